What follows belongs to an exercise in optimizing a design on an open flow for a short achievable clock period and few clock cycles; a production flow would make more cautious choices. The RTL was checked by simulation tests, not by an equivalence proof against the original design. Order is by start time. A run may have started before the one above it ended, and the first run may already hold edits. Some runs may be left out. An edit can pass the tests and still lose a function that they never use. No activity file was given, so power comes from the tool's default toggle rates.

==> flow/design.v <==
typedef logic [31:0] word_t;
typedef logic [4:0]  reg_addr_t;
typedef logic [6:0]  opcode_t;
localparam int NUM_REGS   = 32;
localparam int INSN_BYTES = 4;
localparam opcode_t OPC_LUI    = 7'b0110111;
localparam opcode_t OPC_JAL    = 7'b1101111;
localparam opcode_t OPC_JALR   = 7'b1100111;
localparam opcode_t OPC_BRANCH = 7'b1100011;
localparam opcode_t OPC_LOAD   = 7'b0000011;
localparam opcode_t OPC_STORE  = 7'b0100011;
localparam opcode_t OPC_OP_IMM = 7'b0010011;
localparam opcode_t OPC_OP     = 7'b0110011;
typedef logic [3:0] alu_op_e;
localparam alu_op_e ALU_ADD  = 4'd0;
localparam alu_op_e ALU_SUB  = 4'd1;
localparam alu_op_e ALU_AND  = 4'd2;
localparam alu_op_e ALU_OR   = 4'd3;
localparam alu_op_e ALU_XOR  = 4'd4;
localparam alu_op_e ALU_SLL  = 4'd5;
localparam alu_op_e ALU_SRL  = 4'd6;
localparam alu_op_e ALU_SRA  = 4'd7;
localparam alu_op_e ALU_SLT  = 4'd8;
localparam alu_op_e ALU_SLTU = 4'd9;
localparam alu_op_e ALU_EQ   = 4'd10;
localparam alu_op_e ALU_NE   = 4'd11;
localparam alu_op_e ALU_LT   = 4'd12;
localparam alu_op_e ALU_GE   = 4'd13;
localparam alu_op_e ALU_LTU  = 4'd14;
localparam alu_op_e ALU_GEU  = 4'd15;
typedef logic [1:0] wb_sel_e;
localparam wb_sel_e WB_ALU = 2'd0;
localparam wb_sel_e WB_IMM = 2'd1;
localparam wb_sel_e WB_MEM = 2'd2;
localparam wb_sel_e WB_PC4 = 2'd3;
typedef logic [2:0] core_state_e;
localparam core_state_e ST_IDLE      = 3'd0;
localparam core_state_e ST_FETCH     = 3'd1;
localparam core_state_e ST_DECODE    = 3'd2;
localparam core_state_e ST_EXECUTE   = 3'd3;
localparam core_state_e ST_MEMORY    = 3'd4;
localparam core_state_e ST_WRITEBACK = 3'd5;
`timescale 1ns/1ps
module rv_decode (
  input  logic        CLK,
  input  logic        RST_N,
  input  core_state_e i_state,
  input  word_t       i_insn,
  output reg_addr_t   o_rd,
  output reg_addr_t   o_rs1,
  output reg_addr_t   o_rs2,
  output word_t       o_imm,
  output alu_op_e     o_alu_op,
  output logic        o_use_imm,
  output wb_sel_e     o_wb_sel,
  output logic        o_rd_we,
  output logic        o_is_store,
  output logic        o_is_branch,
  output logic        o_is_jal,
  output logic        o_is_jalr
);
  opcode_t opcode;
  logic [2:0] funct3;
  word_t imm_i, imm_s, imm_b, imm_u, imm_j;
  word_t imm_d;
  alu_op_e alu_op_d;
  logic use_imm_d, rd_we_d, is_store_d, is_branch_d, is_jal_d, is_jalr_d;
  wb_sel_e wb_sel_d;
  function automatic alu_op_e arith_op(input logic [2:0] f3, input logic alt);
    case (f3)
      3'b000:  arith_op = alt ? ALU_SUB : ALU_ADD;
      3'b001:  arith_op = ALU_SLL;
      3'b010:  arith_op = ALU_SLT;
      3'b011:  arith_op = ALU_SLTU;
      3'b100:  arith_op = ALU_XOR;
      3'b101:  arith_op = alt ? ALU_SRA : ALU_SRL;
      3'b110:  arith_op = ALU_OR;
      default: arith_op = ALU_AND;
    endcase
  endfunction
  function automatic alu_op_e branch_op(input logic [2:0] f3);
    case (f3)
      3'b001:  branch_op = ALU_NE;
      3'b100:  branch_op = ALU_LT;
      3'b101:  branch_op = ALU_GE;
      3'b110:  branch_op = ALU_LTU;
      3'b111:  branch_op = ALU_GEU;
      default: branch_op = ALU_EQ;
    endcase
  endfunction
  assign opcode = i_insn[6:0];
  assign funct3 = i_insn[14:12];
  assign imm_i = {{20{i_insn[31]}}, i_insn[31:20]};
  assign imm_s = {{20{i_insn[31]}}, i_insn[31:25], i_insn[11:7]};
  assign imm_b = {{19{i_insn[31]}}, i_insn[31], i_insn[7], i_insn[30:25], i_insn[11:8], 1'b0};
  assign imm_u = {i_insn[31:12], 12'b0};
  assign imm_j = {{11{i_insn[31]}}, i_insn[31], i_insn[19:12], i_insn[20],
                  i_insn[30:21], 1'b0};
  always_comb begin
    imm_d       = imm_i;
    alu_op_d    = ALU_ADD;
    use_imm_d   = 1'b1;
    wb_sel_d    = WB_ALU;
    rd_we_d     = 1'b0;
    is_store_d  = 1'b0;
    is_branch_d = 1'b0;
    is_jal_d    = 1'b0;
    is_jalr_d   = 1'b0;
    case (opcode)
      OPC_LUI: begin
        imm_d    = imm_u;
        wb_sel_d = WB_IMM;
        rd_we_d  = 1'b1;
      end
      OPC_JAL: begin
        imm_d    = imm_j;
        wb_sel_d = WB_PC4;
        rd_we_d  = 1'b1;
        is_jal_d = 1'b1;
      end
      OPC_JALR: begin
        wb_sel_d  = WB_PC4;
        rd_we_d   = 1'b1;
        is_jalr_d = 1'b1;
      end
      OPC_BRANCH: begin
        imm_d       = imm_b;
        alu_op_d    = branch_op(funct3);
        use_imm_d   = 1'b0;
        is_branch_d = 1'b1;
      end
      OPC_LOAD: begin
        wb_sel_d = WB_MEM;
        rd_we_d  = 1'b1;
      end
      OPC_STORE: begin
        imm_d      = imm_s;
        is_store_d = 1'b1;
      end
      OPC_OP_IMM: begin
        alu_op_d = arith_op(funct3, (funct3 == 3'b101) && i_insn[30]);
        rd_we_d  = 1'b1;
      end
      OPC_OP: begin
        alu_op_d  = arith_op(funct3, i_insn[30]);
        use_imm_d = 1'b0;
        rd_we_d   = 1'b1;
      end
      default: ;
    endcase
  end
  always_ff @(posedge CLK) begin
    if (!RST_N) begin
      o_alu_op    <= ALU_ADD;
      o_use_imm   <= 1'b0;
      o_wb_sel    <= WB_ALU;
      o_rd_we     <= 1'b0;
      o_is_store  <= 1'b0;
      o_is_branch <= 1'b0;
      o_is_jal    <= 1'b0;
      o_is_jalr   <= 1'b0;
    end else if (i_state == ST_DECODE) begin
      o_alu_op    <= alu_op_d;
      o_use_imm   <= use_imm_d;
      o_wb_sel    <= wb_sel_d;
      o_rd_we     <= rd_we_d;
      o_is_store  <= is_store_d;
      o_is_branch <= is_branch_d;
      o_is_jal    <= is_jal_d;
      o_is_jalr   <= is_jalr_d;
    end
  end
  always_ff @(posedge CLK) begin
    if (i_state == ST_DECODE) begin
      o_rd  <= i_insn[11:7];
      o_rs1 <= i_insn[19:15];
      o_rs2 <= i_insn[24:20];
      o_imm <= imm_d;
    end
  end
endmodule
`timescale 1ns/1ps
module rv_alu (
  input  logic    CLK,
  input  logic    RST_N,
  input  alu_op_e i_op,
  input  word_t   i_a,
  input  word_t   i_b,
  output word_t   o_result
);
  logic [4:0] shamt;
  logic lt_s, lt_u, eq;
  word_t result_d;
  assign shamt = i_b[4:0];
  assign lt_s  = $signed(i_a) < $signed(i_b);
  assign lt_u  = i_a < i_b;
  assign eq    = i_a == i_b;
  always_comb begin
    case (i_op)
      ALU_ADD:  result_d = i_a + i_b;
      ALU_SUB:  result_d = i_a - i_b;
      ALU_AND:  result_d = i_a & i_b;
      ALU_OR:   result_d = i_a | i_b;
      ALU_XOR:  result_d = i_a ^ i_b;
      ALU_SLL:  result_d = i_a << shamt;
      ALU_SRL:  result_d = i_a >> shamt;
      ALU_SRA:  result_d = word_t'($signed(i_a) >>> shamt);
      ALU_SLT:  result_d = {31'b0, lt_s};
      ALU_SLTU: result_d = {31'b0, lt_u};
      ALU_EQ:   result_d = {31'b0, eq};
      ALU_NE:   result_d = {31'b0, !eq};
      ALU_LT:   result_d = {31'b0, lt_s};
      ALU_GE:   result_d = {31'b0, !lt_s};
      ALU_LTU:  result_d = {31'b0, lt_u};
      ALU_GEU:  result_d = {31'b0, !lt_u};
      default:  result_d = '0;
    endcase
  end
  always_ff @(posedge CLK) begin
    if (!RST_N) begin
      o_result <= '0;
    end else begin
      o_result <= result_d;
    end
  end
endmodule
`timescale 1ns/1ps
module rv_regfile (
  input  logic      CLK,
  input  logic      RST_N,
  input  reg_addr_t i_rs1,
  input  reg_addr_t i_rs2,
  input  reg_addr_t i_rd,
  input  logic      i_we,
  input  word_t     i_wdata,
  output word_t     o_rs1_data,
  output word_t     o_rs2_data
);
  word_t regs [NUM_REGS];
  always_ff @(posedge CLK) begin
    if (!RST_N) begin
      for (int i = 0; i < NUM_REGS; i++) begin
        regs[i] <= '0;
      end
    end else if (i_we && (i_rd != '0)) begin
      regs[i_rd] <= i_wdata;
    end
  end
  assign o_rs1_data = (i_rs1 == '0) ? '0 : regs[i_rs1];
  assign o_rs2_data = (i_rs2 == '0) ? '0 : regs[i_rs2];
endmodule
`timescale 1ns/1ps
module rv_sequencer (
  input  logic        CLK,
  input  logic        RST_N,
  input  logic        i_is_branch,
  input  logic        i_is_jal,
  input  logic        i_is_jalr,
  input  logic        i_taken,
  input  word_t       i_rs1_data,
  input  word_t       i_imm,
  output core_state_e o_state,
  output word_t       o_pc,
  output word_t       o_pc_plus4,
  output word_t       o_imem_addr
);
  core_state_e state_next;
  word_t next_pc;
  word_t seq_pc;
  always_comb begin
    case (o_state)
      ST_IDLE:      state_next = ST_FETCH;
      ST_FETCH:     state_next = ST_DECODE;
      ST_DECODE:    state_next = ST_EXECUTE;
      ST_EXECUTE:   state_next = ST_MEMORY;
      ST_MEMORY:    state_next = ST_WRITEBACK;
      ST_WRITEBACK: state_next = ST_FETCH;
      default:      state_next = ST_IDLE;
    endcase
  end
  always_ff @(posedge CLK) begin
    if (!RST_N) begin
      o_state <= ST_IDLE;
    end else begin
      o_state <= state_next;
    end
  end
  assign seq_pc = o_pc + INSN_BYTES;
  always_comb begin
    if (i_is_jal || (i_is_branch && i_taken)) begin
      next_pc = o_pc + i_imm;
    end else if (i_is_jalr) begin
      next_pc = (i_rs1_data + i_imm) & ~word_t'(1);
    end else begin
      next_pc = seq_pc;
    end
  end
  always_ff @(posedge CLK) begin
    if (!RST_N) begin
      o_pc       <= '0;
      o_pc_plus4 <= '0;
    end else if (o_state == ST_MEMORY) begin
      o_pc       <= next_pc;
      o_pc_plus4 <= seq_pc;
    end
  end
  assign o_imem_addr = o_pc >> $clog2(INSN_BYTES);
endmodule
`timescale 1ns/1ps
module rv_core_top (
  input  logic  CLK,
  input  logic  RST_N,
  input  word_t i_imem_data,
  input  word_t i_mem_data,
  output word_t o_imem_addr,
  output word_t o_mem_addr,
  output word_t o_mem_data,
  output logic  o_mem_we
);
  core_state_e state;
  reg_addr_t rd, rs1, rs2;
  word_t imm, rs1_data, rs2_data, alu_b, alu_result, pc_plus4, wb_data;
  alu_op_e alu_op;
  wb_sel_e wb_sel;
  logic use_imm, rd_we, is_store, is_branch, is_jal, is_jalr, rf_we;
  rv_decode rv_decode_inst (
    .CLK         (CLK),
    .RST_N       (RST_N),
    .i_state     (state),
    .i_insn      (i_imem_data),
    .o_rd        (rd),
    .o_rs1       (rs1),
    .o_rs2       (rs2),
    .o_imm       (imm),
    .o_alu_op    (alu_op),
    .o_use_imm   (use_imm),
    .o_wb_sel    (wb_sel),
    .o_rd_we     (rd_we),
    .o_is_store  (is_store),
    .o_is_branch (is_branch),
    .o_is_jal    (is_jal),
    .o_is_jalr   (is_jalr)
  );
  assign alu_b = use_imm ? imm : rs2_data;
  rv_alu rv_alu_inst (
    .CLK      (CLK),
    .RST_N    (RST_N),
    .i_op     (alu_op),
    .i_a      (rs1_data),
    .i_b      (alu_b),
    .o_result (alu_result)
  );
  always_comb begin
    case (wb_sel)
      WB_IMM:  wb_data = imm;
      WB_MEM:  wb_data = i_mem_data;
      WB_PC4:  wb_data = pc_plus4;
      default: wb_data = alu_result;
    endcase
  end
  assign rf_we = rd_we && (state == ST_WRITEBACK);
  rv_regfile rv_regfile_inst (
    .CLK        (CLK),
    .RST_N      (RST_N),
    .i_rs1      (rs1),
    .i_rs2      (rs2),
    .i_rd       (rd),
    .i_we       (rf_we),
    .i_wdata    (wb_data),
    .o_rs1_data (rs1_data),
    .o_rs2_data (rs2_data)
  );
  rv_sequencer rv_sequencer_inst (
    .CLK         (CLK),
    .RST_N       (RST_N),
    .i_is_branch (is_branch),
    .i_is_jal    (is_jal),
    .i_is_jalr   (is_jalr),
    .i_taken     (alu_result[0]),
    .i_rs1_data  (rs1_data),
    .i_imm       (imm),
    .o_state     (state),
    .o_pc        (),
    .o_pc_plus4  (pc_plus4),
    .o_imem_addr (o_imem_addr)
  );
  assign o_mem_addr = alu_result;
  assign o_mem_data = rs2_data;
  assign o_mem_we   = is_store && (state == ST_MEMORY);
endmodule
==> flow/run.sh <==
#!/bin/bash
# synth_recipe.tcl (not shown) runs the flow's synth.tcl, then flattens the netlist and writes it again
# the make line also repeats each setting of config.mk as NAME=value (left out here)
make -C /OpenROAD-flow-scripts/flow DESIGN_CONFIG=/design/flow/config.mk WORK_HOME=/design/flow/orfs CLKGATE_MAP_FILE= SYNTH_SCRIPT=/design/flow/synth_recipe.tcl finish
==> flow/config.mk <==
export PLATFORM = sky130hd
export DESIGN_NAME = rv_core_top
export DESIGN_NICKNAME = rv_core_top
export VERILOG_FILES = /design/flow/design.v
export SDC_FILE = /design/flow/constraint.sdc
export NUM_CORES = 4
export LEC_CHECK = 0
export CAP_MARGIN = 20
export CORE_MARGIN = 2
export CORE_UTILIZATION = 40
export SLEW_MARGIN = 20
==> flow/constraint.sdc <==
create_clock -name core_clock -period 11.0 [get_ports {CLK}]
set_input_delay 2.2000 -clock core_clock [delete_from_list [all_inputs] [get_ports {CLK}]]
set_output_delay 2.2000 -clock core_clock [all_outputs]
set_load 0.01 [all_outputs]
==> notes.md, run 1 <==
placer congestion estimate=1.03; Post-synth EDFFs=1,071; Die Wd=430 µm; post-synthesis sequential area ratio=47.7%; HPWL after detailed placement=207,000 µm; RSZ-0062 raised after global routing=false; P&R area growth vs syn=11.9%; clock-pin slew on the worst setup and hold paths=0.06 ns; Post-CTS Setup Bufs=0; Leakage Power=29.4 nW; Most used DFF post-synth=edfxtp_1; Crit Path Class=reg -> reg; commonest non-fill, non-tap cell in the layout=nor2_1; router iterations before antenna repair=7; worst-margin pin slew=between 1 and 1.5 ns; DRT iter0 DRCs=9,503; cells along the critical path=buf_12, mux4_2, mux4_2, mux2i_1, nor2_1, mux2i_1, ha_1, nand4_1, nor4_1, nand3_1, xnor2_1, and3_1, a21oi_1, o311a_1, o21ai_0, a211oi_1, a21oi_1; met3 Usage GRT=10.0%; status=timing/DRC/antenna clean; Worst EP arrival=8.66 ns; met1 Use GR=43.4%; critical path's slowest cell=nor4_1; max incr delay on CP=0.95 ns; Multi-input gate area=0.0352 mm²; Routed Antenna Nets=0; Power Density=218 mW/mm²; CP Max Fanout=roughly 120; Core Box Area=0.180 mm²; crit path time final=~8 ns; Max-Cap Viols=0; Root Buffer Master=clkbuf_16; fin nets=6,449; Final Slew Violations=0; Synth Register Bits=1,192; Cells after Synth=6,245; drt via density=6.78; met2 Usage GRT=52.1%; final setup vio count=0; chip height=430 µm; WL final=327,000 µm; # hold bufs at CTS=0; first-pass GRT wire length=449,000 µm; vias in the first global route=56,600; IO Port Bufs=160; Hold Violations, Final=0; Setup WS pre-CTS=3.49 ns; fillers=16,600; htree depth=4; Seq. cell area=0.0346 mm²; drt drc=0; global routing's busiest layer=met2; routed via count=59,100; Async SR Flop Fraction=0%; die area=0.184 mm²; synthesized area=0.0724 mm²; Yosys cell types=96; final worst slack=between 2 and 3 ns; total track usage=approximately 35%; Yosys warnings=5; TritonCTS buffer count=between 100 and 150; initial cell density of the core=between 40% and 50%; I/O pins=~160; Max Fclk=0.125 GHz; total grt overflow=0; crit path launch type=flip-flop; Relative slew margins=between 10% and 20%; CTS tree=done; share of cells above drive strength 1=18.4%; crit end category=flip-flop; Clock Skews=0.0347 ns; Mean Syn Cell Area=11.6 µm²; initial antenna violation count=6; setup TNS=0 ns; clock latency on the worst-skew pair=roughly 0.8 ns; VDD IR max=between 150 and 200 µV; Min-Delay Path Class=reg -> reg; most frequent cells in the layout=1,292 x nor2_1, 1,071 x edfxtp_1, 506 x mux4_2; largest net degree at the start of global routing=119; clk buf depth=3; Crit path required time=between 10 and 15 ns; post_cts resized=0; site row count=156; routed length per instance=37.5 µm; Final Cycle Share=72.8%; clk sinks=1,192
==> synthesized netlist by cell type, types with 12 or more instances <==
master,n,share of area [%]
nand2_1,382,2.0
dfxtp_1,121,3.3
buf_2,67,0.46
xor2_1,38,0.46
and3_1,30,0.26
clkbuf_1,372,1.9
a2111oi_0,16,0.19
or3_1,12,0.10
o221ai_1,27,0.33
o211ai_1,41,0.42
a21oi_1,228,1.6
o21a_1,22,0.23
a211oi_1,63,0.65
o22ai_1,39,0.34
a21o_1,77,0.80
nor2_1,1294,6.7
mux2_2,71,1.1
mux4_2,506,16
o31ai_1,15,0.16
buf_4,66,0.68
ha_1,159,2.7
a22oi_1,60,0.62
xnor2_1,47,0.57
inv_1,129,0.67
edfxtp_1,1071,44
nand2b_1,34,0.29
nor2b_1,39,0.34
nor3_1,72,0.50
nand3_1,103,0.71
nor4_1,16,0.14
buf_1,62,0.32
o21bai_1,16,0.17
a221oi_1,22,0.27
or2_2,12,0.10
and2_1,25,0.22
o21ai_0,206,1.4
mux2i_1,400,5.5
a31oi_1,35,0.30
==> final cells by class <==
type	instances	area share, %
diodes	2	0.00617
clock buffers	169	4.46
clock inverters	87	0.949
inverters	135	0.636
multi-input cells	4368	43.4
flip-flops and latches	1192	42.7
well taps	2370	3.66
repair buffers	384	4.17
==> flip-flops by register name, summed over array words and instances, names as in the netlist, 4 cells and up, named ones only <==
signal and count:
rv_alu_inst.o_result 32, rv_decode_inst.o_alu_op 4, rv_decode_inst.o_imm 32, rv_decode_inst.o_rd 5
rv_decode_inst.o_rs1 5, rv_decode_inst.o_rs2 5, rv_regfile_inst.regs 1024, rv_sequencer_inst.o_pc 32
rv_sequencer_inst.o_pc_plus4 32
==> per-stage QoR <==
stage	area [µm²]	instances	total power, mW	utilization (%)	hold WS, ns
final	81100	8707	17.7	45.0	0.460
after global routing	81100	8706	18.1	44.9	0.486
after CTS	81100	8705	17.4	44.9	0.460
after detailed placement	76700	8449	12.9	42.5	0.451
after global placement	76600	8447	12.9	42.5	0.445
after floorplan	72500	6278	10.0	-	0.432
==> metal layers <==
metal	wire length [µm]	share of wire (%)
met1	116000	35
met4	26100	8.0
met3	43000	13
met5	36	0.011
met2	142000	43
==> path summary, 6_finish.rpt <==
| kind | to | start | cells after the start | slack, ns |
|---|---|---|---|---|
| worst min-delay path | rv_sequencer_inst.o_pc_plus4[3]$_SDFFE_PN0P_ | rv_sequencer_inst.o_pc_plus4[3]$_SDFFE_PN0P_ | 2 | 0.46 |
| worst min register to register | rv_sequencer_inst.o_pc_plus4[3]$_SDFFE_PN0P_ | rv_sequencer_inst.o_pc_plus4[3]$_SDFFE_PN0P_ | 2 | 0.46 |
| worst max-delay path | rv_alu_inst.o_result[0]$_SDFF_PN0_ | flip-flop | 17 | 2.99 |
| worst max register to register | rv_alu_inst.o_result[0]$_SDFF_PN0_ | flip-flop | 17 | 2.99 |
==> where the power goes <==
part / switching (mW) / internal [mW] / total (mW)
clock network: 2.06 / 2.51 / 4.58
registers: 0.274 / 5.15 / 5.43
logic: 5.08 / 2.58 / 7.66
total: 7.41 / 10.3 / 17.7
==> worst max-delay path: cells and delay by family, from the launching register on <==
kind / cells / cell delay [ns]
buffers and inverters: 1 / 0.61
XOR/XNOR: 1 / 0.24
AO/OA/AOI/OAI: 5 / 0.77
flip-flops: 1 / 0.78
multiplexers: 4 / 2.34
adder cells (fa/ha/maj): 1 / 0.71
AND/OR/NAND/NOR: 5 / 2.20
==> cell families (layout without fill, tap and decap cells) <==
logic type	count (synthesis)	count (layout)	synth area share (%)
multiplexers	982	982	22.5
XOR/XNOR	85	85	1.03
adder cells (fa/ha/maj)	163	163	2.86
buffers and inverters	718	775	4.38
flip-flops	1192	1192	47.7
other	1	36	0.00518
AO/OA/AOI/OAI	1029	1029	9.51
AND/OR/NAND/NOR	2075	2075	12.0
Testbench counts, summed over its fixed seeds: cycles 355,840.
==> run 2: changes to the inputs <==
==> flow/design.v (replaced) <==
typedef logic [31:0] word_t;
typedef logic [4:0]  reg_addr_t;
typedef logic [6:0]  opcode_t;
localparam int NUM_REGS   = 32;
localparam int INSN_BYTES = 4;
localparam opcode_t OPC_LUI    = 7'b0110111;
localparam opcode_t OPC_JAL    = 7'b1101111;
localparam opcode_t OPC_JALR   = 7'b1100111;
localparam opcode_t OPC_BRANCH = 7'b1100011;
localparam opcode_t OPC_LOAD   = 7'b0000011;
localparam opcode_t OPC_STORE  = 7'b0100011;
localparam opcode_t OPC_OP_IMM = 7'b0010011;
localparam opcode_t OPC_OP     = 7'b0110011;
typedef logic [3:0] alu_op_e;
localparam alu_op_e ALU_ADD  = 4'd0;
localparam alu_op_e ALU_SUB  = 4'd1;
localparam alu_op_e ALU_AND  = 4'd2;
localparam alu_op_e ALU_OR   = 4'd3;
localparam alu_op_e ALU_XOR  = 4'd4;
localparam alu_op_e ALU_SLL  = 4'd5;
localparam alu_op_e ALU_SRL  = 4'd6;
localparam alu_op_e ALU_SRA  = 4'd7;
localparam alu_op_e ALU_SLT  = 4'd8;
localparam alu_op_e ALU_SLTU = 4'd9;
localparam alu_op_e ALU_EQ   = 4'd10;
localparam alu_op_e ALU_NE   = 4'd11;
localparam alu_op_e ALU_LT   = 4'd12;
localparam alu_op_e ALU_GE   = 4'd13;
localparam alu_op_e ALU_LTU  = 4'd14;
localparam alu_op_e ALU_GEU  = 4'd15;
typedef logic [1:0] wb_sel_e;
localparam wb_sel_e WB_ALU = 2'd0;
localparam wb_sel_e WB_IMM = 2'd1;
localparam wb_sel_e WB_MEM = 2'd2;
localparam wb_sel_e WB_PC4 = 2'd3;
typedef logic [2:0] core_state_e;
localparam core_state_e ST_IDLE      = 3'd0;
localparam core_state_e ST_FETCH     = 3'd1;
localparam core_state_e ST_DECODE    = 3'd2;
localparam core_state_e ST_EXECUTE   = 3'd3;
localparam core_state_e ST_MEMORY    = 3'd4;
localparam core_state_e ST_WRITEBACK = 3'd5;
`timescale 1ns/1ps
module rv_core_top (
  input  logic  CLK,
  input  logic  RST_N,
  input  word_t i_imem_data,
  input  word_t i_mem_data,
  output word_t o_imem_addr,
  output word_t o_mem_addr,
  output word_t o_mem_data,
  output logic  o_mem_we
);
  logic rst_q;
  always_ff @(posedge CLK) rst_q <= RST_N;
  logic rst;
  assign rst = !rst_q;
  logic        e_redirect;
  word_t       e_target;
  logic        d_redirect;
  word_t       d_target;
  logic        consume;
  localparam int BTB_N = 32;
  word_t       pcF;
  logic [BTB_N-1:0]       btb_v;
  logic [BTB_N-1:0][6:0]  btb_tag;
  logic [BTB_N-1:0][11:0] btb_tgt;
  logic [4:0]  f_idx;
  logic        f_hit;
  word_t       f_pred;
  assign f_idx  = pcF[6:2];
  assign f_hit  = btb_v[f_idx] && (btb_tag[f_idx] == pcF[13:7]);
  assign f_pred = f_hit ? {pcF[31:14], btb_tgt[f_idx], 2'b00} : pcF + 32'd4;
  assign o_imem_addr = {2'b00, pcF[31:2]};
  logic  vI, hI;
  word_t pcI, npcI;
  logic  [1:0]       q_v;
  logic  [1:0][31:0] q_ins;
  logic  [1:0][31:0] q_pc;
  logic  [1:0][31:0] q_npc;
  logic  [1:0]       q_hit;
  logic [1:0] n_next;
  logic       issue;
  assign n_next = {1'b0, q_v[0]} + {1'b0, q_v[1]} - {1'b0, consume} + {1'b0, vI};
  assign issue  = (n_next <= 2'd1);
  always_ff @(posedge CLK) begin
    if (rst) begin
      pcF <= '0;
      vI  <= 1'b0;
    end else begin
      if (e_redirect)      pcF <= e_target;
      else if (d_redirect) pcF <= d_target;
      else if (issue)      pcF <= f_pred;
      vI <= issue && !e_redirect && !d_redirect;
    end
    pcI  <= pcF;
    npcI <= f_pred;
    hI   <= f_hit;
  end
  always_ff @(posedge CLK) begin
    if (rst || e_redirect || d_redirect) begin
      q_v[0] <= 1'b0;
      q_v[1] <= 1'b0;
    end else if (consume) begin
      if (q_v[1]) begin
        q_v[0]   <= 1'b1;
        q_ins[0] <= q_ins[1];
        q_pc[0]  <= q_pc[1];
        q_npc[0] <= q_npc[1];
        q_hit[0] <= q_hit[1];
        q_v[1]   <= vI;
        q_ins[1] <= i_imem_data;
        q_pc[1]  <= pcI;
        q_npc[1] <= npcI;
        q_hit[1] <= hI;
      end else begin
        q_v[0]   <= vI;
        q_ins[0] <= i_imem_data;
        q_pc[0]  <= pcI;
        q_npc[0] <= npcI;
        q_hit[0] <= hI;
        q_v[1]   <= 1'b0;
      end
    end else begin
      if (!q_v[0]) begin
        q_v[0]   <= vI;
        q_ins[0] <= i_imem_data;
        q_pc[0]  <= pcI;
        q_npc[0] <= npcI;
        q_hit[0] <= hI;
      end else if (!q_v[1]) begin
        q_v[1]   <= vI;
        q_ins[1] <= i_imem_data;
        q_pc[1]  <= pcI;
        q_npc[1] <= npcI;
        q_hit[1] <= hI;
      end
    end
  end
  word_t d_ins, d_pc, d_npc;
  logic  d_v, d_hit;
  assign d_v   = q_v[0];
  assign d_ins = q_ins[0];
  assign d_pc  = q_pc[0];
  assign d_npc = q_npc[0];
  assign d_hit = q_hit[0];
  opcode_t   d_opc;
  logic [2:0] d_f3;
  reg_addr_t d_rs1, d_rs2, d_rd;
  assign d_opc = d_ins[6:0];
  assign d_f3  = d_ins[14:12];
  assign d_rs1 = d_ins[19:15];
  assign d_rs2 = d_ins[24:20];
  assign d_rd  = d_ins[11:7];
  logic d_lui, d_jal, d_jalr, d_br, d_ld, d_st, d_opi, d_op;
  assign d_lui  = (d_opc == OPC_LUI);
  assign d_jal  = (d_opc == OPC_JAL);
  assign d_jalr = (d_opc == OPC_JALR);
  assign d_br   = (d_opc == OPC_BRANCH);
  assign d_ld   = (d_opc == OPC_LOAD);
  assign d_st   = (d_opc == OPC_STORE);
  assign d_opi  = (d_opc == OPC_OP_IMM);
  assign d_op   = (d_opc == OPC_OP);
  word_t imm_i, imm_s, imm_b, imm_u, imm_j;
  assign imm_i = {{20{d_ins[31]}}, d_ins[31:20]};
  assign imm_s = {{20{d_ins[31]}}, d_ins[31:25], d_ins[11:7]};
  assign imm_b = {{19{d_ins[31]}}, d_ins[31], d_ins[7], d_ins[30:25], d_ins[11:8], 1'b0};
  assign imm_u = {d_ins[31:12], 12'b0};
  assign imm_j = {{11{d_ins[31]}}, d_ins[31], d_ins[19:12], d_ins[20], d_ins[30:21], 1'b0};
  logic d_use1, d_use2, d_we;
  assign d_use1 = d_jalr | d_br | d_ld | d_st | d_opi | d_op;
  assign d_use2 = d_br | d_st | d_op;
  assign d_we   = (d_lui | d_jal | d_jalr | d_ld | d_opi | d_op) && (d_rd != 5'd0);
  logic      e_v, e_we, e_ld;
  reg_addr_t e_rd;
  logic      m_v, m_we, m_ld;
  reg_addr_t m_rd;
  word_t     m_res;
  logic      w_v, w_we, w_ld;
  reg_addr_t w_rd;
  word_t     w_res;
  word_t     w_data;
  assign w_data = w_ld ? i_mem_data : w_res;
  logic stall;
  always_comb begin
    stall = 1'b0;
    if (e_v && e_ld && e_we &&
        ((d_use1 && d_rs1 == e_rd) || (d_use2 && d_rs2 == e_rd))) stall = 1'b1;
    if (m_v && m_ld && m_we &&
        ((d_use1 && d_rs1 == m_rd) || (d_use2 && d_rs2 == m_rd))) stall = 1'b1;
  end
  assign consume = d_v && !stall && !e_redirect;
  logic [31:1][31:0] regs;
  always_ff @(posedge CLK) begin
    if (rst) begin
      regs <= '0;
    end else if (w_v && w_we) begin
      regs[w_rd] <= w_data;
    end
  end
  word_t rf1, rf2;
  always_comb begin
    rf1 = '0;
    rf2 = '0;
    for (int i = 1; i < 32; i++) begin
      if (d_rs1 == 5'(i)) rf1 = regs[i];
      if (d_rs2 == 5'(i)) rf2 = regs[i];
    end
  end
  word_t rv1, rv2;
  always_comb begin
    if (d_rs1 == 5'd0)                         rv1 = '0;
    else if (m_v && m_we && m_rd == d_rs1)     rv1 = m_res;
    else if (w_v && w_we && w_rd == d_rs1)     rv1 = w_data;
    else                                       rv1 = rf1;
    if (d_rs2 == 5'd0)                         rv2 = '0;
    else if (m_v && m_we && m_rd == d_rs2)     rv2 = m_res;
    else if (w_v && w_we && w_rd == d_rs2)     rv2 = w_data;
    else                                       rv2 = rf2;
  end
  logic d_f1, d_f2;
  assign d_f1 = e_v && e_we && (e_rd == d_rs1);
  assign d_f2 = e_v && e_we && (e_rd == d_rs2);
  word_t d_pc4, d_bt;
  assign d_pc4 = d_pc + 32'd4;
  assign d_bt  = d_pc + (d_jal ? imm_j : imm_b);
  always_comb begin
    d_redirect = 1'b0;
    d_target   = d_bt;
    if (consume) begin
      if ((d_jal || (d_br && d_ins[31])) && !d_hit) begin
        d_redirect = 1'b1;
        d_target   = d_bt;
      end else if (!d_jal && !d_br && !d_jalr && d_hit) begin
        d_redirect = 1'b1;
        d_target   = d_pc4;
      end
    end
  end
  localparam int R_ADD = 0, R_AND = 1, R_OR = 2, R_XOR = 3, R_SLL = 4, R_SR = 5,
                 R_SLT = 6, R_SLTU = 7, R_B = 8, R_LINK = 9;
  logic [9:0] d_rsel;
  logic       d_sub, d_sra;
  always_comb begin
    d_rsel = '0;
    d_sub  = 1'b0;
    d_sra  = 1'b0;
    if (d_opi || d_op) begin
      case (d_f3)
        3'b000: begin d_rsel[R_ADD] = 1'b1; d_sub = d_op && d_ins[30]; end
        3'b001: d_rsel[R_SLL]  = 1'b1;
        3'b010: d_rsel[R_SLT]  = 1'b1;
        3'b011: d_rsel[R_SLTU] = 1'b1;
        3'b100: d_rsel[R_XOR]  = 1'b1;
        3'b101: begin d_rsel[R_SR] = 1'b1; d_sra = d_ins[30]; end
        3'b110: d_rsel[R_OR]   = 1'b1;
        default: d_rsel[R_AND] = 1'b1;
      endcase
    end else if (d_lui) begin
      d_rsel[R_B] = 1'b1;
    end else if (d_jal || d_jalr) begin
      d_rsel[R_LINK] = 1'b1;
    end else begin
      d_rsel[R_ADD] = 1'b1;
    end
  end
  word_t      e_a, e_b, e_s, e_pc4, e_bt, e_npc, e_pc;
  logic       e_fa, e_fb, e_fs;
  logic [9:0] e_rsel;
  logic       e_sub, e_sra;
  logic       e_br, e_jal, e_jalr, e_st, e_hit;
  logic [2:0] e_f3;
  always_ff @(posedge CLK) begin
    if (rst) begin
      e_v <= 1'b0;
    end else begin
      e_v <= consume;
    end
    e_rd   <= d_rd;
    e_we   <= d_we;
    e_ld   <= d_ld;
    e_st   <= d_st;
    e_br   <= d_br;
    e_jal  <= d_jal;
    e_jalr <= d_jalr;
    e_f3   <= d_f3;
    e_hit  <= d_hit;
    e_rsel <= d_rsel;
    e_sub  <= d_sub;
    e_sra  <= d_sra;
    e_pc   <= d_pc;
    e_pc4  <= d_pc4;
    e_bt   <= d_bt;
    e_npc  <= d_redirect ? d_target : d_npc;
    e_a    <= rv1;
    e_fa   <= d_f1 && d_use1;
    if (d_op || d_br) begin
      e_b  <= rv2;
      e_fb <= d_f2;
    end else begin
      e_b  <= d_lui ? imm_u : (d_st ? imm_s : imm_i);
      e_fb <= 1'b0;
    end
    e_s    <= rv2;
    e_fs   <= d_f2 && d_use2;
  end
  word_t a, b, s;
  assign a = e_fa ? m_res : e_a;
  assign b = e_fb ? m_res : e_b;
  assign s = e_fs ? m_res : e_s;
  word_t sum;
  assign sum = e_sub ? (a - b) : (a + b);
  logic eq, lt, ltu;
  assign eq  = (a == b);
  assign lt  = ($signed(a) < $signed(b));
  assign ltu = (a < b);
  word_t sr;
  assign sr = word_t'($signed({e_sra & a[31], a}) >>> b[4:0]);
  word_t alu;
  always_comb begin
    alu = '0;
    if (e_rsel[R_ADD])  alu = alu | sum;
    if (e_rsel[R_AND])  alu = alu | (a & b);
    if (e_rsel[R_OR])   alu = alu | (a | b);
    if (e_rsel[R_XOR])  alu = alu | (a ^ b);
    if (e_rsel[R_SLL])  alu = alu | (a << b[4:0]);
    if (e_rsel[R_SR])   alu = alu | sr;
    if (e_rsel[R_SLT])  alu = alu | {31'b0, lt};
    if (e_rsel[R_SLTU]) alu = alu | {31'b0, ltu};
    if (e_rsel[R_B])    alu = alu | b;
    if (e_rsel[R_LINK]) alu = alu | e_pc4;
  end
  logic taken;
  always_comb begin
    case (e_f3)
      3'b001:  taken = !eq;
      3'b100:  taken = lt;
      3'b101:  taken = !lt;
      3'b110:  taken = ltu;
      3'b111:  taken = !ltu;
      default: taken = eq;
    endcase
  end
  logic npc_is_bt, npc_is_pc4;
  assign npc_is_bt  = (e_npc == e_bt);
  assign npc_is_pc4 = (e_npc == e_pc4);
  always_comb begin
    e_redirect = 1'b0;
    e_target   = e_pc4;
    if (e_v) begin
      if (e_br) begin
        e_redirect = taken ? !npc_is_bt : !npc_is_pc4;
        e_target   = taken ? e_bt : e_pc4;
      end else if (e_jal) begin
        e_redirect = !npc_is_bt;
        e_target   = e_bt;
      end else if (e_jalr) begin
        e_redirect = 1'b1;
        e_target   = {sum[31:1], 1'b0};
      end else begin
        e_redirect = !npc_is_pc4;
        e_target   = e_pc4;
      end
    end
  end
  always_ff @(posedge CLK) begin
    if (rst) begin
      btb_v <= '0;
    end else if (e_v && (e_jal || e_br)) begin
      if (e_jal || taken) begin
        btb_v[e_pc[6:2]]   <= 1'b1;
        btb_tag[e_pc[6:2]] <= e_pc[13:7];
        btb_tgt[e_pc[6:2]] <= e_bt[13:2];
      end else if (e_hit) begin
        btb_v[e_pc[6:2]]   <= 1'b0;
      end
    end
  end
  word_t mem_addr_q, mem_data_q;
  logic  mem_we_q;
  always_ff @(posedge CLK) begin
    if (!RST_N) begin
      mem_we_q <= 1'b0;
    end else begin
      mem_we_q <= e_v && e_st && !rst;
    end
    mem_addr_q <= sum;
    mem_data_q <= s;
  end
  assign o_mem_addr = mem_addr_q;
  assign o_mem_data = mem_data_q;
  assign o_mem_we   = mem_we_q;
  always_ff @(posedge CLK) begin
    if (rst) begin
      m_v <= 1'b0;
      w_v <= 1'b0;
    end else begin
      m_v <= e_v;
      w_v <= m_v;
    end
    m_rd  <= e_rd;
    m_we  <= e_we;
    m_ld  <= e_ld;
    m_res <= alu;
    w_rd  <= m_rd;
    w_we  <= m_we;
    w_ld  <= m_ld;
    w_res <= m_res;
  end
endmodule
==> notes.md, run 2 <==
VDD IR max=196 µV (+27%); vias in the first global route=99,300 (+75%); area leader, netlist=dfxtp_1; Critical Path Most Common Cell=ha_1; chip height=541 µm (+26%); Final Slew Violations=0 (unchanged); Post-synth EDFFs=802 (-25%); clk buf depth=4 (+1); Max Fclk=0.119 GHz (-4.6%); synthesized area=0.115 mm² (+59%); clock-pin slew on the worst setup and hold paths=0.06 ns (about the same); placer congestion estimate=1.01 (-2.0%); clk sinks=2,306 (+93%); I/O pins=163 (unchanged); # hold bufs at CTS=0 (unchanged); Setup WS pre-CTS=2.79 ns (-0.703 ns); routed length per instance=34.7 µm (-7.5%); crit path launch type=flip-flop; Clock Skews=0.0679 ns (+0.0332 ns); Post-synth top cells=1,587 x nor2_1, 1,504 x dfxtp_1, 957 x a211oi_1; P_sw=15.4 mW (+110%); die area=0.293 mm² (+59%); P_int=19.2 mW (+88%); fillers=27,000 (+62%); Most used DFF post-synth=dfxtp_1; fin nets=11,900 (+84%); crit end category=flip-flop; Yosys cell types=95 (-1.0%); Hold Violations, Final=0 (unchanged); htree depth=5 (+1); Crit path required time=11.78 ns (+0.13 ns); Synth top area share=26.1% (-18 points); worst-margin pin slew=1.32 ns (+0.128 ns); CTS tree=done; Yosys warnings=1 (-4); Cells after Synth=12,000 (+92%); RSZ-0062 raised after global routing=false; Die Wd=541 µm (+26%); first-pass GRT wire length=755,000 µm (+68%); WL final=544,000 µm (+67%); DRT iter0 DRCs=18,600 (+96%); Power Density=265 mW/mm² (+22%); commonest non-fill, non-tap cell in the layout=nor2_1; clock network fraction of total power=26.7% (+0.8 points); sequential share of power=31.5% (+0.8 points); routed via count=107,000 (+81%); Crit Path Class=reg -> reg; Leakage Power=45.1 nW (+53%); Min Hold Slack=0.362 ns (-0.0972 ns); Sw Share=44.5% (+2.5 points); initial antenna violation count=43 (+37); Post-Layout Cell Count=15,700 (+80%); post-synthesis sequential area ratio=47.0% (-0.79 points); Most flops, register=regs; placed cells=15,200 (+79%); Max-Cap Viols=0 (unchanged); P&R area growth vs syn=13.1%; drt via density=6.80 (+0.28%); Mean Syn Cell Area=9.65 µm² (-17%); Routed Antenna Nets=0 (unchanged); Post-CTS Setup Bufs=0 (unchanged); most frequent cells in the layout=1,517 x nor2_1, 1,489 x dfxtp_1, 957 x a211oi_1; Final Cycle Share=76.4% (+3.5 points); critical path's slowest cell=nand2_1; crit path time final=8.40 ns (+0.388 ns); Async SR Flop Fraction=0% (unchanged); Synth area leaders=dfxtp_1 26%, edfxtp_1 21%, a211oi_1 6.2%; IO Port Bufs=160 (unchanged); router iterations before antenna repair=9 (+2); post_cts resized=0 (unchanged); final setup vio count=0 (unchanged); TritonCTS buffer count=267 (+92%); status=timing/DRC/antenna clean; Relative slew margins=11.8% (-6.3 points); Root Buffer Master=clkbuf_16; CP Max Fanout=23 (-81%); HPWL after detailed placement=357,000 µm (+72%); Comb pwr share=41.8% (-1.6 points); share of cells above drive strength 1=13.1% (-5.3 points); site row count=197 (+26%); Synth Register Bits=2,306 (+93%); Core Box Area=0.288 mm² (+59%); total grt overflow=0 (unchanged); drt drc=0 (unchanged); Min-Delay Path Class=reg -> reg; final worst slack=2.60 ns (-0.388 ns); top-count cell post-synth=nor2_1; Largest register FFs=992 (-3.1%); max incr delay on CP=0.71 ns (-0.24 ns); Worst EP arrival=9.18 ns (+0.52 ns); initial cell density of the core=40.1% (about the same); largest net degree at the start of global routing=200 (+68%); clock latency on the worst-skew pair=0.95 ns (+0.14 ns); cells along the critical path=buf_4, mux2i_1, ha_1, or3_1, or4_4, nor4b_1, o221ai_1, a21oi_2, o311a_1, nand2_4, nand2b_1, ha_1, ha_1, a21oi_1, xnor2_1, nand2_1, buf_4, o21ai_0, a21oi_1, a21boi_0; total track usage=35.6% (+0.92 points)
## run 2: cell families after synthesis
group                    share of synthesized area (%)
AO/OA/AOI/OAI                                     24.0
XOR/XNOR                                          1.75
adder cells (fa/ha/maj)                           1.78
buffers and inverters                             4.31
flip-flops                                        47.0
multiplexers                                      8.77
other                                          0.00325
AND/OR/NAND/NOR                                   12.4
## run 2: layout make-up
type	count	area (µm²)	share of cell area [%]
clock buffer	371	7720	5.91
antenna	29	72.6	0.0556
sequential	2306	54200	41.5
clock inverter	108	1170	0.894
timing repair buffer	500	4380	3.36
multi-input combinational	8400	57500	44.1
inverter	178	686	0.525
tap	3781	4730	3.62
## run 2: through the flow
stage           TNS, ns  util, %  instance area [µm²]  total power [mW]
4_1_cts               0     45.3               130000              34.0
6_report              0     45.4               131000              34.6
2_1_floorplan  -4350.92        -               116000              18.1
5_1_grt               0     45.4               130000              35.3
3_3_place_gp          0     42.2               121000              24.8
3_5_place_dp          0     42.2               121000              24.8
## run 2: path summary, 6_finish.rpt
| check | slack (ns) | cells after the start | from | end |
|---|---|---|---|---|
| max | 2.60 | 20 | e_fa$_DFF_P_ | pcF[24]$_SDFFE_PN0P_ |
| min | 0.36 | 0 | e_ld$_DFF_P_ | m_ld$_DFF_P_ |
| min reg2reg | 0.36 | 0 | e_ld$_DFF_P_ | m_ld$_DFF_P_ |
| max reg2reg | 2.60 | 20 | e_fa$_DFF_P_ | pcF[24]$_SDFFE_PN0P_ |
## run 2: layer usage
layer  vias to the layer above  wire length, µm  GRT usage [%]
met5                         -              126              0
met4                        18            40500           22.2
met3                      1950            66700           9.80
met2                      8026           224000           51.0
met1                     52100           213000           47.2
li1                      44500                -              -
## run 2: power groups by stage
stage                     logic (mW)  clock network, mW  registers [mW]
final                           14.5               9.23            10.9
after detailed placement        13.8                  0            11.1
after floorplan                 7.56                  0            10.5
after global placement          13.8                  0            11.1
after CTS                       13.8               9.26            10.9
after global routing            14.7               9.58            11.0
## run 2: worst max-delay path: cells and delay by family (launching register included)
kind                     cells  cell delay [ns]
AND/OR/NAND/NOR              6             2.82
XOR/XNOR                     1             0.65
flip-flops                   1             0.69
adder cells (fa/ha/maj)      3             1.01
multiplexers                 1             0.44
AO/OA/AOI/OAI                7             1.70
buffers and inverters        2             0.89
Testbench counts for the RTL of run 2, summed over its fixed seeds: cycles 83,864.
==> run 3: changes to the inputs <==
==> flow/design.v (replaced) <==
typedef logic [31:0] word_t;
typedef logic [4:0]  reg_addr_t;
typedef logic [6:0]  opcode_t;
localparam int NUM_REGS   = 32;
localparam int INSN_BYTES = 4;
localparam opcode_t OPC_LUI    = 7'b0110111;
localparam opcode_t OPC_JAL    = 7'b1101111;
localparam opcode_t OPC_JALR   = 7'b1100111;
localparam opcode_t OPC_BRANCH = 7'b1100011;
localparam opcode_t OPC_LOAD   = 7'b0000011;
localparam opcode_t OPC_STORE  = 7'b0100011;
localparam opcode_t OPC_OP_IMM = 7'b0010011;
localparam opcode_t OPC_OP     = 7'b0110011;
typedef logic [3:0] alu_op_e;
localparam alu_op_e ALU_ADD  = 4'd0;
localparam alu_op_e ALU_SUB  = 4'd1;
localparam alu_op_e ALU_AND  = 4'd2;
localparam alu_op_e ALU_OR   = 4'd3;
localparam alu_op_e ALU_XOR  = 4'd4;
localparam alu_op_e ALU_SLL  = 4'd5;
localparam alu_op_e ALU_SRL  = 4'd6;
localparam alu_op_e ALU_SRA  = 4'd7;
localparam alu_op_e ALU_SLT  = 4'd8;
localparam alu_op_e ALU_SLTU = 4'd9;
localparam alu_op_e ALU_EQ   = 4'd10;
localparam alu_op_e ALU_NE   = 4'd11;
localparam alu_op_e ALU_LT   = 4'd12;
localparam alu_op_e ALU_GE   = 4'd13;
localparam alu_op_e ALU_LTU  = 4'd14;
localparam alu_op_e ALU_GEU  = 4'd15;
typedef logic [1:0] wb_sel_e;
localparam wb_sel_e WB_ALU = 2'd0;
localparam wb_sel_e WB_IMM = 2'd1;
localparam wb_sel_e WB_MEM = 2'd2;
localparam wb_sel_e WB_PC4 = 2'd3;
typedef logic [2:0] core_state_e;
localparam core_state_e ST_IDLE      = 3'd0;
localparam core_state_e ST_FETCH     = 3'd1;
localparam core_state_e ST_DECODE    = 3'd2;
localparam core_state_e ST_EXECUTE   = 3'd3;
localparam core_state_e ST_MEMORY    = 3'd4;
localparam core_state_e ST_WRITEBACK = 3'd5;
`timescale 1ns/1ps
module rv_core_top (
  input  logic  CLK,
  input  logic  RST_N,
  input  word_t i_imem_data,
  input  word_t i_mem_data,
  output word_t o_imem_addr,
  output word_t o_mem_addr,
  output word_t o_mem_data,
  output logic  o_mem_we
);
  function automatic logic [32:0] add32(input word_t x, input word_t y, input logic cin);
    logic [31:0] g, p, gg, pp, c;
    g  = x & y;
    p  = x ^ y;
    gg = g;
    pp = p;
    for (int d = 1; d < 32; d = d * 2) begin
      for (int i = 31; i >= d; i--) begin
        gg[i] = gg[i] | (pp[i] & gg[i-d]);
        pp[i] = pp[i] & pp[i-d];
      end
    end
    for (int i = 0; i < 32; i++) c[i] = gg[i] | (pp[i] & cin);
    add32 = {c[31], p ^ {c[30:0], cin}};
  endfunction
  function automatic logic [10:0] add10c(input logic [9:0] x, input logic [9:0] y);
    logic [9:0] g, p, gg, pp;
    g  = x & y;
    p  = x ^ y;
    gg = g;
    pp = p;
    for (int d = 1; d < 10; d = d * 2) begin
      for (int i = 9; i >= d; i--) begin
        gg[i] = gg[i] | (pp[i] & gg[i-d]);
        pp[i] = pp[i] & pp[i-d];
      end
    end
    add10c = {gg[9], p ^ {gg[8:0], 1'b0}};
  endfunction
  function automatic logic [9:0] add10(input logic [9:0] x, input logic [9:0] y);
    logic [9:0] g, p, gg, pp;
    g  = x & y;
    p  = x ^ y;
    gg = g;
    pp = p;
    for (int d = 1; d < 10; d = d * 2) begin
      for (int i = 9; i >= d; i--) begin
        gg[i] = gg[i] | (pp[i] & gg[i-d]);
        pp[i] = pp[i] & pp[i-d];
      end
    end
    add10 = p ^ {gg[8:0], 1'b0};
  endfunction
  function automatic logic [11:0] add12(input logic [11:0] x, input logic [11:0] y);
    logic [11:0] g, p, gg, pp;
    g  = x & y;
    p  = x ^ y;
    gg = g;
    pp = p;
    for (int d = 1; d < 12; d = d * 2) begin
      for (int i = 11; i >= d; i--) begin
        gg[i] = gg[i] | (pp[i] & gg[i-d]);
        pp[i] = pp[i] & pp[i-d];
      end
    end
    add12 = p ^ {gg[10:0], 1'b0};
  endfunction
  function automatic logic ltu32(input word_t x, input word_t y);
    logic [31:0] g, p;
    logic [15:0] g1, p1;
    logic [7:0]  g2, p2;
    logic [3:0]  g3, p3;
    logic [1:0]  g4, p4;
    g = x & ~y;
    p = x ^ ~y;
    for (int i = 0; i < 16; i++) begin
      g1[i] = g[2*i+1] | (p[2*i+1] & g[2*i]);
      p1[i] = p[2*i+1] & p[2*i];
    end
    for (int i = 0; i < 8; i++) begin
      g2[i] = g1[2*i+1] | (p1[2*i+1] & g1[2*i]);
      p2[i] = p1[2*i+1] & p1[2*i];
    end
    for (int i = 0; i < 4; i++) begin
      g3[i] = g2[2*i+1] | (p2[2*i+1] & g2[2*i]);
      p3[i] = p2[2*i+1] & p2[2*i];
    end
    for (int i = 0; i < 2; i++) begin
      g4[i] = g3[2*i+1] | (p3[2*i+1] & g3[2*i]);
      p4[i] = p3[2*i+1] & p3[2*i];
    end
    ltu32 = !(g4[1] | (p4[1] & g4[0]) | (p4[1] & p4[0]));
  endfunction
  logic rst_q;
  always_ff @(posedge CLK) rst_q <= RST_N;
  logic rst;
  assign rst = !rst_q;
  logic       e_redirect;
  logic [9:0] e_target10;
  logic       d_redirect;
  logic [9:0] d_target10;
  logic       consume_d;
  logic       consume;
  localparam int BTB_N = 32;
  logic [9:0] fa;      
  logic [BTB_N-1:0]       btb_v;
  logic [BTB_N-1:0][4:0]  btb_tag;
  logic [BTB_N-1:0][9:0]  btb_tgt;
  logic       f_hit;
  logic [9:0] f_pred;
  assign f_hit  = btb_v[fa[4:0]] && (btb_tag[fa[4:0]] == fa[9:5]);
  assign f_pred = f_hit ? btb_tgt[fa[4:0]] : add10(fa, 10'd1);
  assign o_imem_addr = {22'b0, fa};
  logic       vI, hI;
  logic [9:0] pI;
  logic replay;
  always_ff @(posedge CLK) begin
    if (rst) begin
      fa <= '0;
      vI <= 1'b0;
    end else begin
      if (e_redirect)      fa <= e_target10;
      else if (replay)     fa <= pc_d[11:2];
      else if (d_redirect) fa <= d_target10;
      else                 fa <= f_pred;
      vI <= !e_redirect && !replay && !d_redirect;
    end
    hI <= f_hit;
    pI <= f_pred;
  end
  word_t      d_ins;
  logic       d_v, d_hit;
  logic [9:0] d_pred;
  assign d_v    = vI;
  assign d_ins  = i_imem_data;
  assign d_hit  = hI;
  assign d_pred = pI;
  word_t pc_d;    
  opcode_t    d_opc;
  logic [2:0] d_f3;
  reg_addr_t  d_rs1, d_rs2, d_rd;
  assign d_opc = d_ins[6:0];
  assign d_f3  = d_ins[14:12];
  assign d_rs1 = d_ins[19:15];
  assign d_rs2 = d_ins[24:20];
  assign d_rd  = d_ins[11:7];
  logic d_lui, d_jal, d_jalr, d_br, d_ld, d_st, d_opi, d_op;
  assign d_lui  = (d_opc == OPC_LUI);
  assign d_jal  = (d_opc == OPC_JAL);
  assign d_jalr = (d_opc == OPC_JALR);
  assign d_br   = (d_opc == OPC_BRANCH);
  assign d_ld   = (d_opc == OPC_LOAD);
  assign d_st   = (d_opc == OPC_STORE);
  assign d_opi  = (d_opc == OPC_OP_IMM);
  assign d_op   = (d_opc == OPC_OP);
  word_t imm_i, imm_s, imm_b, imm_u, imm_j, imm_bj;
  assign imm_i  = {{20{d_ins[31]}}, d_ins[31:20]};
  assign imm_s  = {{20{d_ins[31]}}, d_ins[31:25], d_ins[11:7]};
  assign imm_b  = {{19{d_ins[31]}}, d_ins[31], d_ins[7], d_ins[30:25], d_ins[11:8], 1'b0};
  assign imm_u  = {d_ins[31:12], 12'b0};
  assign imm_j  = {{11{d_ins[31]}}, d_ins[31], d_ins[19:12], d_ins[20], d_ins[30:21], 1'b0};
  assign imm_bj = d_jal ? imm_j : imm_b;
  logic d_use1, d_use2, d_we;
  assign d_use1 = d_jalr | d_br | d_ld | d_st | d_opi | d_op;
  assign d_use2 = d_br | d_st | d_op;
  assign d_we   = (d_lui | d_jal | d_jalr | d_ld | d_opi | d_op) && (d_rd != 5'd0);
  logic      e_v, e_we, e_ld;
  reg_addr_t e_rd;
  logic      m_v, m_we, m_ld;
  reg_addr_t m_rd;
  word_t     m_res;
  logic      w_v, w_we, w_ld;
  reg_addr_t w_rd;
  word_t     w_res;
  word_t     w_data;
  assign w_data = w_ld ? i_mem_data : w_res;
  logic dep_e1, dep_e2, dep_m1, dep_m2;
  assign dep_e1 = d_use1 && e_v && e_we && (e_rd == d_rs1);
  assign dep_e2 = d_use2 && e_v && e_we && (e_rd == d_rs2);
  assign dep_m1 = d_use1 && m_v && m_we && (m_rd == d_rs1);
  assign dep_m2 = d_use2 && m_v && m_we && (m_rd == d_rs2);
  logic stall;
  assign stall = (e_ld && (dep_e1 || dep_e2)) || (m_ld && (dep_m1 || dep_m2));
  assign consume_d = d_v && !stall;
  assign replay    = d_v && stall;
  assign consume   = consume_d && !e_redirect;
  logic [31:0][31:0] regs;    
  always_ff @(posedge CLK) begin
    if (rst) begin
      regs <= '0;
    end else begin
      for (int i = 1; i < 32; i++) if (w_v && w_we && w_rd == 5'(i)) regs[i] <= w_data;
    end
  end
  word_t rf1, rf2;
  always_comb begin
    rf1 = '0;
    rf2 = '0;
    for (int i = 1; i < 32; i++) begin
      rf1 = rf1 | (regs[i] & {32{d_rs1 == 5'(i)}});
      rf2 = rf2 | (regs[i] & {32{d_rs2 == 5'(i)}});
    end
  end
  logic byp_m1, byp_m2, byp_w1, byp_w2;
  assign byp_m1 = m_v && m_we && (m_rd == d_rs1);
  assign byp_m2 = m_v && m_we && (m_rd == d_rs2);
  assign byp_w1 = w_v && w_we && (w_rd == d_rs1);
  assign byp_w2 = w_v && w_we && (w_rd == d_rs2);
  word_t rv1, rv2;
  assign rv1 = byp_m1 ? m_res : (byp_w1 ? w_data : rf1);
  assign rv2 = byp_m2 ? m_res : (byp_w2 ? w_data : rf2);
  logic d_f1, d_f2;
  assign d_f1 = dep_e1;
  assign d_f2 = dep_e2;
  word_t d_pc4;
  logic [32:0] d_pc4_c;
  assign d_pc4_c = add32(pc_d, 32'd4, 1'b0);
  assign d_pc4   = d_pc4_c[31:0];
  logic [10:0] d_bt10_c;
  logic [9:0]  d_bt10;
  logic        d_hi_same;
  logic [10:0] d_jt10_c, d_bb10_c;
  assign d_jt10_c  = add10c(pc_d[11:2], imm_j[11:2]);
  assign d_bb10_c  = add10c(pc_d[11:2], imm_b[11:2]);
  assign d_bt10_c  = d_jal ? d_jt10_c : d_bb10_c;
  assign d_bt10    = d_bt10_c[9:0];
  assign d_hi_same = d_bt10_c[10] ? (&imm_bj[31:12]) : !(|imm_bj[31:12]);
  word_t d_npc;
  assign d_npc = d_hit ? {pc_d[31:12], d_pred, 2'b00} : d_pc4;
  logic d_red_bt, d_red_pc4;
  assign d_red_bt   = consume_d && (d_jal || (d_br && d_ins[31])) && !d_hit;
  assign d_red_pc4  = 1'b0;
  assign d_redirect = d_red_bt;
  assign d_target10 = d_bt10;
  localparam int R_ADD = 0, R_AND = 1, R_OR = 2, R_XOR = 3, R_SLL = 4, R_SR = 5,
                 R_SLT = 6, R_SLTU = 7, R_B = 8, R_LINK = 9, R_SUB = 10;
  logic [10:0] d_rsel;
  logic       d_sub, d_sra;
  always_comb begin
    d_rsel = '0;
    d_sub  = 1'b0;
    d_sra  = 1'b0;
    if (d_opi || d_op) begin
      case (d_f3)
        3'b000: begin
          d_sub = d_op && d_ins[30];
          d_rsel[R_ADD] = !d_sub;
          d_rsel[R_SUB] = d_sub;
        end
        3'b001: d_rsel[R_SLL]  = 1'b1;
        3'b010: d_rsel[R_SLT]  = 1'b1;
        3'b011: d_rsel[R_SLTU] = 1'b1;
        3'b100: d_rsel[R_XOR]  = 1'b1;
        3'b101: begin d_rsel[R_SR] = 1'b1; d_sra = d_ins[30]; end
        3'b110: d_rsel[R_OR]   = 1'b1;
        default: d_rsel[R_AND] = 1'b1;
      endcase
    end else if (d_lui) begin
      d_rsel[R_B] = 1'b1;
    end else if (d_jal || d_jalr) begin
      d_rsel[R_LINK] = 1'b1;
    end else begin
      d_rsel[R_ADD] = 1'b1;
    end
  end
  logic [5:0] d_cond;    
  always_comb begin
    d_cond = '0;
    case (d_f3)
      3'b001:  d_cond[1] = 1'b1;
      3'b100:  d_cond[2] = 1'b1;
      3'b101:  d_cond[3] = 1'b1;
      3'b110:  d_cond[4] = 1'b1;
      3'b111:  d_cond[5] = 1'b1;
      default: d_cond[0] = 1'b1;
    endcase
  end
  word_t      e_a, e_b, e_s, e_pc4, e_imm, e_pc;
  logic [9:0] e_pred;
  logic [9:0] e_bt10;
  logic       e_hi_same;
  logic       e_fa, e_fb, e_fs;
  logic [10:0] e_rsel;
  logic       e_sub, e_sra;
  logic       e_br, e_jal, e_jalr, e_st, e_hit, e_nbt, e_npc4;
  logic [5:0] e_cond;
  always_ff @(posedge CLK) begin
    if (rst) begin
      e_v <= 1'b0;
    end else begin
      e_v <= consume;
    end
    e_rd   <= d_rd;
    e_we   <= d_we;
    e_ld   <= d_ld;
    e_st   <= d_st;
    e_br   <= d_br;
    e_jal  <= d_jal;
    e_jalr <= d_jalr;
    e_cond <= d_cond;
    e_hit  <= d_hit;
    e_rsel <= d_rsel;
    e_sub  <= d_sub;
    e_sra  <= d_sra;
    e_pc   <= pc_d;
    e_pc4  <= d_pc4;
    e_imm  <= imm_bj;
    e_pred <= d_pred;
    e_bt10 <= d_bt10;
    e_hi_same <= d_hi_same;
    e_nbt  <= d_red_bt;
    e_npc4 <= d_red_pc4;
    e_a    <= rv1;
    e_fa   <= d_f1;
    if (d_op || d_br) begin
      e_b  <= rv2;
      e_fb <= d_f2;
    end else begin
      e_b  <= d_lui ? imm_u : (d_st ? imm_s : imm_i);
      e_fb <= 1'b0;
    end
    e_s    <= rv2;
    e_fs   <= d_f2;
  end
  word_t ca, cb, a, b, s;
  assign ca = e_fa ? m_res : e_a;
  assign cb = e_fb ? m_res : e_b;
  assign a  = ca;
  assign b  = cb;
  assign s  = e_fs ? m_res : e_s;
  logic [32:0] sum_c, dif_c;
  word_t sum, dif;
  assign sum_c = add32(a, b, 1'b0);
  assign sum   = sum_c[31:0];
  assign dif_c = add32(a, ~b, 1'b1);
  assign dif   = dif_c[31:0];
  logic lt, ltu;
  assign ltu = ltu32(a, b);
  assign lt  = (a[31] ^ b[31]) ? a[31] : ltu;
  word_t sr;
  assign sr = word_t'($signed({e_sra & a[31], a}) >>> b[4:0]);
  word_t alu;
  always_comb begin
    alu = '0;
    if (e_rsel[R_ADD])  alu = alu | sum;
    if (e_rsel[R_SUB])  alu = alu | dif;
    if (e_rsel[R_AND])  alu = alu | (a & b);
    if (e_rsel[R_OR])   alu = alu | (a | b);
    if (e_rsel[R_XOR])  alu = alu | (a ^ b);
    if (e_rsel[R_SLL])  alu = alu | (a << b[4:0]);
    if (e_rsel[R_SR])   alu = alu | sr;
    if (e_rsel[R_SLT])  alu = alu | {31'b0, lt};
    if (e_rsel[R_SLTU]) alu = alu | {31'b0, ltu};
    if (e_rsel[R_B])    alu = alu | b;
    if (e_rsel[R_LINK]) alu = alu | e_pc4;
  end
  logic c_eq, c_lt, c_ltu, taken;
  assign c_eq  = (ca == cb);
  assign c_ltu = ltu32(ca, cb);
  assign c_lt  = (ca[31] ^ cb[31]) ? ca[31] : c_ltu;
  assign taken = (e_cond[0] & c_eq)  | (e_cond[1] & !c_eq) |
                 (e_cond[2] & c_lt)  | (e_cond[3] & !c_lt) |
                 (e_cond[4] & c_ltu) | (e_cond[5] & !c_ltu);
  logic [11:0] jalr12;
  logic [9:0]  jalr10;
  assign jalr12 = add12(ca[11:0], cb[11:0]);
  assign jalr10 = jalr12[11:2];
  logic [32:0] e_bt_c;
  word_t       e_bt;
  assign e_bt_c = add32(e_pc, e_imm, 1'b0);
  assign e_bt   = e_bt_c[31:0];
  logic npc_is_bt, npc_is_pc4;
  assign npc_is_bt  = e_nbt || (e_hit && !e_npc4 && e_hi_same && (e_pred == e_bt10));
  assign npc_is_pc4 = e_npc4 || (!e_nbt && !e_hit);
  logic red_t, red_n;    
  always_comb begin
    red_t = 1'b0;
    red_n = 1'b0;
    if (e_v) begin
      if (e_br) begin
        red_t = !npc_is_bt;
        red_n = !npc_is_pc4;
      end else if (e_jal) begin
        red_t = !npc_is_bt;
        red_n = !npc_is_bt;
      end else if (e_jalr) begin
        red_t = 1'b1;
        red_n = 1'b1;
      end else begin
        red_t = !npc_is_pc4;
        red_n = !npc_is_pc4;
      end
    end
  end
  assign e_redirect = taken ? red_t : red_n;
  always_comb begin
    if (e_jalr)                     e_target10 = jalr10;
    else if (e_jal || (e_br && taken)) e_target10 = e_bt10;
    else                            e_target10 = e_pc4[11:2];
  end
  logic  m_red, m_jalr, m_tobt, d_red_q, d_red_bt_q;
  word_t m_bt, m_pc4;
  word_t mem_addr_q, mem_data_q;
  logic  mem_we_q;
  always_ff @(posedge CLK) begin
    if (rst) begin
      m_red   <= 1'b0;
      d_red_q <= 1'b0;
    end else begin
      m_red   <= e_redirect;
      d_red_q <= d_redirect && !e_redirect;
    end
    m_jalr     <= e_jalr;
    m_tobt     <= e_jal || (e_br && taken);
    m_bt       <= e_bt;
    m_pc4      <= e_pc4;
    d_red_bt_q <= d_red_bt;
  end
  word_t m_target;
  assign m_target = m_jalr ? {mem_addr_q[31:1], 1'b0} : (m_tobt ? m_bt : m_pc4);
  always_ff @(posedge CLK) begin
    if (rst)            pc_d <= '0;
    else if (m_red)     pc_d <= m_target;
    else if (d_red_q)   pc_d <= d_red_bt_q ? e_bt : e_pc4;
    else if (consume_d) pc_d <= d_npc;    
  end
  logic       bu_we, bu_set;
  logic [4:0] bu_idx, bu_tag;
  logic [9:0] bu_tgt;
  always_ff @(posedge CLK) begin
    if (rst) begin
      bu_we <= 1'b0;
    end else begin
      bu_we <= e_v && (e_jal || e_br) && (e_jal || taken || e_hit);
    end
    bu_set <= e_jal || taken;
    bu_idx <= e_pc[6:2];
    bu_tag <= e_pc[11:7];
    bu_tgt <= e_bt[11:2];
  end
  always_ff @(posedge CLK) begin
    if (rst) begin
      btb_v <= '0;
    end else if (bu_we) begin
      btb_v[bu_idx] <= bu_set;
    end
    if (bu_we) begin
      btb_tag[bu_idx] <= bu_tag;
      btb_tgt[bu_idx] <= bu_tgt;
    end
  end
  always_ff @(posedge CLK) begin
    if (!RST_N) begin
      mem_we_q <= 1'b0;
    end else begin
      mem_we_q <= e_v && e_st && !rst;
    end
    mem_addr_q <= sum;
    mem_data_q <= s;
  end
  assign o_mem_addr = mem_addr_q;
  assign o_mem_data = mem_data_q;
  assign o_mem_we   = mem_we_q;
  always_ff @(posedge CLK) begin
    if (rst) begin
      m_v <= 1'b0;
      w_v <= 1'b0;
    end else begin
      m_v <= e_v;
      w_v <= m_v;
    end
    m_rd  <= e_rd;
    m_we  <= e_we;
    m_ld  <= e_ld;
    m_res <= alu;
    w_rd  <= m_rd;
    w_we  <= m_we;
    w_ld  <= m_ld;
    w_res <= m_res;
  end
endmodule
==> flow/flow/run.sh (new file) <==
#!/bin/bash
set -uo pipefail
bash standard.sh SETUP_SLACK_MARGIN=8 finish > standard_flow.log 2>&1
==> flow/standard.sh (new file) <==
#!/bin/bash
# synth_recipe.tcl (not shown) runs the flow's synth.tcl, then flattens the netlist and writes it again
# the make line also repeats each setting of config.mk as NAME=value (left out here)
make -C /OpenROAD-flow-scripts/flow DESIGN_CONFIG=/design/flow/config.mk WORK_HOME=/design/flow/orfs CLKGATE_MAP_FILE= SYNTH_SCRIPT=/design/flow/synth_recipe.tcl "${@:-finish}"
--- a/flow/config.mk
+++ b/flow/config.mk
@@ -7,5 +7,7 @@
 export LEC_CHECK = 0
+export ABC_CLOCK_PERIOD_IN_PS = 3000
 export CAP_MARGIN = 20
 export CORE_MARGIN = 2
-export CORE_UTILIZATION = 40
+export CORE_UTILIZATION = 30
+export PLACE_DENSITY = 0.4
 export SLEW_MARGIN = 20
removed: flow/run.sh
==> notes.md, run 3 <==
Mean Syn Cell Area=9.47 µm² (-1.8%); HPWL after detailed placement=363,000 µm (+1.5%); share of cells above drive strength 1=32.9% (+20 points); Critical Path Most Common Cell=buf_12; setup TNS=0 ns (unchanged); die area=0.337 mm² (+15%); commonest non-fill, non-tap cell in the layout=dfxtp_1; Leakage Power=50.1 nW (+11%); CP Max Fanout=6 (-74%); total track usage=35.5% (-0.081 points); Final Slew Violations=0 (unchanged); largest net degree at the start of global routing=189 (-5.5%); drt via density=6.45 (-5.1%); Yosys cell types=103 (+8.4%); Post-Layout Cell Count=16,100 (+2.7%); Synth area leaders=dfxtp_1 31%, edfxtp_1 14%, a211oi_1 7.8%; Max-Cap Viols=0 (unchanged); Root Buffer Master=clkbuf_16; most frequent cells in the layout=1,445 x dfxtp_1, 1,272 x nor2_1, 1,018 x a211oi_1; critical path's slowest cell=nor3_4; I/O pins=163 (unchanged); Post-synth EDFFs=480 (-40%); Largest register FFs=992 (unchanged); placer congestion estimate=0.967 (-4.3%); crit path time final=4.41 ns (-3.99 ns); top-count cell post-synth=dfxtp_1; initial cell density of the core=30.1% (-10 points); drt drc=0 (unchanged); clock-pin slew on the worst setup and hold paths=0.06 ns (about the same); CTS tree=done; max incr delay on CP=0.56 ns (-0.15 ns); total grt overflow=0 (unchanged); DRT iter0 DRCs=15,800 (-15%); IO Port Bufs=140 (-13%); area leader, netlist=dfxtp_1; Routed Antenna Nets=0 (unchanged); Hold Violations, Final=0 (unchanged); Crit Path Class=in -> reg; placed cells=14,400 (-4.9%); Max Fclk=0.227 GHz (+90%); chip height=580 µm (+7.2%); Cells after Synth=10,500 (-12%); Die Wd=580 µm (+7.2%); Yosys warnings=1 (unchanged); Core Box Area=0.331 mm² (+15%); VDD IR max=159 µV (-19%); Synth top area share=30.9% (+4.8 points); Synth Register Bits=2,017 (-13%); site row count=211 (+7.1%); crit end category=flip-flop; Post-synth top cells=1,537 x dfxtp_1, 1,519 x nor2_1, 1,032 x a211oi_1; initial antenna violation count=57 (+33%); Most flops, register=regs; Relative slew margins=16.9% (+5.1 points); first-pass GRT wire length=841,000 µm (+11%); synthesized area=0.0996 mm² (-14%); Min-Delay Path Class=reg -> reg; Clock Skews=0.104 ns (+0.0359 ns); post-synthesis sequential area ratio=45.3% (-1.6 points); cells along the critical path=buf_8, buf_12, clkinvlp_4, nand2_8, nor2_4, buf_12, buf_16, a22o_1, a221oi_2, nand4_1, nor3_4, buf_4, a21oi_2, mux2_4, a31o_4; routed length per instance=39.4 µm (+13%); Worst EP arrival=5.22 ns (-3.96 ns); fin nets=11,700 (-1.2%); Tot Pwr=21.3 mW (-38%); WL final=634,000 µm (+17%); clk sinks=2,017 (-13%); vias in the first global route=96,800 (-2.5%); P&R area growth vs syn=42.2%; TritonCTS buffer count=239 (-10%); status=timing/DRC/antenna clean; clk buf depth=4 (unchanged); routed via count=104,000 (-2.6%); crit path launch type=input pin; clock latency on the worst-skew pair=0.98 ns (+0.03 ns); Final Cycle Share=40.1% (-36 points); # hold bufs at CTS=0 (unchanged); router iterations before antenna repair=14 (+5); RSZ-0062 raised after global routing=true; Crit path required time=11.81 ns (+0.03 ns); Most used DFF post-synth=dfxtp_1; Power Density=150 mW/mm² (-43%); Async SR Flop Fraction=0% (unchanged); worst-margin pin slew=1.25 ns (-0.0783 ns); final setup vio count=0 (unchanged); htree depth=4 (-1)
[run 3: changes by cell type after synthesis, sizes merged, moves of 75 or more]
| cell | previous run | this run |
|---|---|---|
| a21oi | 563 | 306 |
| o21ai | 655 | 323 |
| mux2 | 373 | 159 |
| edfxtp | 802 | 480 |
| nand4 | 70 | 170 |
| o22ai | 156 | 55 |
| nand2 | 904 | 723 |
| a221oi | 100 | 278 |
| a22o | 425 | 536 |
| mux2i | 169 | 248 |
| a211oi | 958 | 1033 |
[run 3: what timing repair did]
item                                    in CTS  in global routing
gates cloned                               121                 16
pin swaps                                  673                455
endpoints found under the setup margin    1702               1444
resized for setup                         2812                664
setup buffers                              849                233
[run 3: cells by family after synthesis]
logic type                 count (synthesis)  share of synthesized area, %
DFF                                     2017                          45.3
other                                      1                       0.00376
and+or+nand+nor                         2920                          12.5
muxes                                    537                          7.23
AOI/OAI and AO/OA                       3549                          26.8
buffers and inverters                   1167                          4.58
xor gates and xnor gates                 169                          1.49
adders and majority gates                159                          2.03
[run 3: where the power goes]
part / internal, mW / switching [mW]
clock: 5.05 / 3.51
combinational: 1.89 / 2.99
sequential: 7.69 / 0.168
total: 14.6 / 6.67
[run 3: layer usage]
metal  share of wire (%)  vias to the layer above  GRT usage [%]
li1                    -                    42300              -
met1                  40                    51400           46.0
met2                  40                     7769           50.4
met3                  12                     2404           11.7
met4                 7.9                       46           22.3
met5                0.11                        -          0.326
[run 3: critical path, delay by kind of cell]
family	cells	cell delay, ns
AND/OR/NAND/NOR	4	1.00
multiplexers	1	0.30
buffers and inverters	6	0.97
AO/OA/AOI/OAI	4	0.69
[run 3: path summary, 6_finish.rpt]
check	start	end	slack, ns	cells after the start
max	i_imem_data[23]	e_b[27]$_DFF_P_	6.59	15
min	m_ld$_DFF_P_	w_ld$_DFF_P_	0.32	0
max reg2reg	e_fa$_DFF_P_	m_res[25]$_DFF_P_	6.72	16
min reg2reg	m_ld$_DFF_P_	w_ld$_DFF_P_	0.32	0
[run 3: layout make-up]
class	instances	area, µm²
fillers	31400	189000
multi-input cells	7380	60500
flip-flops and latches	2017	45500
repair buffers	1682	21100
clock buffers	347	6960
well taps	4366	5460
clock inverters	92	1290
inverters	188	786
diodes	26	65.1
[run 3: stage by stage]
step                      setup slack, ns  hold slack (ns)  area [µm²]  util [%]
after floorplan                      6.52            0.323      101000         -
after global placement               3.56            0.330      107000      32.4
after detailed placement             3.72            0.339      107000      32.5
after CTS                            6.72            0.310      136000      41.2
after global routing                 6.68            0.313      142000      42.8
final                                6.59            0.320      142000      42.9
Testbench counts for the RTL of run 3, summed over its fixed seeds: cycles 79,801.

-- separate check: timing with driven ports --
Ports are ideal in the flow. The routed layouts listed here were re-timed in OpenROAD. Step 1, drivers: a clkbuf_16 drives CLK and a buf_2 each remaining input, both assumed. Step 2 also shifts input and output timing later by t, the mid clock arrival at the registers, as if the neighbouring blocks saw the same clock. Three values: ideal, step 1, step 2; two values: the first two.
run | shift t [ns] | setup slack, ns | worst setup path at the end | clock arrival spread, ns
run 1 | 0.881 | 2.989 / 2.989 / 2.989 | register to register | 0.036 / 0.035
run 2 | 1.028 | 2.601 / 2.601 / 2.601 | register to register | 0.077 / 0.077
run 3 | 1.050 | 6.588 / 6.641 / 5.591 | input to register | 0.123 / 0.122
After both steps setup and hold are still met in every run listed. For run 3, which loses most, drivers alone change the setup slack by +0.053 ns; drivers and shift together by -0.997 ns.
